Context: an optimization exercise on an open-source flow, tuned for small area. The choices shown serve that exercise and are no tape-out recipe. Where RTL was checked, it was by simulation tests only, not by an equivalence proof against the original. Runs are listed by start time; runs that overlapped did not see each other's results, and the first one shown may already differ from the original design. Some runs may be left out. An edit can pass the tests and still lose a function that they never use. Only the layout flow was run in runs 2, 6 and 7; the RTL was not checked for function there. Power figures rest on the tool's default switching activity, not on a simulated workload.

<file path="flow/design.v">
`default_nettype none
package frog_pkg;
    typedef logic [9:0] coord_t;    
    typedef logic [23:0] color_t;   
    localparam int NUM_CARS = 10;
    localparam int NUM_LANES = 5;
    localparam coord_t SCREEN_W = 10'd640;
    localparam coord_t SCREEN_H = 10'd480;
    localparam coord_t CAR_W = 10'd40;
    localparam coord_t CAR_H = 10'd20;
    localparam coord_t FROG_SIZE = 10'd15;
    localparam coord_t CAR_STEP = 10'd5;    
    localparam coord_t FROG_START_X = 10'd320;
    localparam coord_t FROG_START_Y = 10'd451;
    localparam coord_t FROG_MIN_X = 10'd20;
    localparam coord_t FROG_MIN_Y = 10'd5;
    localparam coord_t FROG_MAX_X = 10'd620;
    localparam coord_t FROG_MAX_Y = 10'd460;
    localparam coord_t WIN_Y = 10'd30;      
    localparam logic [NUM_LANES*10-1:0] LANE_Y_FLAT = {10'd54, 10'd141, 10'd230, 10'd315, 10'd403};
    function automatic logic [9:0] lane_y(input int i);
        lane_y = LANE_Y_FLAT[i*10 +: 10];
    endfunction
    localparam logic [NUM_CARS*10-1:0] CAR_START_X_FLAT = {10'd322, 10'd0, 10'd240, 10'd0, 10'd350, 10'd10, 10'd340, 10'd20, 10'd300, 10'd0};
    function automatic logic [9:0] car_start_x(input int i);
        car_start_x = CAR_START_X_FLAT[i*10 +: 10];
    endfunction
    localparam coord_t SKY_BOT = 10'd35;
    localparam logic [NUM_LANES*10-1:0] ROAD_TOP_FLAT = {10'd387, 10'd299, 10'd211, 10'd123, 10'd35};
    function automatic logic [9:0] road_top(input int i);
        road_top = ROAD_TOP_FLAT[i*10 +: 10];
    endfunction
    localparam logic [NUM_LANES*10-1:0] ROAD_BOT_FLAT = {10'd431, 10'd343, 10'd255, 10'd167, 10'd79};
    function automatic logic [9:0] road_bot(input int i);
        road_bot = ROAD_BOT_FLAT[i*10 +: 10];
    endfunction
    localparam color_t SKY = 24'h00FFFF;
    localparam color_t ROAD = 24'h000000;
    localparam color_t MEDIAN = 24'hAAAAAA;
    localparam color_t FROG_COLOR = 24'h014820;
    localparam color_t WIN_COLOR = 24'h00FF00;
    localparam color_t LOSE_COLOR = 24'hFF0000;
    localparam color_t PINK = 24'hFFC0CB;
    localparam color_t BLUE = 24'h0000FF;
    localparam color_t RED = 24'hFF0000;
    localparam color_t ORANGE = 24'hFFA500;
    localparam color_t PURPLE = 24'h800080;
    localparam color_t YELLOW = 24'hFFFF00;
    localparam logic [NUM_CARS*24-1:0] CAR_COLOR_FLAT = {YELLOW, PINK, ORANGE, PURPLE, PURPLE, ORANGE, ORANGE, RED, BLUE, PINK};
    function automatic logic [23:0] car_color(input int i);
        car_color = CAR_COLOR_FLAT[i*24 +: 24];
    endfunction
    typedef struct packed {
        logic up;
        logic down;
        logic left;
        logic right;
    } frog_keys_t;
    typedef struct packed {
        logic   valid;
        coord_t x;
        coord_t y;
    } pix_req_t;
    typedef struct packed {
        logic   valid;
        color_t color;
    } pix_resp_t;
    typedef logic [NUM_CARS*10-1:0] car_pos_t;    
endpackage
`default_nettype wire
`timescale 1ns/1ps
`default_nettype none
module car_traffic #(
    parameter int CAR_PERIOD = 1500000
) (
    input  wire logic         clk,
    input  wire logic         rst,
    output frog_pkg::car_pos_t car_x
);
    localparam int TW = $clog2(CAR_PERIOD + 1);
    logic [TW-1:0] timer;    
    logic          tick;
    assign tick = (timer == TW'(CAR_PERIOD));
    always_ff @(posedge clk or negedge rst) begin
        if (!rst) begin
            timer <= '0;
        end else if (tick) begin
            timer <= '0;
        end else begin
            timer <= timer + 1'b1;
        end
    end
    always_ff @(posedge clk or negedge rst) begin
        if (!rst) begin
            for (int i = 0; i < frog_pkg::NUM_CARS; i++) begin
                car_x[i*10 +: 10] <= frog_pkg::car_start_x(i);
            end
        end else if (tick) begin
            for (int i = 0; i < frog_pkg::NUM_CARS; i++) begin
                if (car_x[i*10 +: 10] >= frog_pkg::SCREEN_W) begin
                    car_x[i*10 +: 10] <= '0;    
                end else begin
                    car_x[i*10 +: 10] <= car_x[i*10 +: 10] + frog_pkg::CAR_STEP;
                end
            end
        end
    end
endmodule
`default_nettype wire
`timescale 1ns/1ps
`default_nettype none
module frog_control #(
    parameter int FROG_PERIOD = 800000
) (
    input  wire logic               clk,
    input  wire logic               rst,
    input  frog_pkg::frog_keys_t    keys,
    output frog_pkg::coord_t        frog_x,
    output frog_pkg::coord_t        frog_y,
    output logic                    win
);
    localparam int TW = $clog2(FROG_PERIOD + 1);
    logic [TW-1:0] timer;
    always_ff @(posedge clk or negedge rst) begin
        if (!rst) begin
            timer <= '0;
            frog_x <= frog_pkg::FROG_START_X;
            frog_y <= frog_pkg::FROG_START_Y;
        end else if (!win) begin
            if (timer == TW'(FROG_PERIOD)) begin
                timer <= '0;
                if (keys.left && frog_x > frog_pkg::FROG_MIN_X) begin
                    frog_x <= frog_x - 1'b1;
                end
                if (keys.right && frog_x < frog_pkg::FROG_MAX_X) begin
                    frog_x <= frog_x + 1'b1;
                end
                if (keys.up && frog_y > frog_pkg::FROG_MIN_Y) begin
                    frog_y <= frog_y - 1'b1;
                end
                if (keys.down && frog_y < frog_pkg::FROG_MAX_Y) begin
                    frog_y <= frog_y + 1'b1;
                end
            end else begin
                timer <= timer + 1'b1;
            end
        end
    end
    always_ff @(posedge clk or negedge rst) begin
        if (!rst) begin
            win <= 1'b0;
        end else begin
            win <= (frog_y <= frog_pkg::WIN_Y);    
        end
    end
endmodule
`default_nettype wire
`timescale 1ns/1ps
`default_nettype none
module collision_detect (
    input  wire logic         clk,
    input  wire logic         rst,
    input  frog_pkg::car_pos_t car_x,
    input  frog_pkg::coord_t   frog_x,
    input  frog_pkg::coord_t   frog_y,
    output logic              game_over
);
    logic hit;
    always_comb begin
        hit = 1'b0;
        for (int i = 0; i < frog_pkg::NUM_CARS; i++) begin
            if (frog_x >= car_x[i*10 +: 10] && frog_x < car_x[i*10 +: 10] + frog_pkg::CAR_W &&
                frog_y + frog_pkg::FROG_SIZE >= frog_pkg::lane_y(i/2) &&
                frog_y < frog_pkg::lane_y(i/2) + frog_pkg::CAR_H) begin
                hit = 1'b1;
            end
        end
    end
    always_ff @(posedge clk or negedge rst) begin
        if (!rst) begin
            game_over <= 1'b0;
        end else if (hit) begin
            game_over <= 1'b1;    
        end
    end
endmodule
`default_nettype wire
`timescale 1ns/1ps
`default_nettype none
module pixel_painter (
    input  wire logic          clk,
    input  wire logic          rst,
    input  frog_pkg::pix_req_t  pix_req,
    input  frog_pkg::car_pos_t  car_x,
    input  frog_pkg::coord_t    frog_x,
    input  frog_pkg::coord_t    frog_y,
    input  wire logic          win,
    input  wire logic          game_over,
    output frog_pkg::pix_resp_t pix_resp
);
    localparam int IDX_W = $clog2(frog_pkg::NUM_CARS);
    localparam logic [1:0] BG_SKY = 2'd0;
    localparam logic [1:0] BG_ROAD = 2'd1;
    localparam logic [1:0] BG_MEDIAN = 2'd2;
    logic [1:0]       bg;
    logic             frog_hit;
    logic             car_hit;
    logic [IDX_W-1:0] car_idx;
    logic             s1_valid;
    logic [1:0]       s1_bg;
    logic             s1_frog_hit;
    logic             s1_car_hit;
    logic [IDX_W-1:0] s1_car_idx;
    logic             s1_win;
    logic             s1_game_over;
    logic                 resp_valid;
    frog_pkg::color_t     resp_color;
    always_comb begin
        bg = BG_MEDIAN;
        if (pix_req.y <= frog_pkg::SKY_BOT) begin
            bg = BG_SKY;
        end
        for (int b = 0; b < frog_pkg::NUM_LANES; b++) begin
            if (pix_req.y > frog_pkg::road_top(b) && pix_req.y <= frog_pkg::road_bot(b)) begin
                bg = BG_ROAD;
            end
        end
    end
    assign frog_hit = pix_req.x >= frog_x && pix_req.x < frog_x + frog_pkg::FROG_SIZE &&
                      pix_req.y >= frog_y && pix_req.y < frog_y + frog_pkg::FROG_SIZE;
    always_comb begin
        car_hit = 1'b0;
        car_idx = '0;
        for (int i = 0; i < frog_pkg::NUM_CARS; i++) begin
            if (pix_req.x >= car_x[i*10 +: 10] && pix_req.x < car_x[i*10 +: 10] + frog_pkg::CAR_W &&
                pix_req.y >= frog_pkg::lane_y(i/2) &&
                pix_req.y < frog_pkg::lane_y(i/2) + frog_pkg::CAR_H) begin
                car_hit = 1'b1;
                car_idx = IDX_W'(i);
            end
        end
    end
    always_ff @(posedge clk or negedge rst) begin
        if (!rst) begin
            s1_valid <= 1'b0;
        end else begin
            s1_valid <= pix_req.valid;
        end
    end
    always_ff @(posedge clk) begin
        s1_bg <= bg;
        s1_frog_hit <= frog_hit;
        s1_car_hit <= car_hit;
        s1_car_idx <= car_idx;
        s1_win <= win;
        s1_game_over <= game_over;
    end
    always_ff @(posedge clk or negedge rst) begin
        if (!rst) begin
            resp_valid <= 1'b0;
        end else begin
            resp_valid <= s1_valid;
        end
    end
    always_ff @(posedge clk) begin
        if (s1_game_over) begin
            resp_color <= frog_pkg::LOSE_COLOR;
        end else if (s1_win) begin
            resp_color <= frog_pkg::WIN_COLOR;
        end else if (s1_frog_hit) begin
            resp_color <= frog_pkg::FROG_COLOR;
        end else if (s1_car_hit) begin
            resp_color <= frog_pkg::car_color(s1_car_idx);
        end else if (s1_bg == BG_SKY) begin
            resp_color <= frog_pkg::SKY;
        end else if (s1_bg == BG_ROAD) begin
            resp_color <= frog_pkg::ROAD;
        end else begin
            resp_color <= frog_pkg::MEDIAN;
        end
    end
    assign pix_resp.valid = resp_valid;
    assign pix_resp.color = resp_color;
endmodule
`default_nettype wire
`timescale 1ns/1ps
`default_nettype none
module frog_game_top #(
    parameter int CAR_PERIOD = 1500000,    
    parameter int FROG_PERIOD = 800000     
) (
    input  wire logic          clk,
    input  wire logic          rst,
    input  frog_pkg::frog_keys_t keys,
    input  frog_pkg::pix_req_t  pix_req,
    output frog_pkg::pix_resp_t pix_resp,
    output logic               win,
    output logic               game_over
);
    frog_pkg::car_pos_t car_x;
    frog_pkg::coord_t   frog_x;
    frog_pkg::coord_t   frog_y;
    car_traffic #(.CAR_PERIOD(CAR_PERIOD)) traffic_i (
        .clk   (clk),
        .rst   (rst),
        .car_x (car_x)
    );
    frog_control #(.FROG_PERIOD(FROG_PERIOD)) frog_i (
        .clk    (clk),
        .rst    (rst),
        .keys   (keys),
        .frog_x (frog_x),
        .frog_y (frog_y),
        .win    (win)
    );
    collision_detect collide_i (
        .clk       (clk),
        .rst       (rst),
        .car_x     (car_x),
        .frog_x    (frog_x),
        .frog_y    (frog_y),
        .game_over (game_over)
    );
    pixel_painter painter_i (
        .clk       (clk),
        .rst       (rst),
        .pix_req   (pix_req),
        .car_x     (car_x),
        .frog_x    (frog_x),
        .frog_y    (frog_y),
        .win       (win),
        .game_over (game_over),
        .pix_resp  (pix_resp)
    );
endmodule
`default_nettype wire
`timescale 1ns/1ps
`default_nettype none
module frog_game (
    input  wire logic        clk,
    input  wire logic        rst,             
    input  wire logic [3:0]  keys,            
    input  wire logic        pix_req_valid,
    input  wire logic [9:0]  pix_req_x,
    input  wire logic [9:0]  pix_req_y,
    output logic             pix_resp_valid,
    output logic [23:0]      pix_resp_color,
    output logic             win,
    output logic             game_over
);
    frog_pkg::pix_req_t  pix_req;
    frog_pkg::pix_resp_t pix_resp;
    assign pix_req = {pix_req_valid, pix_req_x, pix_req_y};
    assign pix_resp_valid = pix_resp.valid;
    assign pix_resp_color = pix_resp.color;
    frog_game_top #(.CAR_PERIOD(199), .FROG_PERIOD(3)) core_i (
        .clk       (clk),
        .rst       (rst),
        .keys      (keys),
        .pix_req   (pix_req),
        .pix_resp  (pix_resp),
        .win       (win),
        .game_over (game_over)
    );
endmodule
`default_nettype wire
</file>
<file path="flow/run.sh">
#!/bin/bash
# synth_recipe.tcl (not shown) runs the flow's synth.tcl, then flattens the netlist and writes it again
# the make line also repeats each setting of config.mk as NAME=value (left out here)
make -C /OpenROAD-flow-scripts/flow DESIGN_CONFIG=/design/flow/config.mk WORK_HOME=/design/flow/orfs CLKGATE_MAP_FILE= SYNTH_SCRIPT=/design/flow/synth_recipe.tcl finish
</file>
<file path="flow/config.mk">
export PLATFORM = sky130hd
export DESIGN_NAME = frog_game
export DESIGN_NICKNAME = frog_game
export VERILOG_FILES = /design/flow/design.v
export SDC_FILE = /design/flow/constraint.sdc
export NUM_CORES = 4
export LEC_CHECK = 0
export CAP_MARGIN = 20
export CORE_MARGIN = 2
export CORE_UTILIZATION = 40
export PLACE_DENSITY = 0.6
export SLEW_MARGIN = 20
</file>
<file path="flow/constraint.sdc">
create_clock -name core_clock -period 6.0 [get_ports {clk}]
set_input_delay 1.2000 -clock core_clock [delete_from_list [all_inputs] [get_ports {clk}]]
set_output_delay 1.2000 -clock core_clock [all_outputs]
set_load 0.01 [all_outputs]
</file>
==> results of run 1 <==
==> logic make-up (layout without fill, tap and decap cells) <==
logic type                 count (synthesis)  count (layout)  share of synthesized area [%]
xor gates and xnor gates                  86              86                           4.19
buffers and inverters                    232             276                           5.02
DFF                                      160             160                           21.6
adders and majority gates                436             436                           30.0
and+or+nand+nor                          593             593                           15.9
AOI/OAI and AO/OA                        679             679                           23.0
muxes                                      6               6                          0.359
==> where the power goes <==
part / internal (mW) / total (mW) / switching (mW) / leakage [nW]
Combinational: 1.49 / 3.41 / 1.92 / 5.97
Clock: 0.820 / 1.33 / 0.510 / 0.330
Sequential: 1.21 / 1.50 / 0.288 / 1.91
==> layout make-up <==
| cell class | count | area (µm²) |
|---|---|---|
| well taps | 600 | 751 |
| multi-input cells | 1800 | 13300 |
| flip-flops and latches | 160 | 3910 |
| fillers | 4404 | 25100 |
| inverters | 171 | 642 |
| repair buffers | 73 | 682 |
| clock buffers | 18 | 429 |
| clock inverters | 14 | 262 |
==> worst max-delay path, stage by stage <==
cell and delay (ps):
clkdlybuf4s50_1 980, ha_1 580, nand2b_1 80, a211o_1 150, a21oi_1 80, maj3_2 300, maj3_2 310, maj3_2 290
maj3_2 310, o2111ai_2 150
==> routing by layer <==
metal	track usage [%]	routed length, µm	vias up
li1	-	-	8069
met1	28.4	23600	7824
met2	37.2	24000	362
met3	3.79	2130	79
met4	8.04	1350	0
met5	0	0	-
==> synthesized netlist by cell type (24+ instances only) <==
master and instances:
inv_1 170, nand2_1 131, nor2b_1 35, dfxtp_1 26, dfstp_2 32, or3_1 39
xnor2_1 63, a21oi_1 172, ha_1 421, a21o_1 46, nand2b_1 37, o21a_1 24
clkbuf_1 49, nand3_1 77, o21ai_0 248, dfrtp_1 102, nor3_1 40, nor2_1 167
==> final timing paths <==
path / to / slack [ps] / depth (start not counted)
worst min-delay path: core_i.painter_i.resp_valid$_DFF_PN0_ / 360 / 0
min in group asynchronous: core_i.traffic_i.car_x[97]$_DFFE_PN0N_ / 530 / 1
worst max-delay path: core_i.painter_i.s1_car_hit$_SDFF_PP1_ / 1980 / 10
worst max register to register: core_i.frog_i.frog_x[9]$_DFFE_PN0P_ / 2060 / 13
max in group asynchronous: core_i.traffic_i.car_x[57]$_DFFE_PN0N_ / 4340 / 2
worst min register to register: core_i.painter_i.resp_valid$_DFF_PN0_ / 360 / 0
==> registers in the layout (all words and copies together) (netlist names) <==
signal,cells
core_i.traffic_i.car_x,100
core_i.painter_i.resp_color,16
core_i.frog_i.frog_x,10
core_i.frog_i.frog_y,10
core_i.traffic_i.timer,8
core_i.painter_i.s1_car_idx,4
core_i.frog_i.timer,2
core_i.painter_i.s1_bg,2
core_i.collide_i.game_over,1
core_i.frog_i.win,1
core_i.painter_i.resp_valid,1
core_i.painter_i.s1_car_hit,1
core_i.painter_i.s1_frog_hit,1
core_i.painter_i.s1_game_over,1
core_i.painter_i.s1_valid,1
core_i.painter_i.s1_win,1
==> through the flow <==
stage	setup WS (ps)	power (mW)	hold slack (ps)
6_report	1980	6.24	357
3_5_place_dp	1490	4.86	345
2_1_floorplan	2640	3.85	331
3_3_place_gp	1490	4.73	332
5_1_grt	1670	6.81	378
4_1_cts	2010	6.26	359
==> out/metrics.cfg, run 1 <==
[die]
io_pins=54
coreArea_um2=45100
dieArea_um2=47100
start_util_pct=40.2
chipWidth_um=217
die_y_um=217
std_cell_rows=78

[place]
dpl-instance-area_um2=19300
dp_hpwl_um=37700
numPortBuffers=53
gp_congestion=0.841
placed_cells=2804

[clock_tree]
numCtsBuffers=17
cts_tree=built
holdBufCountCts=0
clk_latency_ps=510
cts.sink_count=160
root_buffer=clkbuf_16
clockBufferDepth=2
cts.repair.resized=0
clk_pin_slew_ps=70
cts_setup_buffers=0
cts_htree_levels=4

[logic_synthesis]
ys_seq_elements=160
synth-edff-count=0
yosys.area.top_type=ha_1
ys_seq_area_share_pct=21.6
synthArstFlopShare_pct=83.8
synth_nets=2642
yosysWarnings=4
ys.flop_type=dfrtp_1
syn_area_per_cell_um2=8.28
synthesis.area_um2=18100
synth.top_cell.area_share_pct=29.0
yosysUniqueCellTypes=80
ys_top_cells_by_area=ha_1 29%, dfrtp_1 14%, o21ai_0 6.8%
syn_inst=2192

[power]
leakagePower_nw=8.21
ir_drop_uv=269
powerDensity_nw_per_um2=312

[status]
status=no timing/DRC/antenna violations

[sta]
fin_skew_ps=16.4
setup_viol_count_final=0
final_max_slew_viol_count=0
finalHoldViolCount=0
fmax_mhz=249
min_period_ps=4020
rsz0062_at_grt=false
tightest_slew_ps=1070
finalSetupTns_ps=0
min_period_over_period_pct=67.0
slew_headroom_pct=28.4

[critical_path]
critical_path_required_ps=6430
start_kind=input pin
crit_fanout=12
setup.worst_path.end_class=flop
worstPathArrival_ps=4450
r2r-start=core_i.frog_i.frog_x[6]$_DFFE_PN1P_
crit_type=input pin to flop
crit_path_start=pix_req_x[1]

[drt]
postRouteWirelength_um=51200
vias=16334
drtPass1Iterations=5
drc=0
wire_per_inst_um=18.0
drt_iter0_markers=963
detail-route-antenna-nets=0
avgViaCountPerCell=5.76

[final_layout]
final_util_pct=44.4
final_common_cell=ha_1
fin_cells=2836
final_area_um2=20000
most-common-layout-cells=421 x ha_1, 248 x o21ai_0, 172 x a21oi_1
diodes=0
drive_gt1_share_pct=5.05
num-nets-final=2673
syn_to_final_growth_pct=10.3

[flow_run]
drv_cap=0

[grt]
overflow=0
grt_antenna_before_repair=0
grt_pass1_wl_um=82600
grt_pass1_vias=15764
grt_max_degree=71
grtUsageTotal_pct=22.1

[worst_hold_path]
hold_class=flop to flop
min_from=core_i.painter_i.s1_valid$_DFF_PN0_

==> run 2: changes to the inputs <==
==> flow/design.v (replaced) <==
`default_nettype none
package frog_pkg;
    function automatic logic ge_k(input logic [10:0] x, input logic [10:0] k);    
        logic res;
        res = 1'b1;
        for (int i = 0; i < 11; i++) res = k[i] ? (x[i] & res) : (x[i] | res);
        ge_k = res;
    endfunction
    function automatic logic le_k(input logic [10:0] x, input logic [10:0] k);    
        logic res;
        res = 1'b1;
        for (int i = 0; i < 11; i++) res = k[i] ? (!x[i] | res) : (!x[i] & res);
        le_k = res;
    endfunction
    function automatic logic in_k(input logic [10:0] x, input logic [10:0] lo, input logic [10:0] hi);
        in_k = ge_k(x, lo) && le_k(x, hi);
    endfunction
    localparam int NUM_CARS = 10;
    localparam int NUM_LANES = 5;
    localparam logic [NUM_LANES*10-1:0] LANE_Y_FLAT = {10'd54, 10'd141, 10'd230, 10'd315, 10'd403};
    function automatic logic [9:0] lane_y(input int i);
        lane_y = LANE_Y_FLAT[i*10 +: 10];
    endfunction
    localparam logic [NUM_CARS*8-1:0] CAR_OFS_FLAT = {8'd64, 8'd0, 8'd48, 8'd0, 8'd70, 8'd2, 8'd68, 8'd4, 8'd60, 8'd0};
    function automatic logic [7:0] car_ofs(input int i);
        car_ofs = CAR_OFS_FLAT[i*8 +: 8];
    endfunction
    localparam logic [NUM_LANES*10-1:0] ROAD_TOP_FLAT = {10'd387, 10'd299, 10'd211, 10'd123, 10'd35};
    function automatic logic [9:0] road_top(input int i);
        road_top = ROAD_TOP_FLAT[i*10 +: 10];
    endfunction
    localparam logic [NUM_LANES*10-1:0] ROAD_BOT_FLAT = {10'd431, 10'd343, 10'd255, 10'd167, 10'd79};
    function automatic logic [9:0] road_bot(input int i);
        road_bot = ROAD_BOT_FLAT[i*10 +: 10];
    endfunction
    localparam logic [3:0] C_RED    = 4'd0;
    localparam logic [3:0] C_GREEN  = 4'd1;
    localparam logic [3:0] C_FROG   = 4'd2;
    localparam logic [3:0] C_PINK   = 4'd3;
    localparam logic [3:0] C_BLUE   = 4'd4;
    localparam logic [3:0] C_ORANGE = 4'd5;
    localparam logic [3:0] C_PURPLE = 4'd6;
    localparam logic [3:0] C_YELLOW = 4'd7;
    localparam logic [3:0] C_SKY    = 4'd8;
    localparam logic [3:0] C_ROAD   = 4'd9;
    localparam logic [3:0] C_MEDIAN = 4'd10;
    localparam logic [NUM_CARS*4-1:0] CAR_CLASS_FLAT = {C_YELLOW, C_PINK, C_ORANGE, C_PURPLE, C_PURPLE,
                                                        C_ORANGE, C_ORANGE, C_RED, C_BLUE, C_PINK};
    function automatic logic [3:0] car_class(input int i);
        car_class = CAR_CLASS_FLAT[i*4 +: 4];
    endfunction
    function automatic logic [23:0] class_color(input logic [3:0] c);
        case (c)
            C_RED:    class_color = 24'hFF0000;
            C_GREEN:  class_color = 24'h00FF00;
            C_FROG:   class_color = 24'h014820;
            C_PINK:   class_color = 24'hFFC0CB;
            C_BLUE:   class_color = 24'h0000FF;
            C_ORANGE: class_color = 24'hFFA500;
            C_PURPLE: class_color = 24'h800080;
            C_YELLOW: class_color = 24'hFFFF00;
            C_SKY:    class_color = 24'h00FFFF;
            C_ROAD:   class_color = 24'h000000;
            default:  class_color = 24'hAAAAAA;
        endcase
    endfunction
    function automatic logic car_near(input logic [7:0] p, input int i);
        int o;
        o = car_ofs(i);
        if (o <= 64) car_near = in_k(11'(p), 11'(64 - o), 11'(128 - o));
        else car_near = le_k(11'(p), 11'(128 - o)) || ge_k(11'(p), 11'(193 - o));
    endfunction
    function automatic logic car_xhit(input logic [7:0] v, input logic [2:0] r,
                                      input logic low, input logic mid, input logic high,
                                      input logic near, input logic first9, input int i);
        logic in_range;
        if (i == 9 && first9) begin
            in_range = in_k(11'(v), 11'd65, 11'd71) || (v == 8'd64 && r >= 3'd2) || (v == 8'd72 && r <= 3'd1);
        end else begin
            in_range = in_k(11'(v), 11'(car_ofs(i)), 11'(car_ofs(i) + 8'd7));
        end
        car_xhit = in_range && (mid || (low && !near) || (high && near));
    endfunction
endpackage
`default_nettype wire
`timescale 1ns/1ps
`default_nettype none
module car_traffic #(
    parameter int CAR_PERIOD = 199
) (
    input  wire logic       clk,
    input  wire logic       rst,
    output logic [7:0]      phase,
    output logic            first9     
);
    localparam int TW = $clog2(CAR_PERIOD + 1);
    logic [TW-1:0] timer;
    logic          tick;
    assign tick = (timer == TW'(CAR_PERIOD));
    always_ff @(posedge clk or negedge rst) begin
        if (!rst) begin
            timer <= '0;
        end else if (tick) begin
            timer <= '0;
        end else begin
            timer <= timer + 1'b1;
        end
    end
    always_ff @(posedge clk or negedge rst) begin
        if (!rst) begin
            phase <= '0;
            first9 <= 1'b1;
        end else if (tick) begin
            phase <= (phase == 8'd128) ? 8'd0 : phase + 8'd1;
            if (phase == 8'd64) first9 <= 1'b0;    
        end
    end
endmodule
`default_nettype wire
`timescale 1ns/1ps
`default_nettype none
module frog_control #(
    parameter int FROG_PERIOD = 3
) (
    input  wire logic       clk,
    input  wire logic       rst,
    input  wire logic [3:0] keys,      
    output logic [6:0]      fa,
    output logic [2:0]      fr,
    output logic [8:0]      fy,
    output logic            win
);
    localparam int TW = $clog2(FROG_PERIOD + 1);
    logic [TW-1:0] timer;
    logic          step;
    logic          go_left, go_right, go_up, go_down;
    assign step = (timer == TW'(FROG_PERIOD));
    assign go_right = keys[0] && (fa < 7'd124);                           
    assign go_left  = keys[1] && (fa > 7'd4 || (fa == 7'd4 && fr != 3'd0));   
    assign go_down  = keys[2] && (fy < 9'd460);
    assign go_up    = keys[3] && (fy > 9'd5);
    always_ff @(posedge clk or negedge rst) begin
        if (!rst) begin
            timer <= '0;
            fa <= 7'd64;
            fr <= 3'd0;
            fy <= 9'd451;
        end else if (!win) begin
            if (step) begin
                timer <= '0;
                if (go_right) begin
                    if (fr == 3'd4) begin
                        fr <= 3'd0;
                        fa <= fa + 7'd1;
                    end else begin
                        fr <= fr + 3'd1;
                    end
                end else if (go_left) begin
                    if (fr == 3'd0) begin
                        fr <= 3'd4;
                        fa <= fa - 7'd1;
                    end else begin
                        fr <= fr - 3'd1;
                    end
                end
                if (go_down) begin
                    fy <= fy + 9'd1;
                end else if (go_up) begin
                    fy <= fy - 9'd1;
                end
            end else begin
                timer <= timer + 1'b1;
            end
        end
    end
    always_ff @(posedge clk or negedge rst) begin
        if (!rst) begin
            win <= 1'b0;
        end else begin
            win <= (fy <= 9'd30);
        end
    end
endmodule
`default_nettype wire
`timescale 1ns/1ps
`default_nettype none
module collision_detect (
    input  wire logic       clk,
    input  wire logic       rst,
    input  wire logic [7:0] phase,
    input  wire logic       first9,
    input  wire logic [6:0] fa,
    input  wire logic [2:0] fr,
    input  wire logic [8:0] fy,
    output logic            game_over
);
    logic [8:0] d;
    logic [7:0] v;
    logic       low;
    logic       hit;
    assign d = {2'b0, fa} - {1'b0, phase};
    assign v = d[8] ? 8'(d + 9'd129) : d[7:0];
    assign low = frog_pkg::le_k(11'(fa), 11'd7);
    always_comb begin
        hit = 1'b0;
        for (int i = 0; i < frog_pkg::NUM_CARS; i++) begin
            if (frog_pkg::in_k(11'(fy), 11'(frog_pkg::lane_y(i/2) - 10'd15), 11'(frog_pkg::lane_y(i/2) + 10'd19)) &&
                frog_pkg::car_xhit(v, fr, low, !low, 1'b0, frog_pkg::car_near(phase, i), first9, i)) begin
                hit = 1'b1;
            end
        end
    end
    always_ff @(posedge clk or negedge rst) begin
        if (!rst) begin
            game_over <= 1'b0;
        end else if (hit) begin
            game_over <= 1'b1;
        end
    end
endmodule
`default_nettype wire
`timescale 1ns/1ps
`default_nettype none
module pixel_painter (
    input  wire logic        clk,
    input  wire logic        rst,
    input  wire logic        req_valid,
    input  wire logic [9:0]  req_x,
    input  wire logic [9:0]  req_y,
    input  wire logic [7:0]  phase,
    input  wire logic        first9,
    input  wire logic [6:0]  fa,
    input  wire logic [2:0]  fr,
    input  wire logic [8:0]  fy,
    input  wire logic        win,
    input  wire logic        game_over,
    output logic             resp_valid,
    output logic [23:0]      resp_color
);
    logic [7:0] a;
    logic [2:0] r;
    always_comb begin
        logic [2:0] rr;
        rr = 3'd0;
        a = 8'd0;
        for (int b = 9; b >= 0; b--) begin
            case ({rr, req_x[b]})
                4'd0: begin rr = 3'd0; end
                4'd1: begin rr = 3'd1; end
                4'd2: begin rr = 3'd2; end
                4'd3: begin rr = 3'd3; end
                4'd4: begin rr = 3'd4; end
                4'd5: begin rr = 3'd0; if (b < 8) a[b] = 1'b1; end
                4'd6: begin rr = 3'd1; if (b < 8) a[b] = 1'b1; end
                4'd7: begin rr = 3'd2; if (b < 8) a[b] = 1'b1; end
                4'd8: begin rr = 3'd3; if (b < 8) a[b] = 1'b1; end
                4'd9: begin rr = 3'd4; if (b < 8) a[b] = 1'b1; end
                default: begin rr = 3'bxxx; end
            endcase
        end
        r = rr;
    end
    logic       low, mid, high;
    logic [7:0] ap;
    logic [8:0] d;
    logic [7:0] v;
    assign low  = frog_pkg::le_k(11'(a), 11'd7);
    assign high = frog_pkg::in_k(11'(a), 11'd129, 11'd136);
    assign mid  = !low && frog_pkg::le_k(11'(a), 11'd128);
    assign ap   = high ? (a - 8'd129) : a;
    assign d    = {1'b0, ap} - {1'b0, phase};
    assign v    = d[8] ? 8'(d + 9'd129) : d[7:0];
    logic [3:0] bg;
    logic       frog_hit;
    logic       car_hit;
    logic [3:0] car_cls;
    logic [7:0] fd;
    logic [10:0] yd;
    logic       fx_hit;
    always_comb begin
        bg = frog_pkg::C_MEDIAN;
        if (frog_pkg::le_k(11'(req_y), 11'd35)) begin
            bg = frog_pkg::C_SKY;
        end
        for (int b = 0; b < frog_pkg::NUM_LANES; b++) begin
            if (frog_pkg::in_k(11'(req_y), 11'(frog_pkg::road_top(b) + 10'd1), 11'(frog_pkg::road_bot(b)))) begin
                bg = frog_pkg::C_ROAD;
            end
        end
    end
    assign fd = a - {1'b0, fa};
    assign fx_hit = (fd == 8'd0 && r >= fr) || fd == 8'd1 || fd == 8'd2 || (fd == 8'd3 && r < fr);
    assign yd = {1'b0, req_y} - {2'b0, fy};
    assign frog_hit = fx_hit && frog_pkg::le_k(yd, 11'd14);
    always_comb begin
        car_hit = 1'b0;
        car_cls = '0;
        for (int i = 0; i < frog_pkg::NUM_CARS; i++) begin
            if (frog_pkg::in_k(11'(req_y), 11'(frog_pkg::lane_y(i/2)), 11'(frog_pkg::lane_y(i/2) + 10'd19)) &&
                frog_pkg::car_xhit(v, r, low, mid, high, frog_pkg::car_near(phase, i), first9, i)) begin
                car_hit = 1'b1;
                car_cls = frog_pkg::car_class(i);
            end
        end
    end
    logic [3:0] cls;
    always_comb begin
        if (game_over)     cls = frog_pkg::C_RED;
        else if (win)      cls = frog_pkg::C_GREEN;
        else if (frog_hit) cls = frog_pkg::C_FROG;
        else if (car_hit)  cls = car_cls;
        else               cls = bg;
    end
    logic       s1_valid;
    logic [3:0] s1_cls;
    logic [3:0] s2_cls;
    always_ff @(posedge clk or negedge rst) begin
        if (!rst) begin
            s1_valid <= 1'b0;
            resp_valid <= 1'b0;
        end else begin
            s1_valid <= req_valid;
            resp_valid <= s1_valid;
        end
    end
    always_ff @(posedge clk) begin
        s1_cls <= cls;
        s2_cls <= s1_cls;
    end
    assign resp_color = frog_pkg::class_color(s2_cls);
endmodule
`default_nettype wire
`timescale 1ns/1ps
`default_nettype none
module frog_game_top #(
    parameter int CAR_PERIOD = 199,
    parameter int FROG_PERIOD = 3
) (
    input  wire logic        clk,
    input  wire logic        rst,
    input  wire logic [3:0]  keys,
    input  wire logic        pix_req_valid,
    input  wire logic [9:0]  pix_req_x,
    input  wire logic [9:0]  pix_req_y,
    output logic             pix_resp_valid,
    output logic [23:0]      pix_resp_color,
    output logic             win,
    output logic             game_over
);
    logic [7:0] phase;
    logic       first9;
    logic [6:0] fa;
    logic [2:0] fr;
    logic [8:0] fy;
    car_traffic #(.CAR_PERIOD(CAR_PERIOD)) traffic_i (
        .clk    (clk),
        .rst    (rst),
        .phase  (phase),
        .first9 (first9)
    );
    frog_control #(.FROG_PERIOD(FROG_PERIOD)) frog_i (
        .clk  (clk),
        .rst  (rst),
        .keys (keys),
        .fa   (fa),
        .fr   (fr),
        .fy   (fy),
        .win  (win)
    );
    collision_detect collide_i (
        .clk       (clk),
        .rst       (rst),
        .phase     (phase),
        .first9    (first9),
        .fa        (fa),
        .fr        (fr),
        .fy        (fy),
        .game_over (game_over)
    );
    pixel_painter painter_i (
        .clk        (clk),
        .rst        (rst),
        .req_valid  (pix_req_valid),
        .req_x      (pix_req_x),
        .req_y      (pix_req_y),
        .phase      (phase),
        .first9     (first9),
        .fa         (fa),
        .fr         (fr),
        .fy         (fy),
        .win        (win),
        .game_over  (game_over),
        .resp_valid (pix_resp_valid),
        .resp_color (pix_resp_color)
    );
endmodule
`default_nettype wire
`timescale 1ns/1ps
`default_nettype none
module frog_game (
    input  wire logic        clk,
    input  wire logic        rst,             
    input  wire logic [3:0]  keys,            
    input  wire logic        pix_req_valid,
    input  wire logic [9:0]  pix_req_x,
    input  wire logic [9:0]  pix_req_y,
    output logic             pix_resp_valid,
    output logic [23:0]      pix_resp_color,
    output logic             win,
    output logic             game_over
);
    frog_game_top #(.CAR_PERIOD(199), .FROG_PERIOD(3)) core_i (
        .clk            (clk),
        .rst            (rst),
        .keys           (keys),
        .pix_req_valid  (pix_req_valid),
        .pix_req_x      (pix_req_x),
        .pix_req_y      (pix_req_y),
        .pix_resp_valid (pix_resp_valid),
        .pix_resp_color (pix_resp_color),
        .win            (win),
        .game_over      (game_over)
    );
endmodule
`default_nettype wire
==> flow/flow/run.sh (new file) <==
#!/bin/bash
bash standard.sh RECOVER_POWER=100 finish > standard.log 2>&1
==> flow/standard.sh (new file) <==
#!/bin/bash
# synth_recipe.tcl (not shown) runs the flow's synth.tcl, then flattens the netlist and writes it again
# the make line also repeats each setting of config.mk as NAME=value (left out here)
make -C /OpenROAD-flow-scripts/flow DESIGN_CONFIG=/design/flow/config.mk WORK_HOME=/design/flow/orfs CLKGATE_MAP_FILE= SYNTH_SCRIPT=/design/flow/synth_recipe.tcl "${@:-finish}"
removed: flow/run.sh
==> out/metrics.cfg, run 2 <==
[final_layout]
multiInputGateArea_um2=6360
num-nets-final=1281
fill_cells=1730
syn_to_final_growth_pct=37.4
regArea_um2=1460
final_common_cell=buf_4
drive_gt1_share_pct=26.9
final_util_pct=56.1
diodes=0
most-common-layout-cells=148 x buf_4, 81 x nand2_1, 73 x nor2_1
largest_reg_flops=16

[grt]
grt_max_degree=43
grt_pass1_wl_um=36800
grt_pass1_vias=7280
grt_antenna_before_repair=0
grtUsageTotal_pct=22.3
overflow=0

[logic_synthesis]
yosysWarnings=4
synthArstFlopShare_pct=67.7
ys_seq_elements=62
synthesis.area_um2=7660
ys.flop_type=dfrtp_1
synth_commonest_cells=84 x nand2_1, 81 x nor2_1, 68 x ha_1, 68 x inv_1, 67 x a21oi_1
ys_top_cells_by_area=dfrtp_1 11%, ha_1 11%, dfxtp_1 5.2%
syn_inst=992
synth-edff-count=0
syn_area_per_cell_um2=7.73
yosys.area.top_type=dfrtp_1
ys_seq_area_share_pct=19.0
synth.most_common_cell=nand2_1
yosysUniqueCellTypes=96
synth_nets=1093
synth.top_cell.area_share_pct=11.4

[drt]
drt_iter0_markers=559
drtPass1Iterations=5
detail-route-antenna-nets=0
vias=7977
wire_per_inst_um=16.2
drc=0
avgViaCountPerCell=5.62
postRouteWirelength_um=23000

[critical_path]
reg2reg_slack_ps=1620
crit_fanout=10
r2r_end=core_i.collide_i.game_over$_DFFE_PN0P_
crit_path_frequent_cell=buf_6
critical_path_required_ps=6260
start_kind=input pin
worstPathArrival_ps=7180
cpPeakStageDelay_ps=560
reg2reg_depth=13
r2r-start=core_i.frog_i.fa[0]$_DFFE_PN0P_
crit_type=input pin to flop
cp_slowest_cell=fa_2
setup.worst_path.end_class=flop

[die]
std_cell_rows=50
die_y_um=142
coreArea_um2=18800
chipWidth_um=142
start_util_pct=40.8
dieArea_um2=20300
io_pins=54

[clock_tree]
cts.sink_count=62
root_buffer=clkbuf_16
cts_htree_levels=3
clk_pin_slew_ps=60
holdBufCountCts=0
cts_tree=built
clk_latency_ps=340
numCtsBuffers=9
clockBufferDepth=2

[place]
dp_hpwl_um=17500
gp_congestion=0.913
numPortBuffers=53

[flow_run]
drv_cap=1

[power]
ir_drop_uv=196
leakagePower_nw=4.52
powerDensity_nw_per_um2=389

[sta]
final_max_slew_viol_count=43
min_period_ps=6920
slew_headroom_pct=-56.6
setup_viol_count_final=4
finalWorstSetupSlack_ps=-922
min_period_over_period_pct=115
fmax_mhz=144
finalSetupTns_ps=-3560
finalHoldViolCount=0
tightest_slew_ps=2350
fin_skew_ps=7.54
rsz0062_at_grt=true

[worst_hold_path]
min_from=core_i.painter_i.s1_valid$_DFF_PN0_
hold_depth=0
hold_path_end=core_i.painter_i.resp_valid$_DFF_PN0_
hold_class=flop to flop

[status]
so_faults=capacitance limit, slew limit, setup timing
status=failed layout checks

## run 2: cell types whose count changed after synthesis, sizes merged, moves of 26 or more
| cell | previous run | this run |
|---|---|---|
| ha | 421 | 68 |
| o21ai | 259 | 73 |
| a21oi | 173 | 68 |
| inv | 170 | 69 |
| nor2 | 167 | 82 |
| dfrtp | 102 | 35 |
| nand3 | 77 | 17 |
| nand2 | 131 | 84 |
| or3 | 39 | 6 |
| clkbuf | 49 | 21 |
| nand2b | 37 | 11 |
## run 2: what timing repair did
item	CTS	global route
setup endpoints to repair	4	4
gates cloned	2	0
pin swaps	45	51
gates resized for setup	81	66
hold endpoints to repair	0	0
setup buffers	17	8
## run 2: critical path: cells and delay by family
family | cells | cell delay, ps
AO/OA/AOI/OAI | 10 | 1550
XOR/XNOR | 1 | 80
adder cells (fa/ha/maj) | 4 | 1340
buffers and inverters | 5 | 480
multiplexers | 2 | 430
AND/OR/NAND/NOR | 9 | 2030
## run 2: logic make-up (layout without fill, tap and decap cells)
logic type,after synthesis,in the layout,share of synthesized area [%]
buffers and inverters,113,306,6.59
adder cells (fa/ha/maj),78,78,13.2
AND/OR/NAND/NOR,340,340,23.0
AO/OA/AOI/OAI,315,315,28.0
flip-flops,62,62,19.0
XOR/XNOR,65,65,7.53
multiplexers,19,19,2.61
## run 2: worst max-delay path by stage
stage	start	end	slack (ps)	cells after the start
after floorplan	pix_req_x[9]	core_i.painter_i.s1_cls[3]$_SDFF_PP0_	-1360	31
after global placement	pix_req_x[4]	core_i.painter_i.s1_cls[3]$_SDFF_PP0_	-1790	29
after detailed placement	pix_req_x[4]	core_i.painter_i.s1_cls[3]$_SDFF_PP0_	-1900	27
after CTS	pix_req_x[5]	core_i.painter_i.s1_cls[3]$_SDFF_PP0_	-850	31
after global routing	pix_req_x[4]	core_i.painter_i.s1_cls[2]$_SDFF_PP0_	-1190	31
final	pix_req_x[6]	core_i.painter_i.s1_cls[2]$_SDFF_PP0_	-920	31
## run 2: stage by stage
stage          cells  cell area (µm²)  hold slack [ps]  total power [mW]  setup slack [ps]
2_1_floorplan    992             7860              331              2.58             -1360
3_3_place_gp    1376             9480              348              3.36             -1790
3_5_place_dp    1376             9480              339              3.39             -1900
4_1_cts         1411            10200              359              4.01              -853
5_1_grt         1419            10500              369              4.46             -1190
6_report        1419            10500              356              4.10              -922
## run 2: area by class of cell
cell class,count,share of cell area (%)
clock buffers,9,2.14
inverters,70,2.50
flip-flops and latches,62,13.9
clock inverters,7,0.689
well taps,234,2.78
repair buffers,220,17.7
multi-input cells,817,60.4
## run 2: report_power, final
part           leakage (nW)  internal (mW)  switching (mW)
logic                  3.70           1.35            1.48
registers             0.677          0.574           0.177
clock network         0.142          0.322           0.197
total                  4.52           2.25            1.85
## run 2: metal layers
metal,up-vias,part of all wire (%),GRT usage [%]
met4,0,1.4,5.00
met2,225,46,36.1
met1,3691,47,31.6
met5,-,0,0
li1,4031,-,-
met3,30,4.8,3.20
==> run 3: changes to the inputs <==
--- a/flow/design.v
+++ b/flow/design.v
@@ -18,11 +18,12 @@
     localparam int NUM_CARS = 10;
     localparam int NUM_LANES = 5;
+    localparam int RING = 645;    
     localparam logic [NUM_LANES*10-1:0] LANE_Y_FLAT = {10'd54, 10'd141, 10'd230, 10'd315, 10'd403};
     function automatic logic [9:0] lane_y(input int i);
         lane_y = LANE_Y_FLAT[i*10 +: 10];
     endfunction
-    localparam logic [NUM_CARS*8-1:0] CAR_OFS_FLAT = {8'd64, 8'd0, 8'd48, 8'd0, 8'd70, 8'd2, 8'd68, 8'd4, 8'd60, 8'd0};
-    function automatic logic [7:0] car_ofs(input int i);
-        car_ofs = CAR_OFS_FLAT[i*8 +: 8];
+    localparam logic [NUM_CARS*10-1:0] CAR_OFS_FLAT = {10'd320, 10'd0, 10'd240, 10'd0, 10'd350, 10'd10, 10'd340, 10'd20, 10'd300, 10'd0};
+    function automatic logic [9:0] car_ofs(input int i);
+        car_ofs = CAR_OFS_FLAT[i*10 +: 10];
     endfunction
     localparam logic [NUM_LANES*10-1:0] ROAD_TOP_FLAT = {10'd387, 10'd299, 10'd211, 10'd123, 10'd35};
@@ -65,20 +66,20 @@
         endcase
     endfunction
-    function automatic logic car_near(input logic [7:0] p, input int i);
-        int o;
-        o = car_ofs(i);
-        if (o <= 64) car_near = in_k(11'(p), 11'(64 - o), 11'(128 - o));
-        else car_near = le_k(11'(p), 11'(128 - o)) || ge_k(11'(p), 11'(193 - o));
+    function automatic logic car_wrapped(input logic [9:0] x0, input int i);
+        car_wrapped = ge_k(11'(x0), 11'(RING - car_ofs(i)));
     endfunction
-    function automatic logic car_xhit(input logic [7:0] v, input logic [2:0] r,
-                                      input logic low, input logic mid, input logic high,
-                                      input logic near, input logic first9, input int i);
-        logic in_range;
+    function automatic logic car_xhit(input logic [10:0] db, input logic [9:0] x0,
+                                      input logic first9, input int i);
+        int k;
+        k = car_ofs(i);
         if (i == 9 && first9) begin
-            in_range = in_k(11'(v), 11'd65, 11'd71) || (v == 8'd64 && r >= 3'd2) || (v == 8'd72 && r <= 3'd1);
+            car_xhit = in_k(db, 11'(1024 + k + 2), 11'(1024 + k + 41));
+        end else if (k == 0) begin
+            car_xhit = in_k(db, 11'(1024), 11'(1024 + 39));
+        end else if (car_wrapped(x0, i)) begin
+            car_xhit = in_k(db, 11'(1024 + k - RING), 11'(1024 + k - RING + 39));
         end else begin
-            in_range = in_k(11'(v), 11'(car_ofs(i)), 11'(car_ofs(i) + 8'd7));
+            car_xhit = in_k(db, 11'(1024 + k), 11'(1024 + k + 39));
         end
-        car_xhit = in_range && (mid || (low && !near) || (high && near));
     endfunction
 endpackage
@@ -91,5 +92,5 @@
     input  wire logic       clk,
     input  wire logic       rst,
-    output logic [7:0]      phase,
+    output logic [9:0]      x0,
     output logic            first9     
 );
@@ -109,9 +110,9 @@
     always_ff @(posedge clk or negedge rst) begin
         if (!rst) begin
-            phase <= '0;
+            x0 <= '0;
             first9 <= 1'b1;
         end else if (tick) begin
-            phase <= (phase == 8'd128) ? 8'd0 : phase + 8'd1;
-            if (phase == 8'd64) first9 <= 1'b0;    
+            x0 <= (x0 == 10'd640) ? 10'd0 : x0 + 10'd5;
+            if (x0 == 10'd320) first9 <= 1'b0;    
         end
     end
@@ -126,6 +127,5 @@
     input  wire logic       rst,
     input  wire logic [3:0] keys,      
-    output logic [6:0]      fa,
-    output logic [2:0]      fr,
+    output logic [9:0]      fx,
     output logic [8:0]      fy,
     output logic            win
@@ -136,13 +136,12 @@
     logic          go_left, go_right, go_up, go_down;
     assign step = (timer == TW'(FROG_PERIOD));
-    assign go_right = keys[0] && (fa < 7'd124);                           
-    assign go_left  = keys[1] && (fa > 7'd4 || (fa == 7'd4 && fr != 3'd0));   
-    assign go_down  = keys[2] && (fy < 9'd460);
-    assign go_up    = keys[3] && (fy > 9'd5);
+    assign go_right = keys[0] && frog_pkg::le_k(11'(fx), 11'd619);
+    assign go_left  = keys[1] && frog_pkg::ge_k(11'(fx), 11'd21);
+    assign go_down  = keys[2] && frog_pkg::le_k(11'(fy), 11'd459);
+    assign go_up    = keys[3] && frog_pkg::ge_k(11'(fy), 11'd6);
     always_ff @(posedge clk or negedge rst) begin
         if (!rst) begin
             timer <= '0;
-            fa <= 7'd64;
-            fr <= 3'd0;
+            fx <= 10'd320;
             fy <= 9'd451;
         end else if (!win) begin
@@ -150,17 +149,7 @@
                 timer <= '0;
                 if (go_right) begin
-                    if (fr == 3'd4) begin
-                        fr <= 3'd0;
-                        fa <= fa + 7'd1;
-                    end else begin
-                        fr <= fr + 3'd1;
-                    end
+                    fx <= fx + 10'd1;
                 end else if (go_left) begin
-                    if (fr == 3'd0) begin
-                        fr <= 3'd4;
-                        fa <= fa - 7'd1;
-                    end else begin
-                        fr <= fr - 3'd1;
-                    end
+                    fx <= fx - 10'd1;
                 end
                 if (go_down) begin
@@ -178,5 +167,5 @@
             win <= 1'b0;
         end else begin
-            win <= (fy <= 9'd30);
+            win <= frog_pkg::le_k(11'(fy), 11'd30);
         end
     end
@@ -188,23 +177,20 @@
     input  wire logic       clk,
     input  wire logic       rst,
-    input  wire logic [7:0] phase,
+    input  wire logic [9:0] x0,
     input  wire logic       first9,
-    input  wire logic [6:0] fa,
-    input  wire logic [2:0] fr,
+    input  wire logic [9:0] fx,
     input  wire logic [8:0] fy,
     output logic            game_over
 );
-    logic [8:0] d;
-    logic [7:0] v;
-    logic       low;
-    logic       hit;
-    assign d = {2'b0, fa} - {1'b0, phase};
-    assign v = d[8] ? 8'(d + 9'd129) : d[7:0];
-    assign low = frog_pkg::le_k(11'(fa), 11'd7);
+    logic [10:0] d;
+    logic [10:0] db;
+    logic        hit;
+    assign d  = {1'b0, fx} - {1'b0, x0};
+    assign db = {~d[10], d[9:0]};
     always_comb begin
         hit = 1'b0;
         for (int i = 0; i < frog_pkg::NUM_CARS; i++) begin
             if (frog_pkg::in_k(11'(fy), 11'(frog_pkg::lane_y(i/2) - 10'd15), 11'(frog_pkg::lane_y(i/2) + 10'd19)) &&
-                frog_pkg::car_xhit(v, fr, low, !low, 1'b0, frog_pkg::car_near(phase, i), first9, i)) begin
+                frog_pkg::car_xhit(db, x0, first9, i)) begin
                 hit = 1'b1;
             end
@@ -228,8 +214,7 @@
     input  wire logic [9:0]  req_x,
     input  wire logic [9:0]  req_y,
-    input  wire logic [7:0]  phase,
+    input  wire logic [9:0]  x0,
     input  wire logic        first9,
-    input  wire logic [6:0]  fa,
-    input  wire logic [2:0]  fr,
+    input  wire logic [9:0]  fx,
     input  wire logic [8:0]  fy,
     input  wire logic        win,
@@ -238,44 +223,14 @@
     output logic [23:0]      resp_color
 );
-    logic [7:0] a;
-    logic [2:0] r;
-    always_comb begin
-        logic [2:0] rr;
-        rr = 3'd0;
-        a = 8'd0;
-        for (int b = 9; b >= 0; b--) begin
-            case ({rr, req_x[b]})
-                4'd0: begin rr = 3'd0; end
-                4'd1: begin rr = 3'd1; end
-                4'd2: begin rr = 3'd2; end
-                4'd3: begin rr = 3'd3; end
-                4'd4: begin rr = 3'd4; end
-                4'd5: begin rr = 3'd0; if (b < 8) a[b] = 1'b1; end
-                4'd6: begin rr = 3'd1; if (b < 8) a[b] = 1'b1; end
-                4'd7: begin rr = 3'd2; if (b < 8) a[b] = 1'b1; end
-                4'd8: begin rr = 3'd3; if (b < 8) a[b] = 1'b1; end
-                4'd9: begin rr = 3'd4; if (b < 8) a[b] = 1'b1; end
-                default: begin rr = 3'bxxx; end
-            endcase
-        end
-        r = rr;
-    end
-    logic       low, mid, high;
-    logic [7:0] ap;
-    logic [8:0] d;
-    logic [7:0] v;
-    assign low  = frog_pkg::le_k(11'(a), 11'd7);
-    assign high = frog_pkg::in_k(11'(a), 11'd129, 11'd136);
-    assign mid  = !low && frog_pkg::le_k(11'(a), 11'd128);
-    assign ap   = high ? (a - 8'd129) : a;
-    assign d    = {1'b0, ap} - {1'b0, phase};
-    assign v    = d[8] ? 8'(d + 9'd129) : d[7:0];
-    logic [3:0] bg;
-    logic       frog_hit;
-    logic       car_hit;
-    logic [3:0] car_cls;
-    logic [7:0] fd;
+    logic [10:0] d;
+    logic [10:0] db;
+    assign d  = {1'b0, req_x} - {1'b0, x0};
+    assign db = {~d[10], d[9:0]};
+    logic [3:0]  bg;
+    logic        frog_hit;
+    logic        car_hit;
+    logic [3:0]  car_cls;
+    logic [10:0] xd;
     logic [10:0] yd;
-    logic       fx_hit;
     always_comb begin
         bg = frog_pkg::C_MEDIAN;
@@ -289,8 +244,7 @@
         end
     end
-    assign fd = a - {1'b0, fa};
-    assign fx_hit = (fd == 8'd0 && r >= fr) || fd == 8'd1 || fd == 8'd2 || (fd == 8'd3 && r < fr);
+    assign xd = {1'b0, req_x} - {1'b0, fx};
     assign yd = {1'b0, req_y} - {2'b0, fy};
-    assign frog_hit = fx_hit && frog_pkg::le_k(yd, 11'd14);
+    assign frog_hit = frog_pkg::le_k(xd, 11'd14) && frog_pkg::le_k(yd, 11'd14);
     always_comb begin
         car_hit = 1'b0;
@@ -298,5 +252,5 @@
         for (int i = 0; i < frog_pkg::NUM_CARS; i++) begin
             if (frog_pkg::in_k(11'(req_y), 11'(frog_pkg::lane_y(i/2)), 11'(frog_pkg::lane_y(i/2) + 10'd19)) &&
-                frog_pkg::car_xhit(v, r, low, mid, high, frog_pkg::car_near(phase, i), first9, i)) begin
+                frog_pkg::car_xhit(db, x0, first9, i)) begin
                 car_hit = 1'b1;
                 car_cls = frog_pkg::car_class(i);
@@ -348,13 +302,12 @@
     output logic             game_over
 );
-    logic [7:0] phase;
+    logic [9:0] x0;
     logic       first9;
-    logic [6:0] fa;
-    logic [2:0] fr;
+    logic [9:0] fx;
     logic [8:0] fy;
     car_traffic #(.CAR_PERIOD(CAR_PERIOD)) traffic_i (
         .clk    (clk),
         .rst    (rst),
-        .phase  (phase),
+        .x0     (x0),
         .first9 (first9)
     );
@@ -363,6 +316,5 @@
         .rst  (rst),
         .keys (keys),
-        .fa   (fa),
-        .fr   (fr),
+        .fx   (fx),
         .fy   (fy),
         .win  (win)
@@ -371,8 +323,7 @@
         .clk       (clk),
         .rst       (rst),
-        .phase     (phase),
+        .x0        (x0),
         .first9    (first9),
-        .fa        (fa),
-        .fr        (fr),
+        .fx        (fx),
         .fy        (fy),
         .game_over (game_over)
@@ -384,8 +335,7 @@
         .req_x      (pix_req_x),
         .req_y      (pix_req_y),
-        .phase      (phase),
+        .x0         (x0),
         .first9     (first9),
-        .fa         (fa),
-        .fr         (fr),
+        .fx         (fx),
         .fy         (fy),
         .win        (win),
==> flow/flow/run.sh (replaced) <==
#!/bin/bash
# Standard ORFS synthesis, then the combinational logic re-mapped by ABC for area
# (flip-flops kept as they are, same instances and cell types), then the standard
# layout from that netlist.
set -euo pipefail
HERE=$(pwd)
RES=$HERE/orfs/results/$FLOW_PLATFORM/frog_game/base
LIB=$FLOW_HOME/platforms/sky130hd/lib/sky130_fd_sc_hd__tt_025C_1v80.lib

bash standard.sh synth > synth_standard.log 2>&1

# the same dont_use list the standard synthesis gave ABC
DU=$(grep -o -- "-dont_use [A-Za-z0-9_]*" orfs/logs/$FLOW_PLATFORM/frog_game/base/1_2_yosys.log | sort -u | tr '\n' ' ')
cp $RES/1_2_yosys.v $HERE/netlist_standard.v
cat > remap.ys <<EOT
read_liberty -ignore_miss_func $LIB
read_verilog $HERE/netlist_standard.v
hierarchy -top $FLOW_TOP
blackbox sky130_fd_sc_hd__df*
flatten
opt_clean -purge
abc -liberty $LIB $DU -script $HERE/flow/area.abc -D 6000
opt_clean -purge
hilomap -singleton -hicell sky130_fd_sc_hd__conb_1 HI -locell sky130_fd_sc_hd__conb_1 LO
opt_clean -purge
blackbox sky130_fd_sc_hd__*
stat -liberty $LIB
write_verilog -noattr -nohex -nodec $HERE/netlist_remap.v
EOT
yosys -l remap_yosys.log -q remap.ys > /dev/null 2>&1
cp $HERE/netlist_remap.v $RES/1_2_yosys.v
rm -f $RES/1_synth.odb $RES/1_synth.sdc

bash standard.sh finish > layout_standard.log 2>&1
==> flow/flow/area.abc (new file) <==
strash
&get -n
&deepsyn -T 20
&put
dch -f
map -a
topo
==> out/metrics.cfg, run 3 <==
[worst_hold_path]
min_from=core_i.painter_i.s1_valid$_DFF_PN0_
hold_class=flop to flop

[clock_tree]
cts_htree_levels=3
clk_pin_slew_ps=50
holdBufCountCts=0
cts_setup_buffers=0
root_buffer=clkbuf_16
cts_tree=built
clk_latency_ps=340
cts.repair.resized=0
numCtsBuffers=9
cts.sink_count=64
clockBufferDepth=2

[die]
chipWidth_um=117
dieArea_um2=13700
std_cell_rows=41
io_pins=54
die_y_um=117
coreArea_um2=12600
start_util_pct=40.8

[place]
dp_hpwl_um=13800
dpl-instance-area_um2=5870
numPortBuffers=53
gp_congestion=0.989

[sta]
final_max_slew_viol_count=0
min_period_over_period_pct=88.2
finalHoldViolCount=0
setup_viol_count_final=0
min_period_ps=5290
tightest_slew_ps=969
slew_headroom_pct=34.9
fin_skew_ps=10.1
finalSetupTns_ps=0
fmax_mhz=189
rsz0062_at_grt=false

[power]
ir_drop_uv=182
powerDensity_nw_per_um2=339
leakagePower_nw=2.37

[final_layout]
final_area_um2=6150
num-nets-final=922
drive_gt1_share_pct=3.44
most-common-layout-cells=188 x nor2_1, 147 x clkinv_1, 123 x nand2_1
final_common_cell=nor2_1
largest_reg_flops=16
fill_cells=1296
diodes=0
syn_to_final_growth_pct=20.0

[critical_path]
crit_path_frequent_cell=nor2_1
cp_slowest_cell=clkdlybuf4s50_1
setup.worst_path.end_class=flop
start_kind=input pin
crit_type=input pin to flop
cpPeakStageDelay_ps=510
r2r-start=core_i.traffic_i.x0[1]$_DFFE_PN0N_
crit_fanout=4
crit_path_start=pix_req_x[1]
critical_path_required_ps=6270
worstPathArrival_ps=5560

[status]
status=no timing/DRC/antenna violations

[drt]
drc=0
wire_per_inst_um=15.7
avgViaCountPerCell=5.45
vias=5838
postRouteWirelength_um=16900
drtPass1Iterations=5
drt_iter0_markers=400
detail-route-antenna-nets=0

[grt]
grtUsageTotal_pct=25.9
grt_pass1_vias=5237
grt_pass1_wl_um=27100
grt_max_degree=25
grt_antenna_before_repair=0
overflow=0

[logic_synthesis]
synthesis.area_um2=5120
syn_inst=830
syn_area_per_cell_um2=6.17
yosysWarnings=4
synth_nets=857

[flow_run]
drv_cap=0

-- run 3: cell type report --
type | count | area [µm²] | share of cell area (%)
Clock buffer | 13 | 260 | 4.23
Clock inverter | 3 | 17.5 | 0.285
Inverter | 147 | 552 | 8.97
Multi-Input combinational cell | 619 | 3060 | 49.8
Sequential cell | 64 | 1510 | 24.6
Tap cell | 172 | 215 | 3.50
Timing Repair Buffer | 54 | 533 | 8.67
-- run 3: path summary, 6_finish.rpt --
check | endpoint | slack, ps | cells past startpoint
max in group asynchronous | core_i.traffic_i.first9$_DFFE_PN1P_ | 4380 | 2
min in group asynchronous | core_i.frog_i.fx[7]$_DFFE_PN0P_ | 830 | 1
hold reg to reg | core_i.painter_i.resp_valid$_DFF_PN0_ | 350 | 0
hold / removal | core_i.painter_i.resp_valid$_DFF_PN0_ | 350 | 0
setup reg to reg | core_i.painter_i.s1_cls[0]$_SDFF_PP0_ | 1410 | 33
setup / recovery | core_i.painter_i.s1_cls[0]$_SDFF_PP0_ | 710 | 34
-- run 3: critical path, delay by kind of cell --
family | cells | cell delay [ps]
compound gates | 11 | 1920
buf+inv | 6 | 970
simple gates | 17 | 1450
-- run 3: report_power, final --
part	leakage, nW	internal, mW	switching (mW)
clock	0.136	0.301	0.193
combinational	1.55	0.340	0.584
sequential	0.691	0.546	0.119
-- run 3: per-layer routing --
metal  part of all wire [%]  GRT usage [%]  up-vias
met3                    6.4           5.10       28
met1                     47           36.1     2671
met5                      0              0        -
met4                    1.6           6.51        0
met2                     45           41.4      222
li1                       -              -     2917
-- run 3: metrics by stage --
stage	utilization, %	instances	setup WS, ps	hold slack [ps]	power [mW]
final	48.9	1072	709	353	2.08
after global routing	48.9	1072	28.5	372	2.24
after CTS	48.9	1072	794	358	2.09
after detailed placement	46.7	1056	475	347	1.58
after global placement	46.7	1056	657	345	1.59
after floorplan	-	830	1550	331	1.23
==> run 4: changes to the inputs <==
==> flow/run.sh (new file) <==
#!/bin/bash
# synth_recipe.tcl (not shown) runs the flow's synth.tcl, then flattens the netlist and writes it again
# the make line also repeats each setting of config.mk as NAME=value (left out here)
make -C /OpenROAD-flow-scripts/flow DESIGN_CONFIG=/design/flow/config.mk WORK_HOME=/design/flow/orfs CLKGATE_MAP_FILE= SYNTH_SCRIPT=/design/flow/synth_recipe.tcl finish
removed: flow/flow/run.sh
removed: flow/flow/area.abc
removed: flow/standard.sh
==> out/metrics.cfg, run 4 <==
[worst_hold_path]
hold_class=flop to flop
min_from=core_i.painter_i.s1_valid$_DFF_PN0_

[logic_synthesis]
synth-edff-count=0
synth_commonest_cells=79 x o21ai_0, 76 x a21oi_1, 69 x nand2_1, 67 x ha_1, 64 x nor2_1
ys_top_cells_by_area=dfrtp_1 12%, ha_1 12%, dfxtp_1 5.5%
ys.flop_type=dfrtp_1
synthArstFlopShare_pct=68.8
synth.most_common_cell=o21ai_0
yosysUniqueCellTypes=82
ys_seq_area_share_pct=20.9
yosys.area.top_type=dfrtp_1
ys_seq_elements=64
syn_area_per_cell_um2=7.73
yosysWarnings=4
syn_inst=936
synthesis.area_um2=7230
synth_nets=1036
synth.top_cell.area_share_pct=12.5

[drt]
vias=7182
drc=0
wire_per_inst_um=17.3
avgViaCountPerCell=5.98
drt_iter0_markers=488
detail-route-antenna-nets=0
drtPass1Iterations=5
postRouteWirelength_um=20800

[die]
die_y_um=138
chipWidth_um=138
std_cell_rows=49
io_pins=54
start_util_pct=40.5
coreArea_um2=17800
dieArea_um2=19200

[place]
numPortBuffers=53
dp_hpwl_um=16000
gp_congestion=0.929

[grt]
grt_max_degree=45
overflow=0
grt_pass1_vias=6562
grtUsageTotal_pct=21.6
grt_busiest_layer=met2
grt_use_met1_pct=30.5
met2_usage_pct=33.5
grt_antenna_before_repair=0
grt_pass1_wl_um=33600
use_met3_pct=3.39

[clock_tree]
cts_setup_buffers=0
holdBufCountCts=0
numCtsBuffers=9
cts_htree_levels=3
clk_latency_ps=350
clockBufferDepth=2
root_buffer=clkbuf_16
cts_tree=built
cts.repair.resized=0
clk_pin_slew_ps=60
cts.sink_count=64

[sta]
rsz0062_at_grt=false
finalHoldViolCount=0
min_period_over_period_pct=73.4
fin_skew_ps=12.4
setup_viol_count_final=0
final_max_slew_viol_count=0
min_period_ps=4410
slew_headroom_pct=27.4
fmax_mhz=227
tightest_slew_ps=1080
finalSetupTns_ps=0

[power]
switching_share_pct=48.6
internal_power_mw=1.98
p_clk_share_pct=13.5
leakagePower_nw=3.23
ir_drop_uv=227
p_comb_share_pct=66.3
powerDensity_nw_per_um2=469
seqPwrFrac_pct=20.2
power_mw=3.85
switching_power_mw=1.87

[critical_path]
critical_path_required_ps=6240
start_kind=input pin
crit_type=input pin to flop
r2r-start=core_i.traffic_i.x0[2]$_DFFE_PN0N_
worstPathArrival_ps=4640
setup.worst_path.end_class=flop
crit_fanout=5
crit_path_start=pix_req_x[0]

[final_layout]
final_common_cell=o21ai_0
diodes=0
num-nets-final=1068
regArea_um2=1510
drive_gt1_share_pct=6.89
syn_to_final_growth_pct=13.4
most-common-layout-cells=79 x o21ai_0, 76 x a21oi_1, 69 x nand2_1
multiInputGateArea_um2=5320
fill_cells=1773
largest_reg_flops=16

[status]
status=no timing/DRC/antenna violations

[flow_run]
drv_cap=0

==> run 4: cells by family (layout without fill, tap and decap cells) <==
family | count (synthesis) | in the layout | share of synthesized area, %
DFF | 64 | 64 | 20.9
AOI/OAI and AO/OA | 324 | 324 | 29.8
xor gates and xnor gates | 51 | 51 | 6.28
buffers and inverters | 98 | 135 | 5.62
adders and majority gates | 73 | 73 | 13.3
and+or+nand+nor | 316 | 316 | 22.7
muxes | 10 | 10 | 1.45
==> run 4: path summary, 6_finish.rpt <==
check / endpoint / slack, ps / cells after the start
max: core_i.painter_i.s1_cls[3]$_SDFF_PP0_ / 1590 / 14
min reg2reg: core_i.painter_i.resp_valid$_DFF_PN0_ / 350 / 0
min: core_i.painter_i.resp_valid$_DFF_PN0_ / 350 / 0
max in group asynchronous: core_i.painter_i.resp_valid$_DFF_PN0_ / 4600 / 2
max reg2reg: core_i.collide_i.game_over$_DFFE_PN0P_ / 1920 / 11
min in group asynchronous: core_i.frog_i.timer[1]$_DFFE_PN0N_ / 960 / 2
==> run 4: layer usage <==
layer  wire length (µm)  vias up
li1                   -     3556
met1               9860     3393
met2               9370      206
met3               1100       27
met4                442        0
met5                  0        -
==> run 4: final cells by class <==
class / instances / area share [%]
multi-input combinational: 774 / 64.9
timing repair buffer: 58 / 6.86
inverter: 61 / 2.79
clock buffer: 11 / 3.10
tap: 229 / 3.49
sequential: 64 / 18.4
clock inverter: 5 / 0.458
==> run 4: power groups by stage <==
stage / sequential, mW / combinational [mW] / clock, mW
after detailed placement: 0.787 / 2.52 / 0
after global placement: 0.782 / 2.51 / 0
final: 0.779 / 2.55 / 0.518
after CTS: 0.779 / 2.53 / 0.533
after global routing: 0.805 / 2.85 / 0.550
after floorplan: 0.736 / 1.90 / 0
==> run 4: worst max-delay path, stage by stage <==
cell and delay [ps]:
clkdlybuf4s50_1 400, inv_1 100, ha_1 150, inv_1 50, fa_1 450, a21o_2 240, a221oi_4 410, mux2i_1 370
nor2_1 140, a2111o_1 370, a2111oi_2 310, a211oi_1 130, nand4_1 130, and4b_1 190
==> run 4: stage by stage <==
step                      setup WS [ps]  instances  instance area [µm²]  hold slack (ps)  util (%)
final                              1590       1202                 8200              346      46.0
after global routing               1350       1202                 8200              357      46.0
after floorplan                    1940        936                 7230              331         -
after CTS                          1590       1202                 8200              349      46.0
after detailed placement           1220       1186                 7910              337      44.4
after global placement             1270       1186                 7910              334      44.4
==> run 5: changes to the inputs <==
==> flow/flow/run.sh (new file) <==
#!/bin/bash
# Standard ORFS synthesis, then the combinational logic re-mapped by ABC for area
# (flip-flops kept as they are, same instances and cell types), then the standard
# layout from that netlist.
set -euo pipefail
HERE=$(pwd)
RES=$HERE/orfs/results/$FLOW_PLATFORM/frog_game/base
LIB=$FLOW_HOME/platforms/sky130hd/lib/sky130_fd_sc_hd__tt_025C_1v80.lib

bash standard.sh synth > synth_standard.log 2>&1

# the same dont_use list the standard synthesis gave ABC
DU=$(grep -o -- "-dont_use [A-Za-z0-9_]*" orfs/logs/$FLOW_PLATFORM/frog_game/base/1_2_yosys.log | sort -u | tr '\n' ' ')
cp $RES/1_2_yosys.v $HERE/netlist_standard.v
cat > remap.ys <<EOT
read_liberty -ignore_miss_func $LIB
read_verilog $HERE/netlist_standard.v
hierarchy -top $FLOW_TOP
blackbox sky130_fd_sc_hd__df*
flatten
opt_clean -purge
abc -liberty $LIB $DU -script $HERE/flow/area.abc -D 6000
opt_clean -purge
hilomap -singleton -hicell sky130_fd_sc_hd__conb_1 HI -locell sky130_fd_sc_hd__conb_1 LO
opt_clean -purge
blackbox sky130_fd_sc_hd__*
stat -liberty $LIB
write_verilog -noattr -nohex -nodec $HERE/netlist_remap.v
EOT
yosys -l remap_yosys.log -q remap.ys > /dev/null 2>&1
cp $HERE/netlist_remap.v $RES/1_2_yosys.v
rm -f $RES/1_synth.odb $RES/1_synth.sdc

# Port buffers as the standard flow places them, but the smallest buffer cell;
# clock tree without dummy loads.
CTS="-sink_clustering_enable -repair_clock_nets -dont_use_dummy_load"
bash standard.sh "BUFFER_PORTS_ARGS=-buffer_cell sky130_fd_sc_hd__buf_1" "CTS_ARGS=$CTS" finish > layout_standard.log 2>&1
==> flow/flow/area.abc (new file) <==
strash
&get -n
&deepsyn -T 20
&put
dch -f
map -a
topo
==> flow/standard.sh (new file) <==
#!/bin/bash
# synth_recipe.tcl (not shown) runs the flow's synth.tcl, then flattens the netlist and writes it again
# the make line also repeats each setting of config.mk as NAME=value (left out here)
make -C /OpenROAD-flow-scripts/flow DESIGN_CONFIG=/design/flow/config.mk WORK_HOME=/design/flow/orfs CLKGATE_MAP_FILE= SYNTH_SCRIPT=/design/flow/synth_recipe.tcl "${@:-finish}"
removed: flow/run.sh
==> out/metrics.cfg, run 5 <==
[status]
status=no timing/DRC/antenna violations

[die]
chipWidth_um=117
io_pins=54
start_util_pct=40.8
std_cell_rows=41
dieArea_um2=13700
die_y_um=117
coreArea_um2=12600

[logic_synthesis]
syn_inst=830
syn_area_per_cell_um2=6.17
synthesis.area_um2=5120
synth_nets=857
yosysWarnings=4

[grt]
grt_max_degree=45
overflow=0
grtUsageTotal_pct=24.0
grt_pass1_vias=5219
grt_antenna_before_repair=0
grt_pass1_wl_um=25500

[sta]
fin_skew_ps=16.7
slew_headroom_pct=45.3
rsz0062_at_grt=false
tightest_slew_ps=814
fmax_mhz=206
finalHoldViolCount=0
finalSetupTns_ps=0
min_period_over_period_pct=80.9
min_period_ps=4850
setup_viol_count_final=0
finalWorstSetupSlack_ps=1150
final_max_slew_viol_count=0

[clock_tree]
numCtsBuffers=9
cts_setup_buffers=0
cts.sink_count=64
cts_htree_levels=3
cts_tree=built
holdBufCountCts=0
cts.repair.resized=0
clk_latency_ps=340
root_buffer=clkbuf_16
clk_pin_slew_ps=50
clockBufferDepth=2

[drt]
wire_per_inst_um=14.4
avgViaCountPerCell=5.40
postRouteWirelength_um=15300
drtPass1Iterations=5
detail-route-antenna-nets=0
drc=0
vias=5756
drt_iter0_markers=566

[critical_path]
worstPathArrival_ps=5120
setup.worst_path.end_class=flop
start_kind=input pin
crit_path_frequent_cell=nor2_1
critical_path_required_ps=6270
crit_type=input pin to flop
crit_fanout=4
cpPeakStageDelay_ps=320
cp_slowest_cell=a211o_2

[place]
pre_cts_ws_ps=850
placed_cells=1056
gp_congestion=0.995
dp_hpwl_um=12400
numPortBuffers=53

[worst_hold_path]
hold_class=flop to flop

[final_layout]
final_common_cell=nor2_1
diodes=0
num-nets-final=922
fill_cells=1321
largest_reg_flops=16
most-common-layout-cells=188 x nor2_1, 147 x clkinv_1, 123 x nand2_1
fin_cells=1065
syn_to_final_growth_pct=12.6
drive_gt1_share_pct=2.91

[flow_run]
drv_cap=0

[power]
p_clk_share_pct=22.6
powerDensity_nw_per_um2=334
internal_power_mw=1.07
switching_power_mw=0.863
switching_share_pct=44.7
leakagePower_nw=2.21
ir_drop_uv=130
seqPwrFrac_pct=34.0
p_comb_share_pct=43.4

-- run 5: path summary, 6_finish.rpt --
| path | start | end | slack (ps) | depth (start not counted) |
|---|---|---|---|---|
| max | pix_req_x[1] | core_i.painter_i.s1_cls[0]$_SDFF_PP0_ | 1150 | 34 |
| min | core_i.painter_i.s1_valid$_DFF_PN0_ | core_i.painter_i.resp_valid$_DFF_PN0_ | 350 | 0 |
| max reg2reg | core_i.traffic_i.x0[1]$_DFFE_PN0N_ | core_i.painter_i.s1_cls[0]$_SDFF_PP0_ | 1450 | 33 |
| min reg2reg | core_i.painter_i.s1_valid$_DFF_PN0_ | core_i.painter_i.resp_valid$_DFF_PN0_ | 350 | 0 |
| max in group asynchronous | rst | core_i.traffic_i.timer[4]$_DFF_PN0_ | 4640 | 2 |
| min in group asynchronous | rst | core_i.frog_i.fx[5]$_DFFE_PN0P_ | 950 | 2 |
-- run 5: area by class of cell --
class	instances	area, µm²	area share [%]
Clock buffer	9	225	3.90
Tap cell	172	215	3.73
Sequential cell	64	1510	26.2
Inverter	147	552	9.56
Multi-Input combinational cell	619	3060	53.0
Timing Repair Buffer	54	208	3.60
-- run 5: critical path: cells and delay by family --
family          cells  cell delay, ps
compound gates     11            1930
simple gates       17            1420
buf+inv             6             570
-- run 5: routing by layer --
metal | global-route usage [%] | part of all wire, %
met1 | 32.3 | 46
met2 | 37.4 | 44
met3 | 4.69 | 6.3
met4 | 10.5 | 3.3
met5 | 0 | 0
-- run 5: power groups by stage --
stage / clock, mW / sequential, mW / combinational (mW)
after CTS: 0.445 / 0.654 / 0.828
final: 0.435 / 0.656 / 0.838
after global placement: 0 / 0.661 / 0.836
after floorplan: 0 / 0.666 / 0.564
after detailed placement: 0 / 0.661 / 0.822
after global routing: 0.467 / 0.676 / 0.957
-- run 5: through the flow --
| stage | total power [mW] | cell area [µm²] | utilization [%] | hold WS, ps |
|---|---|---|---|---|
| final | 1.93 | 5770 | 45.9 | 346 |
| after global routing | 2.10 | 5770 | 45.9 | 362 |
| after CTS | 1.93 | 5770 | 45.9 | 351 |
| after detailed placement | 1.48 | 5550 | 44.1 | 345 |
| after global placement | 1.50 | 5550 | 44.1 | 335 |
| after floorplan | 1.23 | 5120 | - | 331 |
==> run 6: changes to the inputs <==
--- a/flow/design.v
+++ b/flow/design.v
@@ -35,15 +35,15 @@
         road_bot = ROAD_BOT_FLAT[i*10 +: 10];
     endfunction
-    localparam logic [3:0] C_RED    = 4'd0;
-    localparam logic [3:0] C_GREEN  = 4'd1;
-    localparam logic [3:0] C_FROG   = 4'd2;
-    localparam logic [3:0] C_PINK   = 4'd3;
-    localparam logic [3:0] C_BLUE   = 4'd4;
-    localparam logic [3:0] C_ORANGE = 4'd5;
-    localparam logic [3:0] C_PURPLE = 4'd6;
-    localparam logic [3:0] C_YELLOW = 4'd7;
-    localparam logic [3:0] C_SKY    = 4'd8;
-    localparam logic [3:0] C_ROAD   = 4'd9;
-    localparam logic [3:0] C_MEDIAN = 4'd10;
+    localparam logic [3:0] C_RED    = 4'd8;
+    localparam logic [3:0] C_GREEN  = 4'd6;
+    localparam logic [3:0] C_FROG   = 4'd4;
+    localparam logic [3:0] C_PINK   = 4'd13;
+    localparam logic [3:0] C_BLUE   = 4'd5;
+    localparam logic [3:0] C_ORANGE = 4'd10;
+    localparam logic [3:0] C_PURPLE = 4'd1;
+    localparam logic [3:0] C_YELLOW = 4'd14;
+    localparam logic [3:0] C_SKY    = 4'd7;
+    localparam logic [3:0] C_ROAD   = 4'd0;
+    localparam logic [3:0] C_MEDIAN = 4'd3;
     localparam logic [NUM_CARS*4-1:0] CAR_CLASS_FLAT = {C_YELLOW, C_PINK, C_ORANGE, C_PURPLE, C_PURPLE,
                                                         C_ORANGE, C_ORANGE, C_RED, C_BLUE, C_PINK};
@@ -52,17 +52,14 @@
     endfunction
     function automatic logic [23:0] class_color(input logic [3:0] c);
-        case (c)
-            C_RED:    class_color = 24'hFF0000;
-            C_GREEN:  class_color = 24'h00FF00;
-            C_FROG:   class_color = 24'h014820;
-            C_PINK:   class_color = 24'hFFC0CB;
-            C_BLUE:   class_color = 24'h0000FF;
-            C_ORANGE: class_color = 24'hFFA500;
-            C_PURPLE: class_color = 24'h800080;
-            C_YELLOW: class_color = 24'hFFFF00;
-            C_SKY:    class_color = 24'h00FFFF;
-            C_ROAD:   class_color = 24'h000000;
-            default:  class_color = 24'hAAAAAA;
-        endcase
+        class_color = ({24{c == C_RED}}    & 24'hFF0000) |
+                      ({24{c == C_GREEN}}  & 24'h00FF00) |
+                      ({24{c == C_FROG}}   & 24'h014820) |
+                      ({24{c == C_PINK}}   & 24'hFFC0CB) |
+                      ({24{c == C_BLUE}}   & 24'h0000FF) |
+                      ({24{c == C_ORANGE}} & 24'hFFA500) |
+                      ({24{c == C_PURPLE}} & 24'h800080) |
+                      ({24{c == C_YELLOW}} & 24'hFFFF00) |
+                      ({24{c == C_SKY}}    & 24'h00FFFF) |
+                      ({24{c == C_MEDIAN}} & 24'hAAAAAA);
     endfunction
     function automatic logic car_wrapped(input logic [9:0] x0, input int i);
--- a/flow/flow/run.sh
+++ b/flow/flow/run.sh
@@ -1,6 +1,6 @@
 #!/bin/bash
 # Standard ORFS synthesis, then the combinational logic re-mapped by ABC for area
-# (flip-flops kept as they are, same instances and cell types), then the standard
-# layout from that netlist.
+# (flip-flops kept as they are: same instances, names and cell types), then the
+# standard ORFS layout from that netlist with a few layout settings changed.
 set -euo pipefail
 HERE=$(pwd)
@@ -32,6 +32,6 @@
 rm -f $RES/1_synth.odb $RES/1_synth.sdc
 
-# Port buffers as the standard flow places them, but the smallest buffer cell;
-# clock tree without dummy loads.
-CTS="-sink_clustering_enable -repair_clock_nets -dont_use_dummy_load"
-bash standard.sh "BUFFER_PORTS_ARGS=-buffer_cell sky130_fd_sc_hd__buf_1" "CTS_ARGS=$CTS" finish > layout_standard.log 2>&1
+# Port buffers on every port as the standard flow places them, but with the
+# smallest buffer cell; clock tree from small clock buffers without dummy loads.
+source $HERE/flow/settings.sh
+bash standard.sh "BUFFER_PORTS_ARGS=-buffer_cell sky130_fd_sc_hd__buf_1" "CTS_ARGS=$CTS" "${EXTRA[@]}" finish > layout_standard.log 2>&1
==> flow/flow/area.abc (replaced) <==
strash
&get -n
&deepsyn -T 60
&put
dch -f
amap -m
topo
==> flow/flow/settings.sh (new file) <==
CTS="-sink_clustering_enable -repair_clock_nets -dont_use_dummy_load"
EXTRA=(GPL_TIMING_DRIVEN=1)
==> out/metrics.cfg, run 6 <==
[sta]
slew_headroom_pct=33.6
tightest_slew_ps=986
min_period_ps=5300
final_max_slew_viol_count=0
setup_viol_count_final=0
min_period_over_period_pct=88.3
fmax_mhz=189
finalHoldViolCount=0
holdWs_ps=323
finalSetupTns_ps=0
rsz0062_at_grt=false
fin_skew_ps=18.5

[clock_tree]
holdBufCountCts=0
clockBufferDepth=2
root_buffer=clkbuf_16
cts.repair.resized=0
numCtsBuffers=5
cts_setup_buffers=0
clk_pin_slew_ps=50
clk_latency_ps=300
cts_htree_levels=2
cts_tree=built
cts.sink_count=52

[place]
numPortBuffers=53
placed_cells=949
gp_congestion=0.962
dp_hpwl_um=13100

[final_layout]
drive_gt1_share_pct=1.97
diodes=0
syn_to_final_growth_pct=11.1
fin_cells=954
final_common_cell=nor2_1
most-common-layout-cells=183 x nor2_1, 112 x clkinv_1, 77 x o21ai_0
fill_cells=1255
num-nets-final=840

[drt]
drtPass1Iterations=5
wire_per_inst_um=16.9
drc=0
vias=5661
postRouteWirelength_um=16100
detail-route-antenna-nets=0
drt_iter0_markers=488
avgViaCountPerCell=5.93

[power]
switching_power_mw=0.949
leakagePower_nw=1.84
switching_share_pct=50.8
p_comb_share_pct=52.9
p_clk_share_pct=14.5
powerDensity_nw_per_um2=361
internal_power_mw=0.920
ir_drop_uv=244
seqPwrFrac_pct=32.6

[grt]
grtUsageTotal_pct=26.0
use_met3_pct=4.25
grt_max_degree=45
overflow=0
grt_pass1_vias=5263
grt_pass1_wl_um=26500
grt_busiest_layer=met2
grt_antenna_before_repair=0
grt_use_met1_pct=34.7
met2_usage_pct=43.2

[logic_synthesis]
synth_nets=778
synthesis.area_um2=4660
yosysWarnings=4
syn_area_per_cell_um2=6.21
syn_inst=751

[die]
die_y_um=112
coreArea_um2=11400
io_pins=54
chipWidth_um=112
start_util_pct=40.8
std_cell_rows=39
dieArea_um2=12500

[worst_hold_path]
hold_class=flop to flop

[critical_path]
r2r_end=core_i.collide_i.game_over$_DFFE_PN0P_
start_kind=input pin
crit_path_start=pix_req_x[1]
cpPeakStageDelay_ps=340
reg2reg_depth=20
endpoint=core_i.painter_i.s1_cls[1]$_SDFF_PP0_
crit_path_frequent_cell=nand2_1
cp_slowest_cell=a22oi_1
crit_fanout=6
worstPathArrival_ps=5530
r2r-start=core_i.traffic_i.x0[2]$_DFFE_PN0N_
critical_path_required_ps=6230
setup.worst_path.end_class=flop
reg2reg_slack_ps=1010
crit_type=input pin to flop

[flow_run]
drv_cap=0

[status]
status=no timing/DRC/antenna violations

==> run 6: worst max-delay path: cells and delay by family <==
family                 cells  cell delay (ps)
AO/OA/AOI/OAI             11             1610
buffers and inverters      4              630
AND/OR/NAND/NOR           18             2070
==> run 6: final cells by class <==
type,count,area [µm²],area share [%]
clock buffers,5,125,2.41
inverters,112,420,8.11
multi-input cells,587,2970,57.3
flip-flops and latches,52,1270,24.5
well taps,143,179,3.45
repair buffers,55,215,4.15
==> run 6: power groups by stage <==
stage	Combinational [mW]	Clock, mW	Sequential (mW)
after CTS	0.971	0.281	0.605
after global placement	0.963	0	0.609
after floorplan	0.704	0	0.560
after global routing	1.11	0.297	0.625
final	0.988	0.271	0.609
after detailed placement	0.966	0	0.610
==> run 6: how the worst min path moves through the flow <==
stage / start / to / slack, ps / depth (start not counted)
final: core_i.painter_i.s1_cls[3]$_SDFF_PP1_ / core_i.painter_i.s2_cls[3]$_DFF_P_ / 320 / 0
after global routing: core_i.painter_i.s1_cls[3]$_SDFF_PP1_ / core_i.painter_i.s2_cls[3]$_DFF_P_ / 340 / 0
after CTS: core_i.painter_i.s1_cls[3]$_SDFF_PP1_ / core_i.painter_i.s2_cls[3]$_DFF_P_ / 330 / 0
after detailed placement: core_i.painter_i.s1_cls[3]$_SDFF_PP1_ / core_i.painter_i.s2_cls[3]$_DFF_P_ / 310 / 0
after global placement: core_i.painter_i.s1_cls[1]$_SDFF_PP0_ / core_i.painter_i.s2_cls[1]$_DFF_P_ / 310 / 0
after floorplan: core_i.painter_i.s1_cls[0]$_SDFF_PP0_ / core_i.painter_i.s2_cls[0]$_DFF_P_ / 310 / 0
==> run 6: per-layer routing <==
| layer | vias up | part of all wire (%) |
|---|---|---|
| met4 | 0 | 2.8 |
| met2 | 219 | 46 |
| met3 | 28 | 6.7 |
| li1 | 2789 | - |
| met5 | - | 0 |
| met1 | 2625 | 45 |
==> run 6: stage by stage <==
step / instance area [µm²] / setup WS (ps) / power [mW] / utilization (%)
5_1_grt: 5180 / 84.3 / 2.04 / 45.4
6_report: 5180 / 701 / 1.87 / 45.4
3_3_place_gp: 5060 / 753 / 1.57 / 44.3
4_1_cts: 5180 / 831 / 1.86 / 45.4
3_5_place_dp: 5060 / 557 / 1.58 / 44.3
2_1_floorplan: 4660 / 1380 / 1.26 / -
==> run 7: changes to the inputs <==
==> flow/flow/settings.sh (replaced) <==
CTS="-sink_clustering_enable -repair_clock_nets -dont_use_dummy_load -buf_list {sky130_fd_sc_hd__clkbuf_4 sky130_fd_sc_hd__clkbuf_8} -root_buf sky130_fd_sc_hd__clkbuf_8"
EXTRA=(GPL_TIMING_DRIVEN=0)
==> out/metrics.cfg, run 7 <==
[status]
status=no timing/DRC/antenna violations

[logic_synthesis]
syn_inst=751
synth_nets=778
yosysWarnings=4
synthesis.area_um2=4660
syn_area_per_cell_um2=6.21

[worst_hold_path]
hold_class=flop to flop

[sta]
finalHoldViolCount=0
fin_skew_ps=37.2
tightest_slew_ps=1070
min_period_over_period_pct=85.6
slew_headroom_pct=28.0
rsz0062_at_grt=false
setup_viol_count_final=0
final_max_slew_viol_count=0
finalSetupTns_ps=0
min_period_ps=5140
fmax_mhz=195

[final_layout]
final_area_um2=5150
fill_cells=1230
drive_gt1_share_pct=2.35
diodes=0
syn_to_final_growth_pct=10.5
num-nets-final=839
most-common-layout-cells=183 x nor2_1, 112 x clkinv_1, 77 x o21ai_0
final_common_cell=nor2_1
fin_cells=953

[die]
die_y_um=112
coreArea_um2=11400
std_cell_rows=39
io_pins=54
chipWidth_um=112
dieArea_um2=12500
start_util_pct=40.8

[clock_tree]
root_buffer=clkbuf_8
cts_htree_levels=2
clk_pin_slew_ps=60
clk_latency_ps=350
numCtsBuffers=5
cts.sink_count=52
clockBufferDepth=2
cts_tree=built

[drt]
postRouteWirelength_um=15900
vias=5619
detail-route-antenna-nets=0
avgViaCountPerCell=5.90
wire_per_inst_um=16.7
drc=0
drt_iter0_markers=462
drtPass1Iterations=5

[grt]
grt_pass1_wl_um=25700
overflow=0
grt_antenna_before_repair=0
grt_pass1_vias=5155
grt_max_degree=31
grtUsageTotal_pct=25.3

[place]
gp_congestion=0.941
placed_cells=948
dpl-instance-area_um2=5060
dp_hpwl_um=13000
numPortBuffers=53

[critical_path]
crit_family=simple AND/OR/NAND/NOR gates
crit_path_frequent_cell=nand2_1
setup.worst_path.end_class=flop
cpPeakStageDelay_ps=310
crit_fanout=6
worstPathArrival_ps=5390
crit_type=input pin to flop
critical_path_required_ps=6250
cp_slowest_cell=or2_0
start_kind=input pin
worst-path-buf-inv=4

[power]
leakagePower_nw=1.82
powerDensity_nw_per_um2=345
ir_drop_uv=232

[flow_run]
drv_cap=0

-- run 7: area by class of cell --
cell class / count / area (µm²) / area share [%]
clock buffer: 5 / 68.8 / 1.34
inverter: 112 / 420 / 8.16
multi-input combinational: 587 / 2990 / 58.1
sequential: 52 / 1270 / 24.7
tap: 143 / 179 / 3.47
timing repair buffer: 54 / 220 / 4.27
-- run 7: path summary, 6_finish.rpt --
kind / start / endpoint / slack (ps) / depth (start not counted)
max: pix_req_x[1] / core_i.painter_i.s1_cls[1]$_SDFF_PP0_ / 860 / 33
min: core_i.painter_i.s1_cls[0]$_SDFF_PP0_ / core_i.painter_i.s2_cls[0]$_DFF_P_ / 330 / 0
max reg2reg: core_i.traffic_i.x0[2]$_DFFE_PN0N_ / core_i.collide_i.game_over$_DFFE_PN0P_ / 1050 / 20
min reg2reg: core_i.painter_i.s1_cls[0]$_SDFF_PP0_ / core_i.painter_i.s2_cls[0]$_DFF_P_ / 330 / 0
max in group asynchronous: rst / core_i.traffic_i.first9$_DFFE_PN1P_ / 4660 / 2
min in group asynchronous: rst / core_i.frog_i.fx[7]$_DFFE_PN0P_ / 760 / 1
-- run 7: power breakdown --
group | internal [mW] | total, mW | switching [mW] | leakage, nW
logic | 0.310 | 0.986 | 0.676 | 1.18
clock network | 0.0756 | 0.195 | 0.119 | 0.0359
registers | 0.462 | 0.597 | 0.135 | 0.600
-- run 7: per-stage QoR --
| step | hold slack, ps | utilization [%] | total power [mW] | worst slack (ps) |
|---|---|---|---|---|
| finish | 325 | 45.1 | 1.78 | 864 |
| detailed placement | 312 | 44.3 | 1.57 | 379 |
| CTS | 326 | 44.9 | 1.76 | 631 |
| floorplan | 310 | - | 1.26 | 1380 |
| global route | 336 | 45.1 | 1.93 | 28.8 |
| global placement | 310 | 44.1 | 1.56 | 399 |
-- run 7: timing repair --
| item | CTS | global route |
|---|---|---|
| setup buffers | 0 | 0 |
| hold buffers | 0 | 0 |
| endpoints found under the setup margin | 0 | 4 |
| gates resized for setup | 0 | 4 |
-- run 7: worst reg2reg max path: cells and delay by family, from the launching register on --
| family | cells | cell delay (ps) |
|---|---|---|
| AND/OR/NAND/NOR | 8 | 1330 |
| flip-flops | 1 | 430 |
| AO/OA/AOI/OAI | 8 | 2270 |
| buffers and inverters | 4 | 870 |
-- run 7: metal layers --
metal / up-vias / global-route usage, % / share of wire [%] / routed length [µm]
li1: 2791 / - / - / -
met1: 2579 / 32.2 / 44 / 6970
met2: 216 / 44.4 / 47 / 7470
met3: 33 / 4.14 / 6.1 / 971
met4: 0 / 7.56 / 3.0 / 471
met5: - / 0 / 0 / 0
==> run 8: changes to the inputs <==
--- a/flow/design.v
+++ b/flow/design.v
@@ -84,7 +84,5 @@
 `timescale 1ns/1ps
 `default_nettype none
-module car_traffic #(
-    parameter int CAR_PERIOD = 199
-) (
+module car_traffic (
     input  wire logic       clk,
     input  wire logic       rst,
@@ -92,15 +90,12 @@
     output logic            first9     
 );
-    localparam int TW = $clog2(CAR_PERIOD + 1);
-    logic [TW-1:0] timer;
-    logic          tick;
-    assign tick = (timer == TW'(CAR_PERIOD));
+    logic [7:0] timer;
+    logic       tick;
+    assign tick = (timer == 8'd128);
     always_ff @(posedge clk or negedge rst) begin
         if (!rst) begin
             timer <= '0;
-        end else if (tick) begin
-            timer <= '0;
         end else begin
-            timer <= timer + 1'b1;
+            timer <= {timer[6:0], ~(timer[7] ^ timer[1] ^ (timer[2] & ~timer[3]))};
         end
     end
@@ -303,5 +298,5 @@
     logic [9:0] fx;
     logic [8:0] fy;
-    car_traffic #(.CAR_PERIOD(CAR_PERIOD)) traffic_i (
+    car_traffic traffic_i (
         .clk    (clk),
         .rst    (rst),
==> out/metrics.cfg, run 8 <==
[sta]
min_period_ps=4830
rsz0062_at_grt=false
finalSetupTns_ps=0
fin_skew_ps=25.0
final_max_slew_viol_count=0
setup_viol_count_final=0
finalHoldViolCount=0
tightest_slew_ps=1180
slew_headroom_pct=20.8
fmax_mhz=207
min_period_over_period_pct=80.5

[critical_path]
worstPathCellList=buf_1 -> clkinv_1 -> o22ai_1 -> clkinv_1 -> nand2_1 -> o21a_1 -> nand2_1 -> o21ai_0 -> nand2_1 -> o21ai_0 -> nand2_1 -> o21ai_0 -> nand2_1 -> o21a_1 -> a21oi_1 -> nor2_1 -> a21oi_1 -> clkinv_1 -> nor2_1 -> a31oi_1 -> a2111oi_0 -> nor3_1 -> nor4b_1 -> o21bai_1
cpPeakStageDelay_ps=550
setup.worst_path.end_class=flop
crit_type=input pin to flop
worstPathArrival_ps=5100
crit_path_frequent_cell=nand2_1
crit_fanout=5
start_kind=input pin
crit_path_start=pix_req_x[2]
r2r-start=core_i.frog_i.fx[2]$_DFFE_PN0P_
critical_path_required_ps=6270
cp_slowest_cell=a2111oi_0

[clock_tree]
root_buffer=clkbuf_8
clockBufferDepth=2
cts.sink_count=52
clk_pin_slew_ps=110
cts.repair.resized=0
cts_setup_buffers=0
numCtsBuffers=5
holdBufCountCts=0
cts_tree=built
cts_htree_levels=2
clk_latency_ps=330

[final_layout]
syn_to_final_growth_pct=10.3
drive_gt1_share_pct=2.02
most-common-layout-cells=177 x nor2_1, 107 x clkinv_1, 80 x o21ai_0
final_area_um2=5060
diodes=0
num-nets-final=823
final_common_cell=nor2_1

[power]
powerDensity_nw_per_um2=321
ir_drop_uv=190
leakagePower_nw=1.77

[grt]
overflow=0
grt_max_degree=32
grt_pass1_wl_um=24200
grt_antenna_before_repair=0
grtUsageTotal_pct=24.1
grt_pass1_vias=4982

[logic_synthesis]
synthesis.area_um2=4590
syn_area_per_cell_um2=6.26
syn_inst=734
yosysWarnings=4
synth_nets=761

[die]
chipWidth_um=111
coreArea_um2=11300
start_util_pct=40.6
std_cell_rows=39
io_pins=54
dieArea_um2=12400
die_y_um=111

[status]
status=no timing/DRC/antenna violations

[worst_hold_path]
min_from=core_i.painter_i.s1_cls[2]$_SDFF_PP0_
hold_class=flop to flop

[drt]
postRouteWirelength_um=14800
wire_per_inst_um=15.8
avgViaCountPerCell=5.76
detail-route-antenna-nets=0
drtPass1Iterations=5
drt_iter0_markers=334
drc=0
vias=5394

[place]
dpl-instance-area_um2=5000
gp_congestion=0.908
numPortBuffers=53
dp_hpwl_um=12100

[flow_run]
drv_cap=0

## run 8: worst paths after layout
kind / slack, ps / end / depth (start not counted)
setup / recovery: 1170 / core_i.painter_i.s1_cls[3]$_SDFF_PP1_ / 24
hold / removal: 340 / core_i.painter_i.s2_cls[2]$_DFF_P_ / 0
setup reg to reg: 1370 / core_i.collide_i.game_over$_DFFE_PN0P_ / 20
hold reg to reg: 340 / core_i.painter_i.s2_cls[2]$_DFF_P_ / 0
max in group asynchronous: 4640 / core_i.frog_i.fx[6]$_DFFE_PN1P_ / 2
min in group asynchronous: 770 / core_i.frog_i.timer[0]$_DFFE_PN0N_ / 1
## run 8: stage by stage
stage                     setup WS, ps  utilization [%]  power (mW)  std cells  hold WS, ps
after floorplan                   1920                -        1.14        734          310
after global placement             878             43.9        1.41        930          311
after detailed placement           854             44.1        1.42        932          314
after CTS                         1200             44.7        1.63        937          340
after global routing               596             44.7        1.78        937          354
final                             1170             44.7        1.62        937          337
## run 8: where the power goes
| part | total, mW | internal, mW | switching, mW |
|---|---|---|---|
| Sequential | 0.541 | 0.434 | 0.107 |
| Clock | 0.193 | 0.0757 | 0.118 |
| Combinational | 0.890 | 0.273 | 0.617 |
## run 8: layout make-up
cell class              count  area (µm²)
repair buffers             55         225
inverters                 107         402
multi-input cells         575        2920
flip-flops and latches     52        1270
clock buffers               5        68.8
well taps                 143         179
fillers                  1208        6260
## run 8: metal layers
| layer | wire [µm] | vias up | track usage [%] |
|---|---|---|---|
| met4 | 390 | 0 | 8.15 |
| li1 | - | 2741 | - |
| met2 | 6980 | 161 | 41.8 |
| met1 | 6690 | 2466 | 30.4 |
| met5 | 0 | - | 0 |
| met3 | 725 | 26 | 4.16 |
## run 8: worst max-delay path: cells and delay by family
family	cells	cell delay (ps)
and+or+nand+nor	9	1130
AOI/OAI and AO/OA	11	2150
buffers and inverters	4	630
==> run 9: changes to the inputs <==
--- a/flow/design.v
+++ b/flow/design.v
@@ -19,4 +19,5 @@
     localparam int NUM_LANES = 5;
     localparam int RING = 645;    
+    localparam int BOFS = 684;
     localparam logic [NUM_LANES*10-1:0] LANE_Y_FLAT = {10'd54, 10'd141, 10'd230, 10'd315, 10'd403};
     function automatic logic [9:0] lane_y(input int i);
@@ -63,19 +64,20 @@
                       ({24{c == C_MEDIAN}} & 24'hAAAAAA);
     endfunction
-    function automatic logic car_wrapped(input logic [9:0] x0, input int i);
-        car_wrapped = ge_k(11'(x0), 11'(RING - car_ofs(i)));
+    localparam logic [NUM_CARS*11-1:0] WRAP_B_FLAT = {11'd359, 11'd0, 11'd279, 11'd0, 11'd391, 11'd51, 11'd383, 11'd63, 11'd343, 11'd0};
+    function automatic logic car_wrapped(input logic [9:0] b, input int i);
+        car_wrapped = le_k(11'(b), WRAP_B_FLAT[i*11 +: 11]);
     endfunction
-    function automatic logic car_xhit(input logic [10:0] db, input logic [9:0] x0,
+    function automatic logic car_xhit(input logic [10:0] db, input logic [9:0] b,
                                       input logic first9, input int i);
         int k;
         k = car_ofs(i);
         if (i == 9 && first9) begin
-            car_xhit = in_k(db, 11'(1024 + k + 2), 11'(1024 + k + 41));
+            car_xhit = in_k(db, 11'(BOFS + k + 2), 11'(BOFS + k + 41));
         end else if (k == 0) begin
-            car_xhit = in_k(db, 11'(1024), 11'(1024 + 39));
-        end else if (car_wrapped(x0, i)) begin
-            car_xhit = in_k(db, 11'(1024 + k - RING), 11'(1024 + k - RING + 39));
+            car_xhit = in_k(db, 11'(BOFS), 11'(BOFS + 39));
+        end else if (car_wrapped(b, i)) begin
+            car_xhit = in_k(db, 11'(BOFS + k - RING), 11'(BOFS + k - RING + 39));
         end else begin
-            car_xhit = in_k(db, 11'(1024 + k), 11'(1024 + k + 39));
+            car_xhit = in_k(db, 11'(BOFS + k), 11'(BOFS + k + 39));
         end
     endfunction
@@ -87,5 +89,5 @@
     input  wire logic       clk,
     input  wire logic       rst,
-    output logic [9:0]      x0,
+    output logic [9:0]      b,      
     output logic            first9     
 );
@@ -102,9 +104,9 @@
     always_ff @(posedge clk or negedge rst) begin
         if (!rst) begin
-            x0 <= '0;
+            b <= 10'(frog_pkg::BOFS);
             first9 <= 1'b1;
         end else if (tick) begin
-            x0 <= (x0 == 10'd640) ? 10'd0 : x0 + 10'd5;
-            if (x0 == 10'd320) first9 <= 1'b0;    
+            b <= (b == 10'(frog_pkg::BOFS - 640)) ? 10'(frog_pkg::BOFS) : b - 10'd5;
+            if (b == 10'(frog_pkg::BOFS - 320)) first9 <= 1'b0;    
         end
     end
@@ -169,5 +171,5 @@
     input  wire logic       clk,
     input  wire logic       rst,
-    input  wire logic [9:0] x0,
+    input  wire logic [9:0] b,
     input  wire logic       first9,
     input  wire logic [9:0] fx,
@@ -175,14 +177,12 @@
     output logic            game_over
 );
-    logic [10:0] d;
     logic [10:0] db;
     logic        hit;
-    assign d  = {1'b0, fx} - {1'b0, x0};
-    assign db = {~d[10], d[9:0]};
+    assign db = {1'b0, fx} + {1'b0, b};    
     always_comb begin
         hit = 1'b0;
         for (int i = 0; i < frog_pkg::NUM_CARS; i++) begin
             if (frog_pkg::in_k(11'(fy), 11'(frog_pkg::lane_y(i/2) - 10'd15), 11'(frog_pkg::lane_y(i/2) + 10'd19)) &&
-                frog_pkg::car_xhit(db, x0, first9, i)) begin
+                frog_pkg::car_xhit(db, b, first9, i)) begin
                 hit = 1'b1;
             end
@@ -206,5 +206,5 @@
     input  wire logic [9:0]  req_x,
     input  wire logic [9:0]  req_y,
-    input  wire logic [9:0]  x0,
+    input  wire logic [9:0]  b,
     input  wire logic        first9,
     input  wire logic [9:0]  fx,
@@ -215,8 +215,6 @@
     output logic [23:0]      resp_color
 );
-    logic [10:0] d;
     logic [10:0] db;
-    assign d  = {1'b0, req_x} - {1'b0, x0};
-    assign db = {~d[10], d[9:0]};
+    assign db = {1'b0, req_x} + {1'b0, b};    
     logic [3:0]  bg;
     logic        frog_hit;
@@ -230,6 +228,6 @@
             bg = frog_pkg::C_SKY;
         end
-        for (int b = 0; b < frog_pkg::NUM_LANES; b++) begin
-            if (frog_pkg::in_k(11'(req_y), 11'(frog_pkg::road_top(b) + 10'd1), 11'(frog_pkg::road_bot(b)))) begin
+        for (int n = 0; n < frog_pkg::NUM_LANES; n++) begin
+            if (frog_pkg::in_k(11'(req_y), 11'(frog_pkg::road_top(n) + 10'd1), 11'(frog_pkg::road_bot(n)))) begin
                 bg = frog_pkg::C_ROAD;
             end
@@ -244,5 +242,5 @@
         for (int i = 0; i < frog_pkg::NUM_CARS; i++) begin
             if (frog_pkg::in_k(11'(req_y), 11'(frog_pkg::lane_y(i/2)), 11'(frog_pkg::lane_y(i/2) + 10'd19)) &&
-                frog_pkg::car_xhit(db, x0, first9, i)) begin
+                frog_pkg::car_xhit(db, b, first9, i)) begin
                 car_hit = 1'b1;
                 car_cls = frog_pkg::car_class(i);
@@ -294,5 +292,5 @@
     output logic             game_over
 );
-    logic [9:0] x0;
+    logic [9:0] b;
     logic       first9;
     logic [9:0] fx;
@@ -301,5 +299,5 @@
         .clk    (clk),
         .rst    (rst),
-        .x0     (x0),
+        .b      (b),
         .first9 (first9)
     );
@@ -315,5 +313,5 @@
         .clk       (clk),
         .rst       (rst),
-        .x0        (x0),
+        .b         (b),
         .first9    (first9),
         .fx        (fx),
@@ -327,5 +325,5 @@
         .req_x      (pix_req_x),
         .req_y      (pix_req_y),
-        .x0         (x0),
+        .b          (b),
         .first9     (first9),
         .fx         (fx),
--- a/flow/flow/run.sh
+++ b/flow/flow/run.sh
@@ -13,5 +13,10 @@
 DU=$(grep -o -- "-dont_use [A-Za-z0-9_]*" orfs/logs/$FLOW_PLATFORM/frog_game/base/1_2_yosys.log | sort -u | tr '\n' ' ')
 cp $RES/1_2_yosys.v $HERE/netlist_standard.v
-cat > remap.ys <<EOT
+
+# ABC area mapping from a few random seeds of its AIG optimisation; keep the smallest
+remap() {
+  local s=$1
+  sed "s/SEED/$s/" $HERE/flow/area.abc > $HERE/area_$s.abc
+  cat > $HERE/remap_$s.ys <<EOT
 read_liberty -ignore_miss_func $LIB
 read_verilog $HERE/netlist_standard.v
@@ -20,14 +25,24 @@
 flatten
 opt_clean -purge
-abc -liberty $LIB $DU -script $HERE/flow/area.abc -D 6000
+abc -liberty $LIB $DU -script $HERE/area_$s.abc -D 6000
 opt_clean -purge
 hilomap -singleton -hicell sky130_fd_sc_hd__conb_1 HI -locell sky130_fd_sc_hd__conb_1 LO
 opt_clean -purge
 blackbox sky130_fd_sc_hd__*
-stat -liberty $LIB
-write_verilog -noattr -nohex -nodec $HERE/netlist_remap.v
+tee -o $HERE/remap_$s.stat stat -liberty $LIB
+write_verilog -noattr -nohex -nodec $HERE/netlist_remap_$s.v
 EOT
-yosys -l remap_yosys.log -q remap.ys > /dev/null 2>&1
-cp $HERE/netlist_remap.v $RES/1_2_yosys.v
+  yosys -l $HERE/remap_yosys_$s.log -q $HERE/remap_$s.ys > /dev/null 2>&1
+}
+for s in 1 2 3 4; do remap $s & done
+wait
+best=""; besta=""
+for s in 1 2 3 4; do
+  a=$(grep "Chip area" $HERE/remap_$s.stat | awk '{print $NF}')
+  echo "seed $s: $a" >> $HERE/remap_choice.log
+  if [[ -z "$best" ]] || awk "BEGIN{exit !($a < $besta)}"; then best=$s; besta=$a; fi
+done
+echo "chosen seed $best: $besta" >> $HERE/remap_choice.log
+cp $HERE/netlist_remap_$best.v $RES/1_2_yosys.v
 rm -f $RES/1_synth.odb $RES/1_synth.sdc
 
==> flow/flow/area.abc (replaced) <==
strash
&get -n
&deepsyn -T 40 -S SEED
&put
dch -f
amap -m
topo
==> flow/flow/settings.sh (replaced) <==
CTS="-sink_clustering_enable -repair_clock_nets -dont_use_dummy_load -buf_list {sky130_fd_sc_hd__clkbuf_4 sky130_fd_sc_hd__clkbuf_8} -root_buf sky130_fd_sc_hd__clkbuf_8"
EXTRA=(GPL_TIMING_DRIVEN=0 CORE_UTILIZATION=55 PLACE_DENSITY=0.7)
==> out/metrics.cfg, run 9 <==
[clock_tree]
numCtsBuffers=5
cts.sink_count=52
clk_latency_ps=310
cts.repair.resized=0
cts_htree_levels=2
clk_pin_slew_ps=70
cts_setup_buffers=0
holdBufCountCts=0
cts_tree=built
clockBufferDepth=2
root_buffer=clkbuf_8

[sta]
finalSetupTns_ps=0
min_period_ps=5440
rsz0062_at_grt=false
tightest_slew_ps=1090
setup_viol_count_final=0
fmax_mhz=184
min_period_over_period_pct=90.6
slew_headroom_pct=26.6
fin_skew_ps=26.0
finalHoldViolCount=0
final_max_slew_viol_count=0

[power]
leakagePower_nw=1.80
p_comb_share_pct=53.5
powerDensity_nw_per_um2=309
p_clk_share_pct=12.2
switching_power_mw=0.771
switching_share_pct=50.4
internal_power_mw=0.760
seqPwrFrac_pct=34.2
ir_drop_uv=219

[critical_path]
cp_slowest_cell=o311ai_0
crit_path_frequent_cell=nand2_1
r2r_end=core_i.painter_i.s1_cls[1]$_SDFF_PP0_
start_kind=input pin
crit_type=input pin to flop
crit_fanout=4
worst-path-buf-inv=3
setup.worst_path.end_class=flop
crit_family=compound AO/OA/AOI/OAI gates
cpPeakStageDelay_ps=900
r2r-start=core_i.traffic_i.b[1]$_DFFE_PN0P_
critical_path_required_ps=6170
reg2reg_depth=25
worstPathArrival_ps=5610
reg2reg_slack_ps=1160

[drt]
postRouteWirelength_um=14700
drtPass1Iterations=6
detail-route-antenna-nets=0
drc=0
avgViaCountPerCell=6.33
drt_iter0_markers=399
vias=5514
wire_per_inst_um=16.9

[die]
dieArea_um2=8980
die_y_um=94.8
coreArea_um2=8090
start_util_pct=56.0
chipWidth_um=94.8
io_pins=54
std_cell_rows=33

[place]
numPortBuffers=53
gp_congestion=1.01
dp_hpwl_um=11900
dpl-instance-area_um2=4880
placed_cells=866

[grt]
grt_max_degree=35
grt_pass1_wl_um=23500
grt_antenna_before_repair=0
grtUsageTotal_pct=33.2
overflow=0
grt_pass1_vias=4940

[status]
status=no timing/DRC/antenna violations

[logic_synthesis]
yosysWarnings=4
syn_inst=707
synth_nets=734
synthesis.area_um2=4530
syn_area_per_cell_um2=6.41

[final_layout]
fill_cells=767
num-nets-final=795
diodes=0
drive_gt1_share_pct=2.61
final_area_um2=4950
final_common_cell=nor2_1
most-common-layout-cells=162 x nor2_1, 100 x clkinv_1, 84 x nand2_1
syn_to_final_growth_pct=9.27
regArea_um2=1280
fin_cells=871
multiInputGateArea_um2=2880

[worst_hold_path]
hold_depth=0
min_from=core_i.painter_i.s1_cls[1]$_SDFF_PP0_
hold_path_end=core_i.painter_i.s2_cls[1]$_DFF_P_
hold_class=flop to flop

[flow_run]
drv_cap=0

run 9: worst max path at each step:
stage / startpoint / endpoint / slack, ps / depth (start not counted)
final: pix_req_x[1] / core_i.painter_i.s1_cls[1]$_SDFF_PP0_ / 560 / 26
after global routing: pix_req_x[1] / core_i.painter_i.s1_cls[1]$_SDFF_PP0_ / 350 / 26
after CTS: pix_req_x[1] / core_i.painter_i.s1_cls[1]$_SDFF_PP0_ / 750 / 26
after detailed placement: pix_req_x[1] / core_i.painter_i.s1_cls[1]$_SDFF_PP0_ / 460 / 26
after global placement: pix_req_x[1] / core_i.painter_i.s1_cls[1]$_SDFF_PP0_ / 560 / 26
after floorplan: pix_req_x[1] / core_i.painter_i.s1_cls[1]$_SDFF_PP0_ / 1520 / 26
run 9: per-layer routing:
layer | share of wire, % | global-route usage [%] | wire length [µm]
met5 | 0 | 0 | 0
met4 | 2.8 | 10.9 | 410
met3 | 7.6 | 5.43 | 1120
met2 | 49 | 58.6 | 7230
met1 | 40 | 41.1 | 5960
run 9: final cells by class:
class | count | area share [%]
tap | 105 | 2.65
timing repair buffer | 54 | 4.45
inverter | 100 | 7.58
multi-input combinational | 555 | 58.1
clock buffer | 5 | 1.39
sequential | 52 | 25.8
run 9: worst reg2reg max path: cells and delay by family (launching register included):
| kind | cells | cell delay [ps] |
|---|---|---|
| buf+inv | 2 | 240 |
| flops | 1 | 480 |
| compound gates | 13 | 3160 |
| simple gates | 10 | 830 |
run 9: power by group through the flow:
stage               Sequential (mW)  Clock [mW]  Combinational, mW
floorplan                     0.492           0              0.604
global placement              0.523           0              0.786
detailed placement            0.526           0              0.798
CTS                           0.520       0.192              0.803
global route                  0.535       0.200              0.918
finish                        0.524       0.187              0.820
run 9: per-stage QoR:
stage	total power [mW]	utilization, %	setup slack [ps]	hold WS [ps]
global placement	1.31	60.1	557	311
global route	1.65	61.2	350	335
CTS	1.52	61.2	749	331
finish	1.53	61.2	562	329
detailed placement	1.32	60.4	459	315
floorplan	1.10	-	1520	310
==> run 10: changes to the inputs <==
--- a/flow/design.v
+++ b/flow/design.v
@@ -16,4 +16,12 @@
         in_k = ge_k(x, lo) && le_k(x, hi);
     endfunction
+    function automatic logic in_win15(input logic [9:0] p, input logic [9:0] q);
+        logic [5:0] qh1;
+        logic       same, next;
+        qh1 = q[9:4] + 6'd1;
+        same = (p[9:4] == q[9:4]) && (p[3:0] >= q[3:0]) && !(p[3:0] == 4'd15 && q[3:0] == 4'd0);
+        next = (p[9:4] == qh1) && ({1'b0, p[3:0]} + 5'd2 <= {1'b0, q[3:0]});
+        in_win15 = same || next;
+    endfunction
     localparam int NUM_CARS = 10;
     localparam int NUM_LANES = 5;
@@ -130,8 +138,8 @@
     logic          go_left, go_right, go_up, go_down;
     assign step = (timer == TW'(FROG_PERIOD));
-    assign go_right = keys[0] && frog_pkg::le_k(11'(fx), 11'd619);
-    assign go_left  = keys[1] && frog_pkg::ge_k(11'(fx), 11'd21);
-    assign go_down  = keys[2] && frog_pkg::le_k(11'(fy), 11'd459);
-    assign go_up    = keys[3] && frog_pkg::ge_k(11'(fy), 11'd6);
+    assign go_right = keys[0] && (fx != 10'd620);
+    assign go_left  = keys[1] && (fx != 10'd20);
+    assign go_down  = keys[2] && (fy != 9'd460);
+    assign go_up    = keys[3] && (fy != 9'd5);
     always_ff @(posedge clk or negedge rst) begin
         if (!rst) begin
@@ -221,6 +229,4 @@
     logic        car_hit;
     logic [3:0]  car_cls;
-    logic [10:0] xd;
-    logic [10:0] yd;
     always_comb begin
         bg = frog_pkg::C_MEDIAN;
@@ -234,7 +240,5 @@
         end
     end
-    assign xd = {1'b0, req_x} - {1'b0, fx};
-    assign yd = {1'b0, req_y} - {2'b0, fy};
-    assign frog_hit = frog_pkg::le_k(xd, 11'd14) && frog_pkg::le_k(yd, 11'd14);
+    assign frog_hit = frog_pkg::in_win15(req_x, fx) && frog_pkg::in_win15(req_y, {1'b0, fy});
     always_comb begin
         car_hit = 1'b0;
==> out/metrics.cfg, run 10 <==
[status]
status=no timing/DRC/antenna violations

[critical_path]
cpPeakStageDelay_ps=560
critical_path_required_ps=6210
crit_fanout=8
r2r-start=core_i.frog_i.fx[1]$_DFFE_PN0P_
cp_slowest_cell=o21ai_1
setup.worst_path.end_class=flop
crit_type=input pin to flop
reg2reg_depth=24
start_kind=input pin
crit_path_start=pix_req_x[2]
crit_path_frequent_cell=nor2_1
worstPathCellList=buf_1 -> clkinv_1 -> a22oi_1 -> nand2_1 -> o21a_1 -> nand2_1 -> o21ai_0 -> nand2_1 -> o21ai_0 -> o21ai_1 -> clkinv_1 -> a21oi_1 -> nor2_1 -> nor2_1 -> nand2_1 -> nor2_1 -> a21oi_1 -> a2111oi_0 -> nor2_1 -> nor2_1 -> nor4_1 -> and3_1 -> o21bai_1
worstPathArrival_ps=5560

[final_layout]
syn_to_final_growth_pct=9.28
diodes=0
drive_gt1_share_pct=2.64
fill_cells=824
num-nets-final=786
final_common_cell=nor2_1
most-common-layout-cells=133 x nor2_1, 100 x clkinv_1, 72 x o21ai_0
multiInputGateArea_um2=2880
fin_cells=862
regArea_um2=1280

[clock_tree]
numCtsBuffers=5
root_buffer=clkbuf_8
clk_latency_ps=310
cts.sink_count=52
cts_htree_levels=2
cts_tree=built
cts_setup_buffers=0
clockBufferDepth=2
clk_pin_slew_ps=60
holdBufCountCts=0

[logic_synthesis]
syn_area_per_cell_um2=6.49
syn_inst=698
yosysWarnings=4
synth_nets=725
synthesis.area_um2=4530

[sta]
fin_skew_ps=30.5
finalSetupTns_ps=0
holdWs_ps=328
rsz0062_at_grt=false
tightest_slew_ps=972
min_period_over_period_pct=89.2
final_max_slew_viol_count=0
setup_viol_count_final=0
finalWorstSetupSlack_ps=650
finalHoldViolCount=0
slew_headroom_pct=33.5
min_period_ps=5350
fmax_mhz=187

[power]
leakagePower_nw=1.71
powerDensity_nw_per_um2=400
ir_drop_uv=254

[die]
die_y_um=94.7
dieArea_um2=8980
io_pins=54
start_util_pct=56.0
std_cell_rows=33
coreArea_um2=8090
chipWidth_um=94.7

[place]
placed_cells=857
gp_congestion=1.02
pre_cts_ws_ps=295
numPortBuffers=53
dp_hpwl_um=11700

[drt]
avgViaCountPerCell=6.45
detail-route-antenna-nets=0
drt_iter0_markers=462
wire_per_inst_um=16.9
drtPass1Iterations=7
drc=0
postRouteWirelength_um=14500
vias=5561

[flow_run]
drv_cap=0

[worst_hold_path]
hold_class=flop to flop
min_from=core_i.painter_i.s1_cls[3]$_SDFF_PP1_
hold_depth=0

[grt]
grt_antenna_before_repair=0
grt_pass1_vias=4965
grt_max_degree=32
grtUsageTotal_pct=33.1
overflow=0
grt_pass1_wl_um=23400

## run 10: cell types whose count changed in the layout (fill, tap and decap cells not counted), sizes merged, moves of 6 or more
cell	previous run	this run
a21oi	34	42
nor2	162	133
or2	3	9
nor3	28	40
nand2	84	71
o22ai	19	26
## run 10: power by group
group          internal, mW  switching, mW  leakage (nW)
combinational         0.379          0.819          1.11
clock                0.0757          0.110        0.0359
sequential            0.457          0.141         0.565
## run 10: routing by layer
metal  part of all wire (%)  track usage (%)  vias to the layer above
met2                     47             54.8                      297
met3                    7.9             5.03                       53
met4                    4.3             15.3                        0
met5                      0                0                        -
met1                     41             42.3                     2541
li1                       -                -                     2670
## run 10: layout make-up
class / instances / share of cell area (%)
clock buffers: 5 / 1.39
well taps: 105 / 2.65
flip-flops and latches: 52 / 25.8
multi-input cells: 546 / 58.1
repair buffers: 54 / 4.45
inverters: 100 / 7.58
## run 10: path summary, 6_finish.rpt
check	to	slack, ps
worst max-delay path	core_i.painter_i.s1_cls[3]$_SDFF_PP1_	650
worst min-delay path	core_i.painter_i.s2_cls[3]$_DFF_P_	330
worst max register to register	core_i.collide_i.game_over$_DFFE_PN0P_	960
worst min register to register	core_i.painter_i.s2_cls[3]$_DFF_P_	330
max in group asynchronous	core_i.traffic_i.b[9]$_DFFE_PN1P_	4660
min in group asynchronous	core_i.frog_i.fy[3]$_DFFE_PN0P_	790
## run 10: repair_timing
action                     in CTS  in global routing
hold endpoints to repair        0                  0
setup endpoints to repair       0                  2
resized for setup               0                  1
## run 10: worst max-delay path, delay by kind of cell
| family | cells | cell delay (ps) |
|---|---|---|
| AOI/OAI and AO/OA | 9 | 2490 |
| and+or+nand+nor | 11 | 1260 |
| buffers and inverters | 3 | 600 |
## run 10: per-stage QoR
| step | cell area (µm²) | util (%) | power (mW) |
|---|---|---|---|
| after global placement | 4860 | 60.0 | 1.74 |
| after detailed placement | 4880 | 60.3 | 1.76 |
| after global routing | 4950 | 61.2 | 2.16 |
| after CTS | 4950 | 61.2 | 1.95 |
| after floorplan | 4530 | - | 1.43 |
| final | 4950 | 61.2 | 1.98 |
==> run 11: changes to the inputs <==
==> flow/flow/settings.sh (replaced) <==
CTS="-sink_clustering_enable -repair_clock_nets -dont_use_dummy_load -buf_list {sky130_fd_sc_hd__clkbuf_4 sky130_fd_sc_hd__clkbuf_8} -root_buf sky130_fd_sc_hd__clkbuf_8 -sink_clustering_size 30 -sink_clustering_max_diameter 200"
EXTRA=(GPL_TIMING_DRIVEN=0 CORE_UTILIZATION=55 PLACE_DENSITY=0.7)
==> out/metrics.cfg, run 11 <==
[die]
coreArea_um2=8130
io_pins=54
chipWidth_um=95.0
std_cell_rows=33
die_y_um=95.0
dieArea_um2=9020
start_util_pct=56.0

[place]
numPortBuffers=53
gp_congestion=0.977
dp_hpwl_um=11400
pre_cts_ws_ps=410
dpl-instance-area_um2=4900

[grt]
grt_max_degree=32
grt_pass1_wl_um=23200
grtUsageTotal_pct=32.5
grt_antenna_before_repair=1
overflow=0
grt_pass1_vias=4873

[power]
ir_drop_uv=210
switching_share_pct=53.6
p_comb_share_pct=60.7
leakagePower_nw=1.74
internal_power_mw=0.883
powerDensity_nw_per_um2=382
switching_power_mw=1.02
seqPwrFrac_pct=29.7
p_clk_share_pct=9.6

[sta]
finalSetupTns_ps=0
holdWs_ps=327
setup_viol_count_final=0
fmax_mhz=192
min_period_over_period_pct=86.9
min_period_ps=5210
rsz0062_at_grt=false
finalHoldViolCount=0
fin_skew_ps=28.0
final_max_slew_viol_count=0
finalWorstSetupSlack_ps=785
slew_headroom_pct=28.3
tightest_slew_ps=1060

[final_layout]
syn_to_final_growth_pct=9.24
final_util_pct=61.1
num-nets-final=793
most-common-layout-cells=151 x nor2_1, 104 x clkinv_1, 80 x o21ai_0
multiInputGateArea_um2=2880
final_common_cell=nor2_1
drive_gt1_share_pct=2.62
fill_cells=789
diodes=0
regArea_um2=1280
final_area_um2=4970

[critical_path]
cp.depth=25
cpPeakStageDelay_ps=490
crit_path_start=pix_req_x[1]
r2r-start=core_i.traffic_i.b[1]$_DFFE_PN0P_
crit_family=compound AO/OA/AOI/OAI gates
reg2reg_slack_ps=1400
endpoint=core_i.painter_i.s1_cls[0]$_SDFF_PP0_
critical_path_required_ps=6210
setup.worst_path.end_class=flop
worstPathArrival_ps=5430
crit_path_frequent_cell=nand2_1
start_kind=input pin
worst-path-buf-inv=3
cp_slowest_cell=a211oi_1
reg2reg_depth=24
crit_type=input pin to flop
crit_fanout=6
r2r_end=core_i.painter_i.s1_cls[0]$_SDFF_PP0_

[logic_synthesis]
yosysWarnings=4
synthesis.area_um2=4550
syn_inst=705
synth_nets=732
syn_area_per_cell_um2=6.46

[status]
status=no timing/DRC/antenna violations

[clock_tree]
numCtsBuffers=5
clk_pin_slew_ps=60
cts_tree=built
cts.sink_count=52
cts_htree_levels=2
clockBufferDepth=2
clk_latency_ps=310
root_buffer=clkbuf_8

[worst_hold_path]
hold_depth=0
hold_class=flop to flop

[drt]
avgViaCountPerCell=6.25
drt_iter0_markers=518
postRouteWirelength_um=14200
drtPass1Iterations=17
vias=5430
wire_per_inst_um=16.4
drc=0
detail-route-antenna-nets=0

[flow_run]
drv_cap=0

## run 11: per-stage QoR
stage / std cells / total power, mW
floorplan: 705 / 1.36
global placement: 863 / 1.66
detailed placement: 864 / 1.68
CTS: 869 / 1.87
global route: 869 / 2.07
finish: 869 / 1.90
## run 11: how the worst min path moves through the flow
stage / startpoint / end
5_1_grt: core_i.painter_i.s1_cls[1]$_SDFF_PP0_ / core_i.painter_i.s2_cls[1]$_DFF_P_
6_report: core_i.painter_i.s1_cls[3]$_SDFF_PP1_ / core_i.painter_i.s2_cls[3]$_DFF_P_
4_1_cts: core_i.painter_i.s1_cls[3]$_SDFF_PP1_ / core_i.painter_i.s2_cls[3]$_DFF_P_
2_1_floorplan: core_i.painter_i.s1_cls[0]$_SDFF_PP0_ / core_i.painter_i.s2_cls[0]$_DFF_P_
3_5_place_dp: core_i.painter_i.s1_cls[3]$_SDFF_PP1_ / core_i.painter_i.s2_cls[3]$_DFF_P_
3_3_place_gp: core_i.painter_i.s1_cls[3]$_SDFF_PP1_ / core_i.painter_i.s2_cls[3]$_DFF_P_
## run 11: layout make-up
| cell class | instances | area share, % |
|---|---|---|
| multi-input cells | 549 | 58.0 |
| flip-flops and latches | 52 | 25.7 |
| well taps | 105 | 2.64 |
| repair buffers | 54 | 4.43 |
| inverters | 104 | 7.85 |
| clock buffers | 5 | 1.38 |
## run 11: power groups by stage
stage / Clock [mW] / Sequential (mW) / Combinational [mW]
6_report: 0.183 / 0.564 / 1.15
5_1_grt: 0.202 / 0.579 / 1.29
4_1_cts: 0.190 / 0.558 / 1.12
3_5_place_dp: 0 / 0.565 / 1.12
3_3_place_gp: 0 / 0.562 / 1.10
2_1_floorplan: 0 / 0.526 / 0.832
## run 11: repair_timing
action	4_1_cts	5_1_grt
resized for setup	0	1
hold buffers	0	0
endpoints found under the hold margin	0	0
setup buffers	0	0
setup endpoints to repair	0	1
## run 11: layer usage
layer / share of wire [%] / up-vias / track usage, %
li1: - / 2672 / -
met1: 43 / 2430 / 42.0
met2: 46 / 277 / 55.1
met3: 7.3 / 49 / 5.03
met4: 3.3 / 2 / 11.6
met5: 0.098 / - / 0
==> run 12: changes to the inputs <==
--- a/flow/flow/run.sh
+++ b/flow/flow/run.sh
@@ -37,6 +37,8 @@
 for s in 1 2 3 4; do remap $s & done
 wait
+for s in 5 6 7 8; do remap $s & done
+wait
 best=""; besta=""
-for s in 1 2 3 4; do
+for s in 1 2 3 4 5 6 7 8; do
   a=$(grep "Chip area" $HERE/remap_$s.stat | awk '{print $NF}')
   echo "seed $s: $a" >> $HERE/remap_choice.log
==> flow/flow/settings.sh (replaced) <==
CTS="-sink_clustering_enable -repair_clock_nets -dont_use_dummy_load -buf_list {sky130_fd_sc_hd__clkbuf_4 sky130_fd_sc_hd__clkbuf_8} -root_buf sky130_fd_sc_hd__clkbuf_8"
EXTRA=(GPL_TIMING_DRIVEN=0 CORE_UTILIZATION=55 PLACE_DENSITY=0.7)
==> out/metrics.cfg, run 12 <==
[sta]
holdWs_ps=328
tightest_slew_ps=972
min_period_over_period_pct=89.2
finalWorstSetupSlack_ps=650
min_period_ps=5350
fmax_mhz=187
slew_headroom_pct=33.5
finalHoldViolCount=0
finalSetupTns_ps=0
fin_skew_ps=30.5
final_max_slew_viol_count=0
setup_viol_count_final=0
rsz0062_at_grt=false

[grt]
grt_antenna_before_repair=0
grtUsageTotal_pct=33.1
grt_max_degree=32
grt_pass1_wl_um=23400
overflow=0
grt_pass1_vias=4965

[clock_tree]
holdBufCountCts=0
cts.sink_count=52
clk_pin_slew_ps=60
clk_latency_ps=310
cts_htree_levels=2
root_buffer=clkbuf_8
numCtsBuffers=5
cts_tree=built
clockBufferDepth=2

[critical_path]
crit_family=compound AO/OA/AOI/OAI gates
crit_path_frequent_cell=nor2_1
crit_type=input pin to flop
r2r-start=core_i.frog_i.fx[1]$_DFFE_PN0P_
crit_path_start=pix_req_x[2]
worstPathArrival_ps=5560
worst-path-buf-inv=3
setup.worst_path.end_class=flop
crit_fanout=8
worstPathCellList=buf_1 -> clkinv_1 -> a22oi_1 -> nand2_1 -> o21a_1 -> nand2_1 -> o21ai_0 -> nand2_1 -> o21ai_0 -> o21ai_1 -> clkinv_1 -> a21oi_1 -> nor2_1 -> nor2_1 -> nand2_1 -> nor2_1 -> a21oi_1 -> a2111oi_0 -> nor2_1 -> nor2_1 -> nor4_1 -> and3_1 -> o21bai_1
cpPeakStageDelay_ps=560
cp_slowest_cell=o21ai_1
critical_path_required_ps=6210
reg2reg_slack_ps=960
start_kind=input pin

[power]
ir_drop_uv=254
switching_share_pct=54.0
powerDensity_nw_per_um2=400
p_comb_share_pct=60.5
seqPwrFrac_pct=30.2
leakagePower_nw=1.71
p_clk_share_pct=9.4
internal_power_mw=0.912
switching_power_mw=1.07

[place]
placed_cells=857
dp_hpwl_um=11700
gp_congestion=1.02
numPortBuffers=53
pre_cts_ws_ps=295

[logic_synthesis]
synthesis.area_um2=4530
syn_area_per_cell_um2=6.49
syn_inst=698
yosysWarnings=4
synth_nets=725

[die]
coreArea_um2=8090
io_pins=54
chipWidth_um=94.7
start_util_pct=56.0
die_y_um=94.7
dieArea_um2=8980
std_cell_rows=33

[drt]
wire_per_inst_um=16.9
vias=5561
detail-route-antenna-nets=0
drtPass1Iterations=7
drc=0
avgViaCountPerCell=6.45
drt_iter0_markers=462
postRouteWirelength_um=14500

[final_layout]
drive_gt1_share_pct=2.64
most-common-layout-cells=133 x nor2_1, 100 x clkinv_1, 72 x o21ai_0
final_common_cell=nor2_1
fin_cells=862
num-nets-final=786
fill_cells=824
diodes=0
syn_to_final_growth_pct=9.28

[flow_run]
drv_cap=0

[worst_hold_path]
hold_class=flop to flop
min_from=core_i.painter_i.s1_cls[3]$_SDFF_PP1_

[status]
status=no timing/DRC/antenna violations

run 12: changes by cell type in the layout (fill, tap and decap cells not counted), sizes merged, moves of 3 or more:
cell / before / now
o21a: 16 / 13
o21ai: 81 / 73
clkinv: 104 / 100
a211oi: 6 / 11
nor3: 21 / 40
nand3: 8 / 14
nand4: 6 / 1
a31oi: 18 / 12
nor2: 151 / 133
nand2: 74 / 71
a21oi: 29 / 42
nor4: 8 / 14
nor2b: 6 / 3
run 12: path summary, 6_finish.rpt:
| path | cells after the start | end |
|---|---|---|
| min in group asynchronous | 1 | core_i.frog_i.fy[3]$_DFFE_PN0P_ |
| max | 23 | core_i.painter_i.s1_cls[3]$_SDFF_PP1_ |
| min reg2reg | 0 | core_i.painter_i.s2_cls[3]$_DFF_P_ |
| max reg2reg | 24 | core_i.collide_i.game_over$_DFFE_PN0P_ |
| min | 0 | core_i.painter_i.s2_cls[3]$_DFF_P_ |
| max in group asynchronous | 2 | core_i.traffic_i.b[9]$_DFFE_PN1P_ |
run 12: power groups by stage:
| stage | logic (mW) | clock network, mW | registers [mW] |
|---|---|---|---|
| CTS | 1.17 | 0.189 | 0.591 |
| global route | 1.34 | 0.202 | 0.613 |
| floorplan | 0.868 | 0 | 0.558 |
| global placement | 1.15 | 0 | 0.591 |
| finish | 1.20 | 0.186 | 0.598 |
| detailed placement | 1.17 | 0 | 0.597 |
run 12: per-stage QoR:
stage	total power, mW	cell area [µm²]	util, %
6_report	1.98	4950	61.2
5_1_grt	2.16	4950	61.2
4_1_cts	1.95	4950	61.2
3_5_place_dp	1.76	4880	60.3
3_3_place_gp	1.74	4860	60.0
2_1_floorplan	1.43	4530	-
run 12: metal layers:
| metal | vias up | wire length, µm | track usage (%) |
|---|---|---|---|
| met5 | - | 0 | 0 |
| met4 | 0 | 626 | 15.3 |
| met3 | 53 | 1160 | 5.03 |
| met2 | 297 | 6770 | 54.8 |
| met1 | 2541 | 5980 | 42.3 |
| li1 | 2670 | - | - |
run 12: area by class of cell:
type	instances	area (µm²)	area share [%]
clock buffer	5	68.8	1.39
inverter	100	375	7.58
multi-input combinational	546	2880	58.1
sequential	52	1280	25.8
tap	105	131	2.65
timing repair buffer	54	220	4.45
run 12: timing repair:
action	CTS	global route
gates resized for setup	0	1
endpoints found under the setup margin	0	2
setup buffers	0	0

==> separate check: timing with driven ports <==
In the flow no input, the clock included, has a driving cell. The finished layouts below were timed again as built, in two steps.
Step 1, drivers: a clkbuf_16 drives clk and a buf_2 each remaining input, both assumed.
Step 2 also shifts input and output timing later by t, the mid clock arrival at the registers, as if the neighbouring blocks saw the same clock.
Slacks: ideal / step 1 / step 2; pairs: ideal / step 1.
run | t (ns) | setup WS [ns] | worst setup path after step 2 | clock arrival spread, ns
run 1 | 0.555 | 1.981 / 2.011 / 1.455 | input to register | 0.017 / 0.017
run 2 | 0.371 | -0.922 / -0.916 / -1.287 | input to register | 0.008 / 0.008
run 3 | 0.382 | 0.709 / 0.730 / 0.348 | input to register | 0.011 / 0.011
run 4 | 0.391 | 1.593 / 1.613 / 1.223 | input to register | 0.012 / 0.013
run 5 | 0.377 | 1.149 / 1.168 / 0.791 | input to register | 0.017 / 0.017
run 6 | 0.334 | 0.701 / 0.720 / 0.386 | input to register | 0.018 / 0.018
run 7 | 0.363 | 0.864 / 0.876 / 0.512 | input to register | 0.037 / 0.037
run 8 | 0.355 | 1.170 / 1.179 / 0.824 | input to register | 0.026 / 0.026
run 9 | 0.333 | 0.562 / 0.574 / 0.241 | input to register | 0.027 / 0.026
run 10 | 0.328 | 0.650 / 0.662 / 0.334 | input to register | 0.032 / 0.032
run 11 | 0.331 | 0.785 / 0.791 / 0.461 | input to register | 0.029 / 0.029
run 12 | 0.328 | 0.650 / 0.662 / 0.334 | input to register | 0.032 / 0.032
For run 1, which loses most, drivers alone change the setup slack by +0.030 ns; drivers and shift together by -0.526 ns.
